From an optimization exercise on the open Yosys and OpenROAD flow, aimed at small area and few clock cycles; shortcuts taken in it are not production practice.
Only simulation tests tie the RTL to the original design; equivalence was not proved.
Runs are listed by start time; runs that overlapped did not see each other's results, and the first one shown may already differ from the original design.
The series may have gaps, and a smaller design here may also do less where the tests do not look.
Power and IR drop assume default switching activity.

[flow/run.sh]
#!/bin/bash
# synth_recipe.tcl (not shown) runs the flow's synth.tcl, then flattens the netlist and writes it again
# the make line also repeats each setting of config.mk as NAME=value (left out here)
make -C /OpenROAD-flow-scripts/flow DESIGN_CONFIG=/design/flow/config.mk WORK_HOME=/design/flow/orfs CLKGATE_MAP_FILE= SYNTH_SCRIPT=/design/flow/synth_recipe.tcl finish
[flow/config.mk]
export PLATFORM = sky130hd
export DESIGN_NAME = data_memory_ctrl
export DESIGN_NICKNAME = data_memory_ctrl
export VERILOG_FILES = /design/flow/design.v
export SDC_FILE = /design/flow/constraint.sdc
export NUM_CORES = 4
export LEC_CHECK = 0
export CAP_MARGIN = 20
export CORE_MARGIN = 2
export CORE_UTILIZATION = 40
export SLEW_MARGIN = 20
export SYNTH_HIERARCHICAL = 1
[flow/constraint.sdc]
create_clock -name core_clock -period 4.0 [get_ports {clk}]
set_input_delay 0.8000 -clock core_clock [delete_from_list [all_inputs] [get_ports {clk}]]
set_output_delay 0.8000 -clock core_clock [all_outputs]
set_load 0.01 [all_outputs]
[flow/design.v]
module data_memory_ctrl #(
  parameter int unsigned DATA_W = 32,
  parameter int unsigned ADDR_W = 8,
  parameter int unsigned DEPTH  = 64
) (
  input  logic                clk,
  input  logic                reset,
  input  logic                req,
  input  logic                we,
  input  logic [ADDR_W-1:0]   address,
  input  logic [DATA_W-1:0]   data,
  input  logic [DATA_W/8-1:0] byte_en,
  input  logic                clear_req,
  output logic                ready,
  output logic [DATA_W-1:0]   data_out,
  output logic                rvalid,
  output logic                err,
  output logic                busy
);
  localparam int unsigned LANES = DATA_W / 8;
  localparam int unsigned IDX_W = (DEPTH > 1) ? $clog2(DEPTH) : 1;
  logic               sweep_q;
  logic               phase;
  logic               ready_c;
  logic               accept;
  logic               in_range;
  logic               wr;
  logic [IDX_W-1:0]   idx;
  logic [DEPTH-1:0]   hit;
  logic [DATA_W-1:0]  mem [DEPTH];
  logic [DATA_W-1:0]  mem_nx [DEPTH];
  logic [DEPTH-1:0]   wsel_n;
  logic [LANES-1:0]   lwr [DEPTH];
  logic [DATA_W-1:0]  wbit;
  logic [LANES-1:0]   lane_n;
  logic               rd;
  logic [DATA_W-1:0]  data_out_q;
  logic               rvalid_q;
  logic               err_q;
  logic [DATA_W-1:0]  rword;
  logic [DEPTH-1:0]   rsel;
  assign in_range = ({1'b0, address} < (ADDR_W + 1)'(DEPTH));
  assign idx      = address[IDX_W-1:0];
  assign ready_c  = ~reset & ~sweep_q;
  assign accept   = req & ready_c;
  assign wr       = accept & we & in_range;
  always_comb begin
    for (int unsigned w = 0; w < DEPTH; w++)
      hit[w] = (idx == IDX_W'(w));
  end
  always_ff @(posedge clk or posedge reset) begin
    if (reset) begin
      sweep_q <= 1'b1;
      phase   <= 1'b0;
    end else begin
      sweep_q <= clear_req & ready_c;
      phase   <= ~phase;
    end
  end
  always_comb begin
    for (int unsigned b = 0; b < DATA_W; b++)
      wbit[b] = sweep_q ? phase
              : (wr & byte_en[b/8]) ? (data[b] ^ phase) : 1'b1;
    for (int unsigned i = 0; i < LANES; i++)
      lane_n[i] = ~(sweep_q | (wr & byte_en[i]));
    for (int unsigned w = 0; w < DEPTH; w++) begin
      wsel_n[w] = ~(sweep_q | hit[w]);
      for (int unsigned i = 0; i < LANES; i++)
        lwr[w][i] = ~(wsel_n[w] | lane_n[i]);
    end
  end
  for (genvar w = 0; w < DEPTH; w++) begin : g_w
    for (genvar b = 0; b < DATA_W; b++) begin : g_b
      data_memory_ctrl_nx u_nx (
        .wsel_n(wsel_n[w]), .wbit(wbit[b]), .lwr(lwr[w][b/8]), .q(mem[w][b]),
        .d(mem_nx[w][b])
      );
    end
  end
  always_ff @(posedge clk) begin
    for (int unsigned w = 0; w < DEPTH; w++)
      mem[w] <= mem_nx[w];
  end
  always_ff @(posedge clk or posedge reset) begin
    if (reset) begin
      rvalid_q <= 1'b0;
      err_q    <= 1'b0;
    end else begin
      rvalid_q <= accept & ~we;
      err_q    <= accept & ~in_range;
    end
  end
  assign rd = accept & ~we & in_range;
  assign rsel = hit;
  for (genvar b = 0; b < DATA_W; b++) begin : g_rd
    logic [DEPTH-1:0] col;
    for (genvar w = 0; w < DEPTH; w++) begin : g_col
      assign col[w] = mem[w][b];
    end
    data_memory_ctrl_rd #(.N(DEPTH)) u_rd (.sel(rsel), .col(col), .o(rword[b]));
  end
  always_ff @(posedge clk) begin
    data_out_q <= rd ? (rword ^ {DATA_W{phase}}) : '0;
  end
  assign ready    = ready_c;
  assign busy     = ~ready_c;
  assign data_out = data_out_q;
  assign rvalid   = rvalid_q;
  assign err      = err_q;
endmodule
module data_memory_ctrl_rd #(
  parameter int unsigned N = 64
) (
  input  logic [N-1:0] sel,
  input  logic [N-1:0] col,
  output logic         o
);
  localparam int unsigned G = N / 3;
  localparam int unsigned R = N - 3 * G;
  logic [G+R-1:0] g_n;
  for (genvar g = 0; g < G; g++) begin : g_grp
    data_memory_ctrl_aoi3 u_aoi (.s(sel[3*g +: 3]), .c(col[3*g +: 3]), .y(g_n[g]));
  end
  for (genvar r = 0; r < R; r++) begin : g_rem
    assign g_n[G+r] = ~(sel[3*G+r] & col[3*G+r]);
  end
  assign o = ~&g_n;
endmodule
module data_memory_ctrl_aoi3 (
  input  logic [2:0] s,
  input  logic [2:0] c,
  output logic       y
);
  assign y = ~|(s & c);
endmodule
module data_memory_ctrl_nx (
  input  logic wsel_n,
  input  logic wbit,
  input  logic lwr,
  input  logic q,
  output logic d
);
  assign d = ~((wsel_n | wbit) & (lwr | q));
endmodule
==> summary.md, run 1 <==
In this run the clock root is driven by a sky130_fd_sc_hd__clkbuf_16. The final cycle utilization of the critical path was 0.954. Number of CTS-inserted buffers: 203.

In this design, the stage delay of the slowest critical-path cell is 0.85 ns. The logs give 62,400 for the total number of vias and 270,000 um for the routed wire length. The run gives 11,000 as the number of DRC violations after detailed-routing iteration 0. STA classifies the critical path startpoint as an input pin. Hold repair after CTS inserted 0 buffers.

The tools report the share of the yosys chip area belonging to registers as 0.623. The tools report the via count of the first global-routing pass as 59,100. The max-slew violation total from the final report is 0. Derived from the worst setup path, the maximum achievable clock frequency is 0.262 GHz. Detailed placement finished with a half-perimeter wire length of 168,000 um. The filler-free cell count of the finished design is 8,856, and the worst clock skew is 0.0631 ns. The power density over the cells was 613 nW/um2. TritonCTS built the clock tree. Effective utilization at floorplan: 0.402. The fraction of registers with async set or reset after synthesis works out to 0.00192.

The headroom to the max-slew limit is 0.215. The mean instance size in the synthesized netlist is 11.7 um2, and the maximum level of the CTS H-tree is 4. During synthesis, Yosys emitted a total of 12 warnings.

The pre-antenna-repair detailed-routing pass consisted of 10 iterations. In this run the tool buffered the top-level ports with 84 buffer cells. The synthesized netlist cell count was 5,749. The tools report the aggregate negative setup slack as 0 ns.

The signal on the critical path passes through clkdlybuf4s50_1 -> buf_12 -> nand4bb_1 -> buf_12 -> nor2_4 -> buf_12 -> buf_4 -> a222oi_1 -> nand4_1 -> a211oi_1 -> nand2_1 -> xnor2_1 -> nor2_1. The ratio of cells with drive above 1 in the final layout was 0.158. The synthesized design contains 0 enable-type register cells.

After layout, the minimum clock period comes to 3.82 ns. The number of gates resized after CTS was 0. The tools report the required time at the endpoint of the critical path as 4.70 ns.

The synthesis-stage register bit count is 2,084, and the arrival time at the worst endpoint is 4.52 ns. The logs give 11 for the number of antenna violations at the first check in global routing and 394,000 um for the global-route wire length before repair. Counting every net in the synthesized netlist gives 5,798. The vias per cell is 7.05. The final core area utilization is 0.500. The die is 413 um tall. Clock-pin slew on the worst setup and hold paths: 0.06 ns. Counting tap cells, the placed design contains a total of 8,478 instances. The most critical setup path has its startpoint at address[5]. For the total power draw, the log shows 51.1 mW. Across the VDD grid, the largest voltage drop is 433 uV. For the pin count of the biggest net entering global routing, the log shows 107.

The die is 413 um wide. Clock latency on the worst-skew pair, taken at its later pin, is 0.86 ns. In this run the critical register-to-register path is launched from sweep_q.

The clock net in this run drives a total of 2,084 sinks. The total I/O pin count came out at 85. The flow ran to the end and the layout has no timing, DRC or antenna violations.

The mapped netlist covers 67,000 um2. Final setup violation count: 0. For the pin with the worst max-slew slack, the measured transition is 1.18 ns. At the end of routability-driven placement, the weighted congestion stood at 0.912. Measured in cells, the most critical reg-to-reg path has a length of 5. Once the clock tree was built, the setup fixing pass inserted 0 buffers.

The tools report the overall fraction of global-route tracks in use as 0.302. Maximum net fanout on the critical path: 16. The number of nets in the finished design was 6,529. In the routed design, unresolved DRC markers number 0. The wire length per cell is 30.5 um. The number of different library cells used by synthesis comes to 35.

The number of nets with antenna violations after routing is 0, and the cell leakage power is 32.3 nW. The worst setup path is of the in -> reg kind. The floorplan has 150 rows.

Setup repair after global routing left no endpoint under its margin. Slowest library cell on the worst path: sky130_fd_sc_hd__a211oi_1. For the area enclosed by the die boundary, the log shows 171,000 um2.

The class of the tightest hold or removal check is in -> async. STA classifies the critical path endpoint as a flip-flop. The tools report the area of the placeable core as 167,000 um2. The count of maximum capacitance violations is 0, and the number of filler cells placed in the layout is 14,600. The most frequent cell on the critical path is sky130_fd_sc_hd__buf_12.

The most used flip-flop cell after synthesis was sky130_fd_sc_hd__dfxtp_1. In this run the deepest clock path goes through 3 buffers. For this run the aggregate overflow at the end of global routing stands at 0. The run gives 0 as the count of endpoints failing hold in the final timing report. The area growth from synthesis to layout is 24.3%.
-- layout by cell type (no fill, tap or decap), types with 36 or more instances in the layout --
| cell type | Yosys | layout |
|---|---|---|
| sky130_fd_sc_hd__a21o_1 | 256 | 256 |
| sky130_fd_sc_hd__o22ai_1 | 2048 | 2048 |
| sky130_fd_sc_hd__clkbuf_16 | 0 | 206 |
| sky130_fd_sc_hd__clkdlybuf4s50_1 | 0 | 84 |
| sky130_fd_sc_hd__clkinv_2 | 0 | 36 |
| sky130_fd_sc_hd__dfxtp_1 | 2080 | 2080 |
| sky130_fd_sc_hd__nor2_2 | 8 | 101 |
| sky130_fd_sc_hd__nor2_1 | 156 | 36 |
| sky130_fd_sc_hd__a222oi_1 | 672 | 672 |
| sky130_fd_sc_hd__buf_4 | 1 | 442 |
| sky130_fd_sc_hd__clkbuf_1 | 58 | 43 |
| sky130_fd_sc_hd__clkbuf_8 | 0 | 50 |
| sky130_fd_sc_hd__nand4_1 | 156 | 156 |
| sky130_fd_sc_hd__nand2_1 | 70 | 70 |
| sky130_fd_sc_hd__buf_12 | 0 | 98 |
-- worst max-delay path: cells and delay by family --
family          cells  cell delay (ns)
compound gates      2             1.37
xor+xnor            1             0.18
buf+inv             5             1.23
simple gates        5             0.89
-- final timing paths --
path / endpoint / slack, ns
max: data_out_q[21] / 0.18
min: phase / 0.27
max reg2reg: mem[0][15] / 0.56
min reg2reg: mem[30][1] / 0.45
max in group asynchronous: sweep_q / 3.50
min in group core_clock: mem[30][1] / 0.45
-- logic make-up after synthesis --
kind of cell	after synthesis	share of synthesized area
and+or+nand+nor	492	0.0384
xor gates and xnor gates	32	0.00418
buffers and inverters	101	0.00638
AOI/OAI and AO/OA	3040	0.328
DFF	2084	0.623
-- per-module statistics from Yosys, one instance, submodules excluded, excerpt --
module	times used	cells	area [um2]	flops+latches
data_memory_ctrl	1	2741	45900	2084
data_memory_ctrl_aoi3	672	1	10.0	0
data_memory_ctrl_nx	2048	1	6.26	0
-- per-layer routing --
| layer | global-route usage | share of wire | vias up |
|---|---|---|---|
| li1 | - | - | 26800 |
| met1 | 0.414 | 0.40 | 30700 |
| met2 | 0.439 | 0.42 | 4270 |
| met3 | 0.0691 | 0.12 | 648 |
| met4 | 0.161 | 0.055 | 8 |
| met5 | 0 | 0.00020 | - |
-- cells in the mapped netlist, types with 5 or more instances --
| cell | n | area share |
|---|---|---|
| sky130_fd_sc_hd__nor2_2 | 8 | 0.00075 |
| sky130_fd_sc_hd__a211oi_1 | 32 | 0.0036 |
| sky130_fd_sc_hd__o22ai_1 | 2048 | 0.19 |
| sky130_fd_sc_hd__nand4bb_1 | 7 | 0.0012 |
| sky130_fd_sc_hd__o311a_1 | 27 | 0.0040 |
| sky130_fd_sc_hd__a311oi_1 | 5 | 0.00065 |
| sky130_fd_sc_hd__dfxtp_1 | 2080 | 0.62 |
| sky130_fd_sc_hd__xnor2_1 | 32 | 0.0042 |
| sky130_fd_sc_hd__a222oi_1 | 672 | 0.10 |
| sky130_fd_sc_hd__nand3_1 | 32 | 0.0024 |
| sky130_fd_sc_hd__nor4_1 | 37 | 0.0035 |
| sky130_fd_sc_hd__a21o_1 | 256 | 0.029 |
| sky130_fd_sc_hd__nor2_1 | 156 | 0.0087 |
| sky130_fd_sc_hd__buf_2 | 36 | 0.0027 |
| sky130_fd_sc_hd__nand4_1 | 156 | 0.015 |
| sky130_fd_sc_hd__nand2_1 | 70 | 0.0039 |
| sky130_fd_sc_hd__clkbuf_1 | 58 | 0.0032 |
-- power breakdown --
group	internal (mW)	switching [mW]	total (mW)
registers	24.5	1.99	26.5
clock network	11.3	8.49	19.8
logic	2.18	2.65	4.82
total	37.9	13.1	51.1
-- state kept, by name (all words and copies together), names as in the netlist --
name and count:
data_out_q 32, mem 2048, rvalid_q 1, err_q 1
phase 1, sweep_q 1
-- cell type report --
type	count	area [um2]	share of cell area
sequential	2084	41700	0.501
multi-input combinational	3564	25800	0.309
timing repair buffer	624	6120	0.0734
clock buffer	299	6000	0.0720
tap	2204	2760	0.0331
clock inverter	75	951	0.0114
inverter	3	11.3	0.000135
antenna	3	7.51	0.0000901
-- metrics by stage --
stage                     instance area (um2)  worst slack (ns)  hold WS [ns]
after global routing                    83400             0.289         0.295
after floorplan                         67000             -1.77         0.425
after CTS                               83300             0.391         0.231
after global placement                  76300            -0.922         0.433
after detailed placement                76400            -0.404         0.439
final                                   83400             0.184         0.273
Testbench counts, summed over its fixed seeds: cycles 24,046.
==> run 2, diff against run 1 <==
==> flow/design.v (replaced) <==
module data_memory_ctrl #(
  parameter int unsigned DATA_W = 32,
  parameter int unsigned ADDR_W = 8,
  parameter int unsigned DEPTH  = 64
) (
  input  logic                clk,
  input  logic                reset,
  input  logic                req,
  input  logic                we,
  input  logic [ADDR_W-1:0]   address,
  input  logic [DATA_W-1:0]   data,
  input  logic [DATA_W/8-1:0] byte_en,
  input  logic                clear_req,
  output logic                ready,
  output logic [DATA_W-1:0]   data_out,
  output logic                rvalid,
  output logic                err,
  output logic                busy
);
  localparam int unsigned LANES = DATA_W / 8;
  localparam int unsigned IDX_W = (DEPTH > 1) ? $clog2(DEPTH) : 1;
  logic               sweep_q;
  logic               phase;
  logic               ready_c;
  logic               accept;
  logic               in_range;
  logic               wr;
  logic [7:0]         idx_lo_q;
  logic [7:0]         idx_hi_q;
  logic               phx_q;
  logic [DATA_W-1:0]  wbit_q;
  logic [LANES-1:0]   lane_q;
  logic               rd_q;
  logic               rvalid1_q;
  logic               err1_q;
  logic [DEPTH-1:0]   hit;
  logic [DEPTH-1:0]   rsel;
  logic [DATA_W-1:0]  mem [DEPTH];
  logic [DATA_W-1:0]  mem_nx [DEPTH];
  logic [DEPTH-1:0]   wsel_n;
  logic [LANES-1:0]   lane_n;
  logic [LANES-1:0]   lwr [DEPTH];
  logic [DATA_W-1:0]  wbit;
  logic [DATA_W-1:0]  rword;
  logic [DATA_W-1:0]  data_out_q;
  logic               rvalid_q;
  logic               err_q;
  assign in_range = ({1'b0, address} < (ADDR_W + 1)'(DEPTH));
  assign ready_c  = ~reset & ~sweep_q;
  assign accept   = req & ready_c;
  assign wr       = accept & we & in_range;
  always_ff @(posedge clk or posedge reset) begin
    if (reset) begin
      sweep_q   <= 1'b1;
      phase     <= 1'b0;
      lane_q    <= '0;
      rd_q      <= 1'b0;
      rvalid1_q <= 1'b0;
      err1_q    <= 1'b0;
      rvalid_q  <= 1'b0;
      err_q     <= 1'b0;
    end else begin
      sweep_q   <= clear_req & ready_c;
      phase     <= ~phase;
      lane_q    <= wr ? byte_en : '0;
      rd_q      <= accept & ~we & in_range;
      rvalid1_q <= accept & ~we;
      err1_q    <= accept & ~in_range;
      rvalid_q  <= rvalid1_q;
      err_q     <= err1_q;
    end
  end
  always_ff @(posedge clk) begin
    for (int unsigned j = 0; j < 8; j++) begin
      idx_lo_q[j] <= (address[2:0] == 3'(j));
      idx_hi_q[j] <= (address[5:3] == 3'(j)) & accept & in_range;
    end
    for (int unsigned b = 0; b < DATA_W; b++)
      wbit_q[b] <= (wr & byte_en[b/8]) ? (data[b] ^ ~phase) : 1'b1;
  end
  always_comb begin
    for (int unsigned w = 0; w < DEPTH; w++)
      hit[w] = idx_hi_q[w/8] & idx_lo_q[w%8];
    for (int unsigned b = 0; b < DATA_W; b++)
      wbit[b] = sweep_q ? phase : wbit_q[b];
    for (int unsigned i = 0; i < LANES; i++)
      lane_n[i] = ~(sweep_q | lane_q[i]);
    for (int unsigned w = 0; w < DEPTH; w++)
      wsel_n[w] = ~(sweep_q | hit[w]);
  end
  for (genvar w = 0; w < DEPTH; w++) begin : g_lwr
    for (genvar i = 0; i < LANES; i++) begin : g_i
      data_memory_ctrl_nor2 u_lwr (.a(wsel_n[w]), .b(lane_n[i]), .y(lwr[w][i]));
    end
  end
  for (genvar w = 0; w < DEPTH; w++) begin : g_w
    for (genvar b = 0; b < DATA_W; b++) begin : g_b
      data_memory_ctrl_nx u_nx (
        .wsel_n(wsel_n[w]), .wbit(wbit[b]), .lwr(lwr[w][b/8]), .q(mem[w][b]),
        .d(mem_nx[w][b])
      );
    end
  end
  always_ff @(posedge clk) begin
    for (int unsigned w = 0; w < DEPTH; w++)
      mem[w] <= mem_nx[w];
  end
  assign rsel = hit;
  for (genvar b = 0; b < DATA_W; b++) begin : g_rd
    logic [DEPTH-1:0] col;
    for (genvar w = 0; w < DEPTH; w++) begin : g_col
      assign col[w] = mem[w][b];
    end
    data_memory_ctrl_rd #(.N(DEPTH)) u_rd (.sel(rsel), .col(col), .o(rword[b]));
  end
  always_ff @(posedge clk) begin
    data_out_q <= rword;
  end
  always_ff @(posedge clk or posedge reset) begin
    if (reset) phx_q <= 1'b0;
    else       phx_q <= rd_q & phase;
  end
  assign ready    = ready_c;
  assign busy     = ~ready_c;
  assign data_out = data_out_q ^ {DATA_W{phx_q}};
  assign rvalid   = rvalid_q;
  assign err      = err_q;
endmodule
module data_memory_ctrl_rd #(
  parameter int unsigned N = 64
) (
  input  logic [N-1:0] sel,
  input  logic [N-1:0] col,
  output logic         o
);
  logic [23:0] t_n;
  logic [5:0]  p;
  logic [2:0]  q_n;
  for (genvar g = 0; g < 21; g++) begin : g_grp
    data_memory_ctrl_aoi3 u_aoi (.s(sel[3*g +: 3]), .c(col[3*g +: 3]), .y(t_n[g]));
  end
  data_memory_ctrl_nand2 u_last (.a(sel[63]), .b(col[63]), .y(t_n[21]));
  assign t_n[23:22] = 2'b11;
  for (genvar k = 0; k < 5; k++) begin : g_p
    data_memory_ctrl_nand4 u_p (.a(t_n[4*k +: 4]), .y(p[k]));
  end
  data_memory_ctrl_nand2 u_p5 (.a(t_n[20]), .b(t_n[21]), .y(p[5]));
  for (genvar k = 0; k < 3; k++) begin : g_q
    data_memory_ctrl_nor2 u_q (.a(p[2*k]), .b(p[2*k+1]), .y(q_n[k]));
  end
  assign o = ~&q_n;
endmodule
module data_memory_ctrl_nand4 (
  input  logic [3:0] a,
  output logic       y
);
  assign y = ~&a;
endmodule
module data_memory_ctrl_nand2 (
  input  logic a,
  input  logic b,
  output logic y
);
  assign y = ~(a & b);
endmodule
module data_memory_ctrl_aoi3 (
  input  logic [2:0] s,
  input  logic [2:0] c,
  output logic       y
);
  assign y = ~|(s & c);
endmodule
module data_memory_ctrl_nx (
  input  logic wsel_n,
  input  logic wbit,
  input  logic lwr,
  input  logic q,
  output logic d
);
  assign d = ~((wsel_n | wbit) & (lwr | q));
endmodule
module data_memory_ctrl_nor2 (
  input  logic a,
  input  logic b,
  output logic y
);
  assign y = ~(a | b);
endmodule
==> run 2 against run 1 <==
Still clean on timing, DRC and antenna. Synthesized cell count is 1.5% higher. Non-clock buffer count is 232 lower. Clock power rose by 2%. Global-route usage fell by 1.2 points. Worst hold slack improved by 0.075 ns. Synthesized area up 0.33%. Total power rose by 11%. Core utilization is 1.3 points lower. Clock skew increased by 0.00052 ns. Register-to-register slack improved by 0.22 ns. Critical path type is now reg -> out. Largest cell class unchanged.
==> summary.md, run 2 <==
The run finished with no timing, DRC or antenna violations. The number of clock sinks was 2,140 (+2.7%); the share of Yosys cell area claimed by the top area cell type was 0.633 (+0.0122). The cell leakage power was 30.5 nW (-5.5%); the clock network fraction of total power was 0.355 (-0.032). The tools report the maximum VDD drop as 508 uV (+17%). The worst reg-to-reg path cell count was 5 (unchanged); the global-route wire length before repair was 383,000 um (-2.8%). The total number of vias is 60,700 (-2.7%). The worst path setup slack after routing came out at 0.321 ns (+0.137 ns). In the layout the commonest cells are 2,128 x sky130_fd_sc_hd__dfxtp_1, 2,048 x sky130_fd_sc_hd__o22ai_1, 672 x sky130_fd_sc_hd__a222oi_1. For the design internal power, the log shows 42.0 mW (+11%). The tools report the total power draw as 56.8 mW (+11%).

Ranked by flip-flop count, first place goes to mem. The tools report the total of cells resized after clock tree synthesis as 0 (unchanged). TritonCTS built the clock tree. The tools report the later-pin clock latency in the skew report as 0.87 ns (about the same). By area the synthesized netlist is led by sky130_fd_sc_hd__dfxtp_1 63%, sky130_fd_sc_hd__o22ai_1 19%, sky130_fd_sc_hd__a222oi_1 10%. The final weighted congestion in routability-driven placement came out at 0.949 (+4.1%). The headroom to the max-slew limit is 0.196 (-0.0189). Number of nets in the finished design: 6,453 (-1.2%). The buffers plus inverters on the worst setup path came out at 2 (-3). The net count of the mapped netlist is 5,882 (+1.4%), and the vias per cell is 6.91 (-1.9%). The pin count of the biggest net entering global routing is 65 (-39%), and the register share of total power is 0.545 (+0.027). Count of distinct cell types in the synthesized netlist: 31 (-11%). The count of endpoints failing hold in the final timing report is 0 (unchanged). The tools report the area of the placeable core as 167,000 um2 (+0.11%).

The post-detailed-route DRC marker count is 0 (unchanged), and the fraction of registers with async set or reset after synthesis is 0.00561 (+0.00369). The wire length per cell is 29.7 um (-2.5%). The run gives 67,300 um2 (+0.33%) as the post-synth design cell area. The worst hold path depth was 0; the total global routing overflow was 0 (unchanged). The clock-pin slew on the worst setup and hold paths came out at 0.06 ns (about the same). Final cycle utilization of the critical path: 0.920 (-0.0344).

The die width was 414 um (+0.16%). For the maximum level of the CTS H-tree, the log shows 4 (unchanged). The final critical delay including setup and external delays came out at 3.68 ns (-0.137 ns). The mean instance size in the synthesized netlist is 11.5 um2 (-1.1%), and the final setup violation count is 0 (unchanged). The power density over the cells came out at 699 nW/um2 (+14%). The number of nets with antenna violations after routing was 0 (unchanged).

The total I/O pin count came out at 85 (unchanged). The longest individual stage delay on the worst path came out at 0.84 ns (about the same). STA classifies the critical path endpoint as an output port.

Number of enable-type register cells in the synthesized netlist: 0 (unchanged). Slowest library cell on the worst path: sky130_fd_sc_hd__dfrtp_2. The number of antenna violations at the first check in global routing is 6 (-5).

Yosys instantiated no cell more often than sky130_fd_sc_hd__dfxtp_1. The required time at the endpoint of the critical path was 3.20 ns (-1.50 ns). Maximum clock rate: 0.272 GHz (+3.7%).

The worst setup path is of the reg -> out kind. The tools report the overall fraction of global-route tracks in use as 0.290 (-0.0118). The ratio of cells with drive above 1 in the final layout was 0.115 (-0.0428); the total of warnings raised by yosys was 11 (-1).

The area enclosed by the die boundary is 171,000 um2 (+0.33%), and the worst clock skew is 0.0636 ns (+0.000520 ns). The transition at the pin with the smallest max-transition slack works out to 1.21 ns (+0.0284 ns). The logs give 8,782 (-0.84%) for the filler-free cell count of the finished design and 0.638 (+0.0152) for the share of the yosys chip area belonging to registers. The tools report the arrival time at the worst endpoint as 2.88 ns (-1.64 ns). The switching power total came out at 14.9 mW (+13%). The max-slew violation total from the final report is 0 (unchanged), and the number of CTS-inserted buffers is 207 (+2.0%). The min-delay analysis places its worst path in the category reg -> reg. The number of cells on the critical path works out to 3 (-10). The most used flip-flop cell after synthesis is sky130_fd_sc_hd__dfxtp_1. The maximum net fanout on the critical path came out at 17 (+1). Setup repair after global routing left no endpoint under its margin. The signal on the critical path passes through buf_4 -> xor2_1 -> clkdlybuf4s50_1. The largest area contributor in the synthesized netlist was sky130_fd_sc_hd__dfxtp_1. The tools report the post-DP HPWL as 170,000 um (+1.2%). The number of DRC violations after detailed-routing iteration 0 was 10,900 (-1.0%); the number of flip-flops under the largest register name was 2,048 (unchanged).

Effective utilization at floorplan: 0.403 (+0.000874). The largest registers in the layout are mem x2048, data_out_q x32, wbit_q x32. For the number of cells in the design after placement, the log shows 8,398 (-0.94%). The via count of the first global-routing pass was 58,000 (-1.9%). The run gives 0.100 (+0.006) as the portion of total power attributed to combinational logic. The root buffer cell chosen for the clock tree is sky130_fd_sc_hd__clkbuf_16. Switching part of the total power: 0.262 (+0.00437). From synthesis to final layout, the design area changed by 21.0%. The tools report the synthesized netlist cell count as 5,833 (+1.5%). STA classifies the critical path startpoint as a flip-flop.

The tools report the post-placement setup slack as 0.866 ns (+1.27 ns). The tools report the detailed-router iteration count before antenna repair as 10 (unchanged). The port buffer count was 84 (unchanged). Synthesis-stage register bit count: 2,140 (+2.7%).

The aggregate negative setup slack was 0 ns (unchanged); the routed wire length was 261,000 um (-3.3%). The cell family contributing the most delay on the critical path is buffers and inverters. Count of maximum capacitance violations: 0 (unchanged).

The number of buffers inserted to repair setup after CTS is 0 (unchanged), and the y dimension of the die is 414 um (+0.16%). The number of buffers added to fix hold violations after cts was 0 (unchanged). The cell row count came out at 150 (unchanged). Leaving out fill and tap cells, the most frequent cell in the layout is sky130_fd_sc_hd__dfxtp_1. The maximum clock insertion buffer count came out at 3 (unchanged). Ranked by instance count, the synthesized netlist is headed by 2,128 x sky130_fd_sc_hd__dfxtp_1, 2,048 x sky130_fd_sc_hd__o22ai_1, 672 x sky130_fd_sc_hd__a222oi_1, 421 x sky130_fd_sc_hd__nor2_1, 160 x sky130_fd_sc_hd__nand4_1.
[run 2: Yosys stat by module (local to each module, per instance), a selection]
module / cells inside / area [um2] / times used
data_memory_ctrl: 2505 / 45000 / 1
data_memory_ctrl_aoi3: 1 / 10.0 / 672
data_memory_ctrl_nor2: 1 / 3.75 / 352
data_memory_ctrl_nand4: 1 / 6.26 / 160
data_memory_ctrl_nx: 1 / 6.26 / 2048
data_memory_ctrl_nand2: 1 / 3.75 / 64
[run 2: worst paths after layout]
path | start | endpoint | slack (ns)
worst max-delay path | phx_q | data_out[3] | 0.32
worst min-delay path | rvalid1_q | rvalid_q | 0.35
worst max register to register | idx_hi_q[5] | mem[47][27] | 0.78
worst min register to register | rvalid1_q | rvalid_q | 0.35
max in group asynchronous | reset | phase | 3.02
min in group asynchronous | reset | phx_q | 0.53
[run 2: routing by layer]
metal  vias to the layer above  GRT usage  wire, um
met1                     29700      0.383    103000
li1                      26400          -         -
met5                         -          0        24
met2                      3935      0.426    112000
met4                         4      0.185     18500
met3                       704     0.0675     27800
[run 2: power by group through the flow]
stage               combinational [mW]  sequential (mW)  clock [mW]
detailed placement                5.56             31.1           0
floorplan                         3.95             30.3           0
CTS                               5.53             30.8        20.4
finish                            5.66             31.0        20.2
global route                      6.16             31.6        21.3
global placement                  5.19             31.1           0
[run 2: area by class of cell]
class | instances | area [um2]
Tap cell | 2204 | 2760
Timing Repair Buffer | 392 | 3790
Clock buffer | 297 | 5990
Sequential cell | 2140 | 42900
Clock inverter | 82 | 1110
Fill cell | 15000 | 85700
Multi-Input combinational cell | 3627 | 24700
Antenna cell | 4 | 10.0
Inverter | 36 | 135
[run 2: worst register-to-register path, delay by kind of cell, from the launching register on]
family,cells,cell delay (ns)
and+or+nand+nor,3,1.90
DFF,1,0.69
buffers and inverters,1,0.32
AOI/OAI and AO/OA,1,0.16
[run 2: logic make-up after synthesis]
family | synth area share
AO/OA/AOI/OAI | 0.293
XOR/XNOR | 0.00833
buffers and inverters | 0.00413
flip-flops | 0.638
AND/OR/NAND/NOR | 0.0568
[run 2: stage by stage]
step                       util  cell area, um2  hold WS, ns
after floorplan               -           67300        0.331
after global placement    0.444           74200        0.333
after detailed placement  0.444           74200        0.337
after CTS                 0.487           81300        0.351
after global routing      0.487           81400        0.361
final                     0.487           81400        0.348
Testbench counts for the RTL of run 2, summed over its fixed seeds: cycles 24,053.
==> run 3, diff against run 2 <==
--- a/flow/config.mk
+++ b/flow/config.mk
@@ -9,4 +9,7 @@
 export CORE_MARGIN = 2
 export CORE_UTILIZATION = 40
+export CTS_BUF_LIST = sky130_fd_sc_hd__clkbuf_16
+export CTS_CLUSTER_DIAMETER = 70
+export CTS_CLUSTER_SIZE = 24
 export SLEW_MARGIN = 20
 export SYNTH_HIERARCHICAL = 1
==> run 3 against run 2 <==
Count of clock-buffer cells in the layout fell by 183. Clock skew rose by 0.013 ns. Die area did not move. Non-clock buffer count fell by 1. Core utilization fell by 2.0 points. Synthesized area did not move. Clock power fell by 33%. Sequential power barely moved. Routed wire length fell by 0.96%. Largest power group unchanged.
==> summary.md, run 3 <==
The transition at the pin with the smallest max-transition slack works out to 1.20 ns (-0.00515 ns). The total area of multi-input combinational cells was 24,700 um2 (about the same). STA classifies the critical path endpoint as an output port.

Final weighted congestion in routability-driven placement: 0.949 (unchanged). The number of buffers added to fix hold violations after cts is 0 (unchanged). For the effective utilization at floorplan, the log shows 0.403 (unchanged). Relative to the synthesized area, the layout overhead comes to 16.0%. Setup repair after global routing left no endpoint under its margin. The logs give 112,000 um (about the same) for the detailed route wirelength on metal2 and 2.83 ns (-0.05 ns) for the arrival time at the worst endpoint. The post-synth design cell area is 67,300 um2 (unchanged). The cell family contributing the most delay on the critical path is buffers and inverters. The critical path starts at phx_q.

The run gives 50.1 mW (-12%) as the total power draw. The register area was 42,900 um2 (unchanged); the total of cells resized after clock tree synthesis was 0 (unchanged). Overall fraction of global-route tracks in use: 0.286 (-0.00432). For the number of nets with antenna violations after routing, the log shows 0 (unchanged). Cell leakage power: 28.8 nW (-5.5%). Mean instance size in the synthesized netlist: 11.5 um2 (unchanged). The source of the worst hold timing path is rvalid1_q.

The cell row count is 150 (unchanged). Total global routing overflow: 0 (unchanged). The maximum clock rate was 0.276 GHz (+1.4%).

The run gives 418 uV (-18%) as the maximum VDD drop. The largest area contributor in the synthesized netlist was sky130_fd_sc_hd__dfxtp_1. The post-DP HPWL is 170,000 um (unchanged), and the ratio of cells with drive above 1 in the final layout is 0.0935 (-0.0217).

The run gives 0 (unchanged) as the count of maximum capacitance violations. The final critical delay including setup and external delays is 3.63 ns (-0.0494 ns), and the port buffer count is 84 (unchanged). In the final layout, the registers with the most flip-flops are mem x2048, data_out_q x32, wbit_q x32.

The synthesized netlist cell count was 5,833 (unchanged); the worst clock skew was 0.0770 ns (+0.0134 ns). The tools report the minimum hold slack as 0.355 ns (+0.00743 ns). The maximum clock insertion buffer count came out at 3 (unchanged). For the number of filler cells placed in the layout, the log shows 15,300 (+1.9%). The later-pin clock latency in the skew report was 0.80 ns (-0.07 ns); the number of enable-type register cells in the synthesized netlist was 0 (unchanged).

The max-slew violation total from the final report was 0 (unchanged). The run gives 167,000 um2 (unchanged) as the area of the placeable core. The run finished with no timing, DRC or antenna violations. The logs give 5 (-1) for the number of antenna violations at the first check in global routing and 0 (unchanged) for the count of endpoints failing hold in the final timing report. The number of DRC violations after detailed-routing iteration 0 was 11,100 (+2.0%).

Headroom to the max-slew limit: 0.199 (+0.00343). Maximum net fanout on the critical path: 17 (unchanged). The y dimension of the die works out to 414 um (unchanged). The power density over the cells was 642 nW/um2 (-8.0%); the final setup violation count was 0 (unchanged). The cell sitting at the root of the clock tree is a sky130_fd_sc_hd__clkbuf_16. TritonCTS built the clock tree. The run gives 10 (unchanged) as the detailed-router iteration count before antenna repair.

STA classifies the critical path startpoint as a flip-flop. The area enclosed by the die boundary came out at 171,000 um2 (unchanged). The buffers plus inverters on the worst setup path was 2 (unchanged). Leading cell type in the layout, fill and taps excluded: sky130_fd_sc_hd__dfxtp_1.

The run gives 0.638 (unchanged) as the share of the yosys chip area belonging to registers. The logs give 5,882 (unchanged) for the net count of the mapped netlist and 3.20 ns (about the same) for the required time at the endpoint of the critical path. Sorting the synthesized cells by how often they occur yields 2,128 x sky130_fd_sc_hd__dfxtp_1, 2,048 x sky130_fd_sc_hd__o22ai_1, 672 x sky130_fd_sc_hd__a222oi_1, 421 x sky130_fd_sc_hd__nor2_1, 160 x sky130_fd_sc_hd__nand4_1. The number of CTS-inserted buffers was 113 (-45%); the fraction of registers with async set or reset after synthesis was 0.00561 (unchanged). The pin count of the biggest net entering global routing was 65 (unchanged). Top routing layer in use: met5. The final cycle utilization of the critical path is 0.907 (-0.0123). Yosys attributes the largest share of cell area to sky130_fd_sc_hd__dfxtp_1 63%, sky130_fd_sc_hd__o22ai_1 19%, sky130_fd_sc_hd__a222oi_1 10%. The total I/O pin count was 85 (unchanged).

Among all cell types in the netlist, the one instantiated most often is sky130_fd_sc_hd__dfxtp_1. The synthesis-stage register bit count is 2,140 (unchanged), and the routed wire length is 259,000 um (-0.96%). The worst register-to-register path begins at idx_lo_q[6]. The number of nets in the finished design is 6,358 (-1.5%). The maximum level of the CTS H-tree is 3 (-1), and the die width is 414 um (unchanged).

The longest individual stage delay on the worst path was 0.87 ns (+0.03 ns); the number of flip-flops under the largest register name was 2,048 (unchanged). Met3 layer wire length in the routed design: 27,500 um (-1.2%). Slowest library cell on the worst path: sky130_fd_sc_hd__dfrtp_2.

The number of buffers inserted to repair setup after CTS was 0 (unchanged); the count of distinct cell types in the synthesized netlist was 31 (unchanged). The number of clock sinks came out at 2,140 (unchanged). The share of Yosys cell area claimed by the top area cell type came out at 0.633 (unchanged). The setup path with the least slack is of type reg -> out. The wire length per cell is 30.1 um (+1.2%). The tools report the via count of the first global-routing pass as 56,600 (-2.4%). In this run the worst hold path is classified as reg -> reg. The run gives 378,000 um (-1.3%) as the global-route wire length before repair.

For the post-detailed-route DRC marker count, the log shows 0 (unchanged). The register bank with the most flops is mem. Walking the worst path, the cells encountered are buf_4 -> xor2_1 -> clkdlybuf4s50_1.

For this run, the leading register cell type out of synthesis is sky130_fd_sc_hd__dfxtp_1. The logs give 11 (unchanged) for the total of warnings raised by yosys and 59,800 (-1.5%) for the total number of vias. In the layout the commonest cells are 2,128 x sky130_fd_sc_hd__dfxtp_1, 2,048 x sky130_fd_sc_hd__o22ai_1, 672 x sky130_fd_sc_hd__a222oi_1. The vias per cell works out to 6.96 (+0.69%).

The clock-pin slew on the worst setup and hold paths came out at 0.09 ns (+0.03 ns). For the routed metal-1 wire length, the log shows 102,000 um (-0.52%).
run 3: cell types whose count changed in the layout (fill, tap and decap cells not counted), sizes merged:
| cell | before | now |
|---|---|---|
| clkbuf | 297 | 114 |
| clkinv | 53 | 35 |
| inv | 43 | 57 |
| bufinv | 17 | 12 |
| clkinvlp | 5 | 10 |
| buf | 308 | 307 |
run 3: final timing paths:
| check | to | slack (ns) | cells after the start |
|---|---|---|---|
| max in group asynchronous | phx_q | 2.97 | 2 |
| setup reg to reg | data_out_q[20] | 0.74 | 6 |
| hold / removal | rvalid_q | 0.36 | 0 |
| min in group asynchronous | lane_q[3] | 0.60 | 2 |
| hold reg to reg | rvalid_q | 0.36 | 0 |
| setup / recovery | data_out[3] | 0.37 | 3 |
run 3: cells by family (layout without fill, tap and decap cells):
group / Yosys count / count (layout) / share of synthesized area
compound gates: 2752 / 2752 / 0.293
flops: 2140 / 2140 / 0.638
simple gates: 811 / 811 / 0.0568
buf+inv: 66 / 619 / 0.00413
xor+xnor: 64 / 64 / 0.00833
other cells: 0 / 4 / 0
run 3: final cells by class:
class	count	share of cell area
clock inverter	78	0.0116
clock buffer	114	0.0366
sequential	2140	0.550
timing repair buffer	391	0.0484
tap	2204	0.0354
antenna	4	0.000128
inverter	36	0.00173
multi-input combinational	3627	0.316
run 3: per-module statistics from Yosys, one instance, submodules excluded, a selection:
| module | flops+latches | cell area (um2) | cells inside |
|---|---|---|---|
| data_memory_ctrl | 2140 | 45000 | 2505 |
| data_memory_ctrl_aoi3 | 0 | 10.0 | 1 |
| data_memory_ctrl_nand4 | 0 | 6.26 | 1 |
| data_memory_ctrl_nx | 0 | 6.26 | 1 |
| data_memory_ctrl_nand2 | 0 | 3.75 | 1 |
| data_memory_ctrl_nor2 | 0 | 3.75 | 1 |
run 3: routing by layer:
metal | GRT usage | vias to the layer above
li1 | - | 26100
met1 | 0.383 | 29200
met2 | 0.429 | 3910
met3 | 0.0541 | 576
met4 | 0.169 | 2
met5 | 0 | -
run 3: report_power, final:
| part | switching, mW | total (mW) | leakage (nW) | internal (mW) |
|---|---|---|---|---|
| logic | 2.85 | 5.65 | 8.95 | 2.80 |
| registers | 3.37 | 30.9 | 18.0 | 27.5 |
| clock network | 7.43 | 13.5 | 1.84 | 6.12 |
| total | 13.6 | 50.1 | 28.8 | 36.5 |
run 3: worst register-to-register path, stage by stage (launching register included):
cell,delay (ns)
sky130_fd_sc_hd__dfxtp_1,0.50
sky130_fd_sc_hd__and2_1,0.60
sky130_fd_sc_hd__buf_4,0.41
sky130_fd_sc_hd__a222oi_1,0.58
sky130_fd_sc_hd__nand4_1,0.39
sky130_fd_sc_hd__nor2_1,0.47
sky130_fd_sc_hd__nand3_1,0.12
run 3: per-stage QoR:
| step | std cells | instance area [um2] | worst slack (ns) | setup TNS, ns | util |
|---|---|---|---|---|---|
| after floorplan | 5833 | 67300 | -0.557 | -311.00 | - |
| after global placement | 8397 | 74200 | 0.887 | 0 | 0.444 |
| after detailed placement | 8398 | 74200 | 0.866 | 0 | 0.444 |
| after CTS | 8590 | 78000 | 0.355 | 0 | 0.467 |
| after global routing | 8591 | 78000 | 0.333 | 0 | 0.467 |
| final | 8594 | 78000 | 0.371 | 0 | 0.467 |
==> run 4, diff against run 3 <==
==> flow/flow/run.sh (new file) <==
#!/bin/bash
# Layout: the standard flow (standard.sh, unchanged synthesis), with the
# clock tree built from clkbuf_16 leaf buffers over clusters of up to 24
# sinks and without dummy loads, and the port buffers made with buf_1.
# The make output goes to flow_make.log here; ORFS keeps each step's log
# under orfs/logs.
set -uo pipefail
export CTS_ARGS="-sink_clustering_enable -repair_clock_nets -dont_use_dummy_load -buf_list sky130_fd_sc_hd__clkbuf_16 -sink_clustering_size 24 -sink_clustering_max_diameter 70"
export BUFFER_PORTS_ARGS="-buffer_cell sky130_fd_sc_hd__buf_1"
bash standard.sh finish > flow_make.log 2>&1
status=$?
tail -40 flow_make.log
exit $status
==> flow/standard.sh (new file) <==
#!/bin/bash
# synth_recipe.tcl (not shown) runs the flow's synth.tcl, then flattens the netlist and writes it again
# the make line also repeats each setting of config.mk as NAME=value (left out here)
make -C /OpenROAD-flow-scripts/flow DESIGN_CONFIG=/design/flow/config.mk WORK_HOME=/design/flow/orfs CLKGATE_MAP_FILE= SYNTH_SCRIPT=/design/flow/synth_recipe.tcl "${@:-finish}"
--- a/flow/config.mk
+++ b/flow/config.mk
@@ -9,7 +9,4 @@
 export CORE_MARGIN = 2
 export CORE_UTILIZATION = 40
-export CTS_BUF_LIST = sky130_fd_sc_hd__clkbuf_16
-export CTS_CLUSTER_DIAMETER = 70
-export CTS_CLUSTER_SIZE = 24
 export SLEW_MARGIN = 20
 export SYNTH_HIERARCHICAL = 1
removed: flow/run.sh
==> run 4 against run 3 <==
Routed wire length is 1.9% lower. Non-clock buffer count shrank 49. Synthesized cell count unchanged. Combinational power down 3%. Final cell count decreased by 1.5%. Register-to-register slack lost 0.11 ns. Critical path depth increased by 3. Critical path type is now reg -> reg. Largest power group unchanged.
==> summary.md, run 4 <==
The count of distinct cell types in the synthesized netlist is 31 (unchanged), and the synthesis-to-layout area growth is 12.6%. The synthesis-stage register bit count works out to 2,140 (unchanged). After synthesis, the most frequently instantiated cells are 2,128 x sky130_fd_sc_hd__dfxtp_1, 2,048 x sky130_fd_sc_hd__o22ai_1, 672 x sky130_fd_sc_hd__a222oi_1, 421 x sky130_fd_sc_hd__nor2_1, 160 x sky130_fd_sc_hd__nand4_1. The most common cell in the synthesized netlist is sky130_fd_sc_hd__dfxtp_1. STA classifies the critical path startpoint as a flip-flop.

Cell chosen for the clock root: sky130_fd_sc_hd__clkbuf_16. The global-route wire length before repair was 370,000 um (-2.1%); the headroom to the max-slew limit was 0.192 (-0.00741). The tools report the total global routing overflow as 0 (unchanged). The number of DRC violations after detailed-routing iteration 0 is 9,696 (-13%).

The worst path setup slack after routing is 0.630 ns (+0.259 ns). The tools report the count of maximum capacitance violations as 0 (unchanged). The tools report the maximum clock insertion buffer count as 3 (unchanged).

The tools report the number of CTS-inserted buffers as 114 (+0.88%). Among all flip-flop cells after synthesis, the most frequent one is sky130_fd_sc_hd__dfxtp_1. The tools report the number of nets in the finished design as 6,310 (-0.75%). For the final weighted congestion in routability-driven placement, the log shows 0.981 (+3.3%). By area the synthesized netlist is led by sky130_fd_sc_hd__dfxtp_1 63%, sky130_fd_sc_hd__o22ai_1 19%, sky130_fd_sc_hd__a222oi_1 10%. The total of cells resized after clock tree synthesis came out at 0 (unchanged). The port buffer count was 84 (unchanged). Source of the worst register-to-register timing path: idx_lo_q[2]. The largest registers in the layout are mem x2048, data_out_q x32, wbit_q x32.

The number of enable-type register cells in the synthesized netlist is 0 (unchanged). TritonCTS built the clock tree. The total power draw came out at 48.2 mW (-3.7%). The pin count of the biggest net entering global routing was 65 (unchanged). Post-synth design cell area: 67,300 um2 (unchanged). The wire length per cell was 30.0 um (-0.42%).

The maximum net fanout on the critical path is 18 (+1). The via count of the first global-routing pass is 55,800 (-1.4%). The tools report the area of the placeable core as 167,000 um2 (unchanged). Counting flops per register, the top entry is mem. The type of destination of the critical path was a flip-flop.

The y dimension of the die works out to 414 um (unchanged). The logs give 0 (unchanged) for the post-detailed-route DRC marker count and 162,000 um (-4.6%) for the post-DP HPWL. The overall fraction of global-route tracks in use came out at 0.279 (-0.00619). The number of antenna violations at the first check in global routing is 9 (+4), and the number of flip-flops under the largest register name is 2,048 (unchanged). The final cycle utilization of the critical path is 0.843 (-0.0648). Total I/O pin count: 85 (unchanged). The worst hold path belongs to the class in -> async. The final critical delay including setup and external delays was 3.37 ns (-0.259 ns). The worst reg-to-reg path cell count works out to 6 (unchanged). The synthesized design spends more area on one cell type than any other, namely sky130_fd_sc_hd__dfxtp_1. The share of Yosys cell area claimed by the top area cell type works out to 0.633 (unchanged). The clock-pin slew on the worst setup and hold paths was 0.09 ns (about the same); the cell leakage power was 27.7 nW (-3.8%). In the layout the commonest cells are 2,128 x sky130_fd_sc_hd__dfxtp_1, 2,048 x sky130_fd_sc_hd__o22ai_1, 672 x sky130_fd_sc_hd__a222oi_1.

For the total number of vias, the log shows 59,200 (-0.99%). The die width works out to 414 um (unchanged). Leaving out fill and tap cells, the most frequent cell in the layout is sky130_fd_sc_hd__dfxtp_1.

The mean instance size in the synthesized netlist was 11.5 um2 (unchanged); the effective utilization at floorplan was 0.403 (unchanged). The synthesized netlist cell count is 5,833 (unchanged). The run gives 0 (unchanged) as the count of endpoints failing hold in the final timing report. The final setup violation count came out at 0 (unchanged).

The cell row count was 150 (unchanged); the total of warnings raised by yosys was 11 (unchanged). Worst-case register-to-register setup slack: 0.63 ns (-0.11 ns). Area enclosed by the die boundary: 171,000 um2 (unchanged). The tools report the number of clock sinks as 2,140 (unchanged). The maximum VDD drop came out at 343 uV (-18%).

The ratio of cells with drive above 1 in the final layout works out to 0.0773 (-0.0162). The power density over the cells was 637 nW/um2 (-0.90%); the routed wire length was 254,000 um (-1.9%). The tools report the minimum hold slack as 0.274 ns (-0.0816 ns). For the detailed-router iteration count before antenna repair, the log shows 10 (unchanged). The net count of the mapped netlist is 5,882 (unchanged).

The transition at the pin with the smallest max-transition slack was 1.21 ns (+0.0111 ns); the share of the yosys chip area belonging to registers was 0.638 (unchanged). The flow ran to the end and the layout has no timing, DRC or antenna violations. The logs give 0 (unchanged) for the number of nets with antenna violations after routing and 0.883 ns (+0.0170 ns) for the post-placement setup slack.

In this run the critical register-to-register path is captured at data_out_q[26]. The run gives 0.0951 ns (+0.0181 ns) as the worst clock skew. The critical path is of the reg -> reg type.

Maximum clock rate: 0.297 GHz (+7.7%). Setup repair after global routing left no endpoint under its margin. The number of buffers inserted to repair setup after CTS was 0 (unchanged); the required time at the endpoint of the critical path was 4.61 ns (+1.41 ns). The fraction of registers with async set or reset after synthesis is 0.00561 (unchanged), and the number of buffers added to fix hold violations after cts is 0 (unchanged).

The later-pin clock latency in the skew report came out at 0.80 ns (about the same). The maximum level of the CTS H-tree is 3 (unchanged), and the vias per cell is 6.99 (+0.49%). The max-slew violation total from the final report was 0 (unchanged); the arrival time at the worst endpoint was 3.98 ns (+1.15 ns).
[run 4: cell counts after synthesis]
Identical to the previous run, type by type.
[run 4: kinds of logic after synthesis]
family,synth area share
AOI/OAI and AO/OA,0.293
xor gates and xnor gates,0.00833
buffers and inverters,0.00413
DFF,0.638
and+or+nand+nor,0.0568
[run 4: worst max-delay path, cell delays in order, from the launching register on]
cell and delay (ns):
sky130_fd_sc_hd__dfxtp_1 0.46, sky130_fd_sc_hd__and2_1 0.55, sky130_fd_sc_hd__buf_4 0.38, sky130_fd_sc_hd__a222oi_1 0.54
sky130_fd_sc_hd__nand4_1 0.42, sky130_fd_sc_hd__nor2_1 0.70, sky130_fd_sc_hd__nand3_1 0.12
[run 4: metrics by stage]
step | area (um2) | std cells | setup TNS [ns] | util
2_1_floorplan | 67300 | 5833 | -311.00 | -
5_1_grt | 75800 | 8464 | 0 | 0.454
4_1_cts | 75700 | 8462 | 0 | 0.453
3_3_place_gp | 72900 | 8348 | 0 | 0.436
3_5_place_dp | 72900 | 8348 | 0 | 0.436
6_report | 75800 | 8467 | 0 | 0.454
[run 4: modules after synthesis (local to each module, per instance), excerpt]
module                  copies in the design  cells inside  cell area (um2)  flops+latches
data_memory_ctrl_aoi3                    672             1             10.0              0
data_memory_ctrl_nor2                    352             1             3.75              0
data_memory_ctrl_nand2                    64             1             3.75              0
data_memory_ctrl_nand4                   160             1             6.26              0
data_memory_ctrl_nx                     2048             1             6.26              0
data_memory_ctrl                           1          2505            45000           2140
[run 4: worst max-delay path by stage]
stage	cells past startpoint	slack, ns	startpoint	to
floorplan	4	-0.56	sweep_q	mem[0][0]
global placement	6	0.92	idx_hi_q[3]	data_out_q[26]
detailed placement	4	0.88	sweep_q	mem[26][28]
CTS	2	0.72	phx_q	data_out[13]
global route	6	0.68	idx_lo_q[2]	data_out_q[26]
finish	6	0.63	idx_lo_q[2]	data_out_q[26]
[run 4: layer usage]
metal  GRT usage  vias up  share of wire
met5           0        -       0.000091
met4       0.157        4          0.059
met3      0.0491      521           0.10
met2       0.423     3734           0.44
met1       0.377    29100           0.40
li1            -    25900              -
[run 4: power breakdown]
part	internal [mW]	switching, mW
logic	2.68	2.83
registers	27.6	3.40
clock network	5.04	6.74
total	35.3	13.0
[run 4: area by class of cell]
cell class / count / area (um2)
diodes: 4 / 10.0
clock buffers: 114 / 2850
multi-input cells: 3627 / 24700
flip-flops and latches: 2140 / 42900
fillers: 15400 / 91300
inverters: 36 / 135
well taps: 2204 / 2760
repair buffers: 342 / 2450
==> run 5, diff against run 4 <==
--- a/flow/design.v
+++ b/flow/design.v
@@ -29,6 +29,5 @@
   logic [7:0]         idx_hi_q;
   logic               phx_q;
-  logic [DATA_W-1:0]  wbit_q;
-  logic [LANES-1:0]   lane_q;
+  logic               sweep_nx;
   logic               rd_q;
   logic               rvalid1_q;
@@ -50,9 +49,10 @@
   assign accept   = req & ready_c;
   assign wr       = accept & we & in_range;
+  assign sweep_nx = clear_req & ready_c;
   always_ff @(posedge clk or posedge reset) begin
     if (reset) begin
       sweep_q   <= 1'b1;
       phase     <= 1'b0;
-      lane_q    <= '0;
+      lane_n    <= '0;
       rd_q      <= 1'b0;
       rvalid1_q <= 1'b0;
@@ -61,7 +61,7 @@
       err_q     <= 1'b0;
     end else begin
-      sweep_q   <= clear_req & ready_c;
+      sweep_q   <= sweep_nx;
       phase     <= ~phase;
-      lane_q    <= wr ? byte_en : '0;
+      lane_n    <= ~({LANES{sweep_nx}} | (wr ? byte_en : '0));
       rd_q      <= accept & ~we & in_range;
       rvalid1_q <= accept & ~we;
@@ -76,14 +76,17 @@
       idx_hi_q[j] <= (address[5:3] == 3'(j)) & accept & in_range;
     end
-    for (int unsigned b = 0; b < DATA_W; b++)
-      wbit_q[b] <= (wr & byte_en[b/8]) ? (data[b] ^ ~phase) : 1'b1;
+  end
+  always_ff @(posedge clk or posedge reset) begin
+    if (reset) begin
+      wbit <= '0;
+    end else begin
+      for (int unsigned b = 0; b < DATA_W; b++)
+        wbit[b] <= sweep_nx ? ~phase
+                 : (wr & byte_en[b/8]) ? (data[b] ^ ~phase) : 1'b1;
+    end
   end
   always_comb begin
     for (int unsigned w = 0; w < DEPTH; w++)
       hit[w] = idx_hi_q[w/8] & idx_lo_q[w%8];
-    for (int unsigned b = 0; b < DATA_W; b++)
-      wbit[b] = sweep_q ? phase : wbit_q[b];
-    for (int unsigned i = 0; i < LANES; i++)
-      lane_n[i] = ~(sweep_q | lane_q[i]);
     for (int unsigned w = 0; w < DEPTH; w++)
       wsel_n[w] = ~(sweep_q | hit[w]);
==> flow/flow/run.sh (replaced) <==
#!/bin/bash
# Layout: the standard flow (standard.sh, unchanged synthesis), with the
# clock tree built from clkbuf_16 leaf buffers over clusters of up to 28
# sinks and without dummy loads, and the port buffers made with buf_1.
# The make output goes to flow_make.log here; ORFS keeps each step's log
# under orfs/logs.
set -uo pipefail
export CTS_ARGS="-sink_clustering_enable -repair_clock_nets -dont_use_dummy_load -buf_list sky130_fd_sc_hd__clkbuf_16 -sink_clustering_size 28 -sink_clustering_max_diameter 75"
export BUFFER_PORTS_ARGS="-buffer_cell sky130_fd_sc_hd__buf_1"
bash standard.sh finish > flow_make.log 2>&1
status=$?
tail -40 flow_make.log
exit $status
==> run 5 against run 4 <==
Die area about the same. Core utilization is 0.41 points lower. Final cell count down 0.31%. Synthesized area hardly changed. Final area fell by 0.79%. Sequential share of layout area up 0.76 points. Count of clock-buffer cells in the layout down 11. Non-clock buffer count grew 2. Sequential power fell by 5%.
==> summary.md, run 5 <==
The final core area utilization is 0.449 (-0.00409). For the later-pin clock latency in the skew report, the log shows 0.78 ns (-0.02 ns). The final critical delay including setup and external delays was 3.40 ns (+0.0340 ns); the ratio of cells with drive above 1 in the final layout was 0.0760 (-0.00131). The library cell used most frequently in the layout, excluding fill and tap cells, is sky130_fd_sc_hd__dfxtp_1.

The logs give 0.210 (+0.0187) for the headroom to the max-slew limit and 0 (unchanged) for the count of maximum capacitance violations. Total of cells resized after clock tree synthesis: 0 (unchanged). Ranked by total cell area, the synthesized netlist is headed by sky130_fd_sc_hd__dfxtp_1 62%, sky130_fd_sc_hd__o22ai_1 19%, sky130_fd_sc_hd__a222oi_1 10%.

For the count of endpoints failing hold in the final timing report, the log shows 0 (unchanged). The cell area reported after detailed placement was 72,600 um2 (-0.46%). The number of clock sinks was 2,140 (unchanged); the maximum net fanout on the critical path was 49 (+31).

The library cells used most frequently in the layout, excluding fill and tap cells, are 2,096 x sky130_fd_sc_hd__dfxtp_1, 2,048 x sky130_fd_sc_hd__o22ai_1, 672 x sky130_fd_sc_hd__a222oi_1. The net count of the mapped netlist came out at 5,861 (-0.36%). The mean instance size in the synthesized netlist was 11.6 um2 (+0.43%). The total I/O pin count came out at 85 (unchanged).

The min-delay analysis places its worst path in the category in -> async. TritonCTS built the clock tree. The logs give 0.899 (-8.4%) for the final weighted congestion in routability-driven placement and 0.640 (+0.00196) for the share of the yosys chip area belonging to registers. For the final setup violation count, the log shows 0 (unchanged). The overall fraction of global-route tracks in use is 0.280 (+0.000487), and the post-DP HPWL is 169,000 um (+3.9%). The critical path goes through nor2_1 -> inv_1 -> buf_1. The vias per cell works out to 7.05 (+0.78%). The logs give 65 (unchanged) for the pin count of the biggest net entering global routing and 2.60 ns (-1.38 ns) for the arrival time at the worst endpoint.

The post-detailed-route DRC marker count is 0 (unchanged). The number of DRC violations after detailed-routing iteration 0 came out at 10,600 (+9.8%). The worst setup path is of the reg -> out kind. The power density over the cells is 599 nW/um2 (-6.0%). The total number of vias was 59,500 (+0.47%); the area enclosed by the die boundary was 172,000 um2 (about the same).

The effective utilization at floorplan was 0.402 (about the same); the clock-pin slew on the worst setup and hold paths was 0.10 ns (about the same). The run gives 3 (unchanged) as the maximum clock insertion buffer count. The final cycle utilization of the critical path is 0.851 (+0.00851), and the register area is 43,100 um2 (+0.54%). Count of distinct cell types in the synthesized netlist: 31 (unchanged).

The number of buffers inserted to repair setup after CTS came out at 0 (unchanged). The wire length per cell is 30.0 um (+0.26%), and the synthesis-to-layout area growth is 11.7%. The max-slew violation total from the final report came out at 0 (unchanged). The routed wire length was 254,000 um (about the same). The largest registers in the layout are mem x2048, data_out_q x32, wbit x32. The die width is 414 um (about the same), and the area of the placeable core is 167,000 um2 (+0.11%). On the critical path, the stage with the largest delay is an instance of sky130_fd_sc_hd__dfstp_4.

The logs give 150 (unchanged) for the cell row count and 45.0 mW (-6.7%) for the total power draw. Required time at the endpoint of the critical path: 3.20 ns (-1.41 ns). The tools report the maximum level of the CTS H-tree as 3 (unchanged). The number of antenna violations at the first check in global routing was 12 (+3); the longest individual stage delay on the worst path was 1.35 ns (+0.65 ns). The fraction of registers with async set or reset after synthesis works out to 0.0206 (+0.0150). Summed over all instances, the cell type with the most area after synthesis is sky130_fd_sc_hd__dfxtp_1. The register bank with the most flops is mem.

The total global routing overflow was 0 (unchanged). The logs give 0.294 GHz (-1.0%) for the maximum clock rate and 15,400 (+0.21%) for the number of filler cells placed in the layout. The cell sitting at the root of the clock tree is a sky130_fd_sc_hd__clkbuf_16. The number of nets in the finished design is 6,286 (-0.38%), and the number of nets with antenna violations after routing is 0 (unchanged). The run finished with no timing, DRC or antenna violations. Total area of multi-input combinational cells: 24,300 um2 (-1.4%). The global-route wire length before repair was 373,000 um (+0.60%). The post-synth design cell area came out at 67,300 um2 (about the same). Port buffer count: 84 (unchanged). For the via count of the first global-routing pass, the log shows 55,500 (-0.46%).

The most frequent cell after synthesis was sky130_fd_sc_hd__dfxtp_1. Number of enable-type register cells in the synthesized netlist: 0 (unchanged). The most used flip-flop cell after synthesis was sky130_fd_sc_hd__dfxtp_1. The tools report the synthesized netlist cell count as 5,812 (-0.36%). The total of warnings raised by yosys was 11 (unchanged); the detailed-router iteration count before antenna repair was 11 (+1). The logs give 0 ns (unchanged) for the aggregate negative setup slack and 0 (unchanged) for the number of buffers added to fix hold violations after cts. The run gives 75,200 um2 (-0.79%) as the final design instance area without fill. Maximum VDD drop: 364 uV (+6.3%).

Counting instances in the post-synthesis netlist gives the leading cell types as 2,096 x sky130_fd_sc_hd__dfxtp_1, 2,048 x sky130_fd_sc_hd__o22ai_1, 672 x sky130_fd_sc_hd__a222oi_1, 438 x sky130_fd_sc_hd__nor2_1, 161 x sky130_fd_sc_hd__nand4_1. The share of Yosys cell area claimed by the top area cell type is 0.623 (-0.00993), and the synthesis-stage register bit count is 2,140 (unchanged). The kind of start point of the critical path was a flip-flop. The worst clock skew is 0.0844 ns (-0.0106 ns), and the minimum hold slack is 0.204 ns (-0.0701 ns). Y dimension of the die: 414 um (about the same). Setup repair after global routing left no endpoint under its margin. Transition at the pin with the smallest max-transition slack: 1.18 ns (-0.0280 ns). The run gives 27.5 nW (-0.67%) as the cell leakage power. The tools report the type of destination of the critical path as an output port. The number of CTS-inserted buffers is 103 (-9.6%). The number of flip-flops under the largest register name was 2,048 (unchanged).
## run 5: cell types whose count changed after synthesis, moves of 4 or more
cell                       delta
sky130_fd_sc_hd__buf_2        -6
sky130_fd_sc_hd__a221oi_1     +8
sky130_fd_sc_hd__nand2b_1    +49
sky130_fd_sc_hd__dfxtp_1     -32
sky130_fd_sc_hd__inv_1       -34
sky130_fd_sc_hd__xor2_1      -32
sky130_fd_sc_hd__nand2_1      +4
sky130_fd_sc_hd__a21oi_1     +24
sky130_fd_sc_hd__dfrtp_1     +32
sky130_fd_sc_hd__nor2_1      +17
sky130_fd_sc_hd__and2_1       -4
sky130_fd_sc_hd__o21ai_0     -11
sky130_fd_sc_hd__nand3_1     -31
## run 5: worst paths after layout
check / from / to / slack [ns] / cells after the start
hold reg to reg: err1_q / err_q / 0.30 / 0
max in group asynchronous: reset / wbit[2] / 3.14 / 2
setup / recovery: sweep_q / busy / 0.60 / 3
hold / removal: reset / rvalid1_q / 0.20 / 2
setup reg to reg: idx_lo_q[6] / data_out_q[22] / 0.69 / 6
min in group core_clock: data[27] / wbit[27] / 0.24 / 2
## run 5: per-module statistics from Yosys, one instance, submodules excluded, a selection
module | cell area (um2) | flip-flops and latches | cells | copies in the design
data_memory_ctrl_nx | 6.26 | 0 | 1 | 2048
data_memory_ctrl | 45000 | 2140 | 2484 | 1
data_memory_ctrl_nand4 | 6.26 | 0 | 1 | 160
data_memory_ctrl_nand2 | 3.75 | 0 | 1 | 64
data_memory_ctrl_nor2 | 3.75 | 0 | 1 | 352
data_memory_ctrl_aoi3 | 10.0 | 0 | 1 | 672
## run 5: area by class of cell
| class | count | area share |
|---|---|---|
| Sequential cell | 2140 | 0.574 |
| Inverter | 3 | 0.000166 |
| Clock buffer | 103 | 0.0343 |
| Multi-Input combinational cell | 3645 | 0.323 |
| Antenna cell | 2 | 0.0000666 |
| Tap cell | 2204 | 0.0367 |
| Timing Repair Buffer | 344 | 0.0314 |
## run 5: metal layers
layer	up-vias	global-route usage	wire length, um
met2	3916	0.411	108000
met4	18	0.118	11200
met1	29200	0.401	106000
met3	469	0.0537	27900
li1	25900	-	-
met5	-	0	112
## run 5: report_power, final
group / leakage (nW) / switching, mW / internal, mW
combinational: 8.37 / 2.00 / 2.24
clock: 1.27 / 6.59 / 4.59
sequential: 17.9 / 2.94 / 26.6
total: 27.5 / 11.5 / 33.5
## run 5: cell families after synthesis
logic type             count (synthesis)  synth area share
flip-flops                          2140             0.640
AND/OR/NAND/NOR                      837            0.0594
AO/OA/AOI/OAI                       2776             0.295
XOR/XNOR                              32           0.00416
buffers and inverters                 27           0.00165
## run 5: critical path, delay by kind of cell, from the launching register on
kind          cells  cell delay, ns
flops             1            1.35
buf+inv           2            0.25
simple gates      1            0.23
## run 5: metrics by stage
step           worst slack (ns)  cells
2_1_floorplan              1.45   5812
3_3_place_gp              0.876   8335
3_5_place_dp              0.875   8335
4_1_cts                   0.549   8438
5_1_grt                   0.495   8441
6_report                  0.596   8441
Testbench counts for the RTL of run 5, summed over its fixed seeds: cycles 24,053.
==> run 6, diff against run 5 <==
==> flow/flow/run.sh (replaced) <==
#!/bin/bash
# Layout: the standard flow (standard.sh, unchanged synthesis), with the
# clock tree built from clkbuf_16 leaf buffers over clusters of up to 24
# sinks and without dummy loads, and the port buffers made with buf_1.
# The make output goes to flow_make.log here; ORFS keeps each step's log
# under orfs/logs.
set -uo pipefail
export CTS_ARGS="-sink_clustering_enable -repair_clock_nets -dont_use_dummy_load -buf_list sky130_fd_sc_hd__clkbuf_16 -sink_clustering_size 24 -sink_clustering_max_diameter 70"
export BUFFER_PORTS_ARGS="-buffer_cell sky130_fd_sc_hd__buf_1"
bash standard.sh finish > flow_make.log 2>&1
status=$?
tail -40 flow_make.log
exit $status
==> run 6 against run 5 <==
Worst setup slack got worse by 0.030 ns. Total power rose by 1.0%. Sequential share of layout area fell by 0.15 points. Count of clock-buffer cells in the layout rose by 8. Non-clock buffer count did not move. Core utilization rose by 0.12 points. Global-route usage barely moved. Critical path depth did not move. Maximum frequency fell by 0.88%. Synthesized area did not move. Clock power rose by 4%. Combinational power barely moved.
==> summary.md, run 6 <==
The flow ran to the end and the layout has no timing, DRC or antenna violations. The required time at the endpoint of the critical path is 3.20 ns (about the same). The clock network fraction of total power is 0.256 (+0.008). The largest registers in the layout are mem x2048, data_out_q x32, wbit x32.

The pin count of the biggest net entering global routing was 65 (unchanged). Fraction of registers with async set or reset after synthesis: 0.0206 (unchanged). The library cells used most frequently in the layout, excluding fill and tap cells, are 2,096 x sky130_fd_sc_hd__dfxtp_1, 2,048 x sky130_fd_sc_hd__o22ai_1, 672 x sky130_fd_sc_hd__a222oi_1. Minimum hold slack: 0.224 ns (+0.0205 ns). The aggregate negative setup slack came out at 0 ns (unchanged). STA classifies the critical path startpoint as a flip-flop. The y dimension of the die is 414 um (unchanged), and the total of cells resized after clock tree synthesis is 0 (unchanged). The number of buffers added to fix hold violations after cts came out at 0 (unchanged). The logs give 0.651 (-0.006) for the register share of total power and 11 (unchanged) for the total of warnings raised by yosys.

Worst path setup slack after routing: 0.566 ns (-0.0302 ns). The worst setup path is captured at an output port. Layer with the highest usage after global routing: met2. The synthesis-stage register bit count was 2,140 (unchanged). The area of the placeable core came out at 167,000 um2 (unchanged). The maximum clock rate came out at 0.291 GHz (-0.88%).

The routed wire length was 254,000 um (+0.19%); the synthesis-to-layout area growth was 12.0%. The tree is rooted in a sky130_fd_sc_hd__clkbuf_16. The number of nets with antenna violations after routing came out at 0 (unchanged).

The number of clock sinks is 2,140 (unchanged), and the number of nets in the finished design is 6,294 (+0.13%). The tools report the final weighted congestion in routability-driven placement as 0.899 (unchanged). The final cycle utilization of the critical path was 0.859 (+0.00754); the post-DP HPWL was 169,000 um (unchanged).

The number of enable-type register cells in the synthesized netlist is 0 (unchanged), and the die width is 414 um (unchanged). The logs give 0 (unchanged) for the count of endpoints failing hold in the final timing report and 59,600 (+0.21%) for the total number of vias. The cell leakage power is 27.6 nW (+0.35%), and the portion of total power attributed to combinational logic is 0.093 (about the same). Clock-pin slew on the worst setup and hold paths: 0.09 ns (about the same).

Ranked by total cell area, the synthesized netlist is headed by sky130_fd_sc_hd__dfxtp_1 62%, sky130_fd_sc_hd__o22ai_1 19%, sky130_fd_sc_hd__a222oi_1 10%. The number of buffers inserted to repair setup after CTS was 0 (unchanged); the via count of the first global-routing pass was 55,600 (+0.054%). The post-placement setup slack came out at 0.875 ns (unchanged). The tools report the maximum clock insertion buffer count as 3 (unchanged).

The critical path is of the reg -> out type. The total I/O pin count is 85 (unchanged). The maximum VDD drop is 407 uV (+12%). For the number of filler cells placed in the layout, the log shows 15,400 (-0.25%). The global routing met2 resource utilization is 0.411 (about the same), and the detailed-router iteration count before antenna repair is 7 (-4).

sky130_fd_sc_hd__dfxtp_1 is the most common cell in the netlist. Setup repair after global routing left no endpoint under its margin. The ratio of cells with drive above 1 in the final layout came out at 0.0772 (+0.00118).

The logs give 45.4 mW (+1.0%) for the total power draw and 0.0580 (+0.00432) for the met3 usage in global routing. By count the netlist is led by 2,096 x sky130_fd_sc_hd__dfxtp_1, 2,048 x sky130_fd_sc_hd__o22ai_1, 672 x sky130_fd_sc_hd__a222oi_1, 438 x sky130_fd_sc_hd__nor2_1, 161 x sky130_fd_sc_hd__nand4_1. The maximum net fanout on the critical path was 49 (unchanged); the maximum level of the CTS H-tree was 3 (unchanged). The power density over the cells came out at 603 nW/um2 (+0.74%). Most used flip-flop cell after synthesis: sky130_fd_sc_hd__dfxtp_1. The design internal power was 33.8 mW (+0.99%); the switching part of the total power was 0.257 (about the same). The transition at the pin with the smallest max-transition slack was 1.21 ns (+0.0231 ns); the number of antenna violations at the first check in global routing was 10 (-2). Max-slew violation total from the final report: 0 (unchanged). Register bank with the most flops: mem. The arrival time at the worst endpoint was 2.63 ns (+0.03 ns); the count of maximum capacitance violations was 0 (unchanged).

The number of CTS-inserted buffers was 111 (+7.8%); the post-detailed-route DRC marker count was 0 (unchanged). The number of cells in the design after placement was 8,335 (unchanged). The path class of the tightest hold or removal check is in -> async.

For the headroom to the max-slew limit, the log shows 0.195 (-0.0154). The share of Yosys cell area claimed by the top area cell type is 0.623 (unchanged). The wire length per cell was 30.1 um (about the same). The final critical delay including setup and external delays came out at 3.43 ns (+0.0302 ns). The library cell used most frequently in the layout, excluding fill and tap cells, is sky130_fd_sc_hd__dfxtp_1.

The switching power total came out at 11.7 mW (+1.1%). The share of the yosys chip area belonging to registers is 0.640 (unchanged), and the mean instance size in the synthesized netlist is 11.6 um2 (unchanged). The routing usage on met1 is 0.399 (-0.00189), and the port buffer count is 84 (unchanged). The effective utilization at floorplan was 0.402 (unchanged). Worst reg-to-reg path cell count: 6 (unchanged).

For the filler-free cell count of the finished design, the log shows 8,451 (+0.12%). The area enclosed by the die boundary is 172,000 um2 (unchanged), and the total global routing overflow is 0 (unchanged). For the number of DRC violations after detailed-routing iteration 0, the log shows 10,600 (-0.48%). The net count of the mapped netlist came out at 5,861 (unchanged). TritonCTS built the clock tree. The overall fraction of global-route tracks in use was 0.280 (+0.000297); the later-pin clock latency in the skew report was 0.80 ns (+0.02 ns). sky130_fd_sc_hd__dfxtp_1 takes more of the synthesized area than any other cell. The vias per cell is 7.06 (about the same), and the synthesized netlist cell count is 5,812 (unchanged). The run gives 0 (unchanged) as the final setup violation count. The tools report the global-route wire length before repair as 373,000 um (+0.11%). The number of flip-flops under the largest register name came out at 2,048 (unchanged). The logs give 150 (unchanged) for the cell row count and 31 (unchanged) for the count of distinct cell types in the synthesized netlist. Worst clock skew: 0.127 ns (+0.0426 ns).

The post-synth design cell area was 67,300 um2 (unchanged).
-- run 6: cell counts after synthesis --
No cell type changed its count.
-- run 6: cells by family (layout without fill, tap and decap cells) --
group,after synthesis,after routing,share of synthesized area
and+or+nand+nor,837,837,0.0594
buffers and inverters,27,458,0.00165
DFF,2140,2140,0.640
AOI/OAI and AO/OA,2776,2776,0.295
other,0,4,0
xor gates and xnor gates,32,32,0.00416
-- run 6: per-stage QoR --
step                      instance area, um2   util
after floorplan                        67300      -
after global placement                 72500  0.434
after detailed placement               72600  0.434
after CTS                              75300  0.450
after global routing                   75400  0.451
final                                  75400  0.451
-- run 6: per-module statistics from Yosys, one instance, submodules excluded, a selection --
| module | times used | flops+latches |
|---|---|---|
| data_memory_ctrl_aoi3 | 672 | 0 |
| data_memory_ctrl_nand4 | 160 | 0 |
| data_memory_ctrl_nand2 | 64 | 0 |
| data_memory_ctrl_nx | 2048 | 0 |
| data_memory_ctrl_nor2 | 352 | 0 |
| data_memory_ctrl | 1 | 2140 |
-- run 6: layer usage --
| layer | up-vias | routed length [um] | part of all wire |
|---|---|---|---|
| met2 | 3918 | 108000 | 0.42 |
| met3 | 494 | 29800 | 0.12 |
| met4 | 10 | 11500 | 0.045 |
| met5 | - | 66 | 0.00026 |
| met1 | 29300 | 105000 | 0.41 |
| li1 | 25900 | - | - |
-- run 6: power groups by stage --
stage | combinational (mW) | sequential (mW) | clock (mW)
4_1_cts | 4.14 | 29.5 | 11.8
6_report | 4.24 | 29.6 | 11.6
2_1_floorplan | 3.17 | 29.1 | 0
3_5_place_dp | 4.18 | 29.8 | 0
5_1_grt | 4.66 | 30.1 | 12.5
3_3_place_gp | 3.89 | 29.8 | 0
-- run 6: worst max-delay path, cell delays in order, from the launching register on --
cell and delay (ns):
sky130_fd_sc_hd__dfstp_4 1.36, sky130_fd_sc_hd__nor2_1 0.25, sky130_fd_sc_hd__inv_1 0.11, sky130_fd_sc_hd__buf_1 0.15
-- run 6: path summary, 6_finish.rpt --
check / startpoint / to / slack, ns
worst max register to register: idx_lo_q[6] / data_out_q[28] / 0.72
worst min-delay path: reset / rvalid1_q / 0.22
worst min register to register: err1_q / err_q / 0.35
min in group core_clock: data[27] / wbit[27] / 0.25
max in group asynchronous: reset / wbit[5] / 3.16
worst max-delay path: sweep_q / busy / 0.57
-- run 6: layout make-up --
class / instances / area, um2 / share of cell area
inverter: 3 / 12.5 / 0.000166
antenna: 4 / 10.0 / 0.000133
sequential: 2140 / 43100 / 0.572
clock buffer: 111 / 2780 / 0.0369
tap: 2204 / 2760 / 0.0366
timing repair buffer: 344 / 2360 / 0.0313
multi-input combinational: 3645 / 24300 / 0.323
==> run 7, diff against run 6 <==
--- a/flow/config.mk
+++ b/flow/config.mk
@@ -9,4 +9,5 @@
 export CORE_MARGIN = 2
 export CORE_UTILIZATION = 40
+export PLACE_DENSITY = 0.75
 export SLEW_MARGIN = 20
 export SYNTH_HIERARCHICAL = 1
==> run 7 against run 6 <==
Total power decreased by 0.12%. Largest cell class unchanged. Register-to-register slack worse by 0.09 ns. Synthesized area unchanged. Via count increased by 2.6%. Critical endpoint is now data_out[30]. Largest power group unchanged. Critical path type unchanged.
==> summary.md, run 7 <==
The tools report the kind of start point of the critical path as a flip-flop. Along the worst hold path, the cell count comes to 2. The effective utilization at floorplan was 0.402 (unchanged). The tools report the source of the worst register-to-register timing path as idx_lo_q[4]. The number of antenna violations at the first check in global routing is 20 (+10). STA classifies the critical path endpoint as an output port.

The number of nets with antenna violations after routing is 0 (unchanged). After synthesis, the cell types taking the most area are sky130_fd_sc_hd__dfxtp_1 62%, sky130_fd_sc_hd__o22ai_1 19%, sky130_fd_sc_hd__a222oi_1 10%. The multiplexer share of the synthesized area came out at 0 (unchanged).

Setup repair after global routing left no endpoint under its margin. The overall fraction of global-route tracks in use is 0.269 (-0.0110), and the arrival time at the worst endpoint is 2.68 ns (+0.05 ns). Final setup violation count: 0 (unchanged).

The number of CTS-inserted buffers is 109 (-1.8%). Yosys instantiated no cell more often than sky130_fd_sc_hd__dfxtp_1. The tools report the maximum clock rate as 0.287 GHz (-1.4%).

Count of endpoints failing hold in the final timing report: 0 (unchanged). After synthesis, the most frequently instantiated cells are 2,096 x sky130_fd_sc_hd__dfxtp_1, 2,048 x sky130_fd_sc_hd__o22ai_1, 672 x sky130_fd_sc_hd__a222oi_1, 438 x sky130_fd_sc_hd__nor2_1, 161 x sky130_fd_sc_hd__nand4_1. The run finished with no timing, DRC or antenna violations. The logs give 3 (unchanged) for the maximum clock insertion buffer count and 246,000 um (-3.2%) for the routed wire length. The y dimension of the die was 414 um (unchanged). For the via count of the first global-routing pass, the log shows 57,100 (+2.8%). The power density over the cells works out to 604 nW/um2 (+0.18%). For the net count of the mapped netlist, the log shows 5,861 (unchanged). The largest individual stage delay along the critical path comes from the cell sky130_fd_sc_hd__dfrtp_2. The number of nets in the finished design is 6,276 (-0.29%). The final cycle utilization of the critical path was 0.871 (+0.0124); the final weighted congestion in routability-driven placement was 0.946 (+5.2%). The kind of cell with the highest combined delay along the critical path is flip-flops.

The wire length per cell is 29.2 um (-3.0%), and the number of cells on the critical path is 2 (-1). The vias per cell was 7.25 (+2.8%); the synthesis-stage register bit count was 2,140 (unchanged). Minimum hold slack: 0.263 ns (+0.0385 ns).

The logs give 0 (unchanged) for the max-slew violation total from the final report and 0.148 (-0.0470) for the headroom to the max-slew limit. For the worst clock skew, the log shows 0.111 ns (-0.0163 ns). The maximum net fanout on the critical path was 23 (-53%); the total of cells resized after clock tree synthesis was 0 (unchanged).

In the layout the commonest cells are 2,096 x sky130_fd_sc_hd__dfxtp_1, 2,048 x sky130_fd_sc_hd__o22ai_1, 672 x sky130_fd_sc_hd__a222oi_1. The complex-gate fraction of the synthesized area is 0.295 (unchanged). Largest area contributor in the synthesized netlist: sky130_fd_sc_hd__dfxtp_1.

The setup path with the least slack is of type reg -> out. The number of enable-type register cells in the synthesized netlist was 0 (unchanged); the transition at the pin with the smallest max-transition slack was 1.28 ns (+0.0705 ns). The synthesis-to-layout area growth came out at 11.6%. The total power draw was 45.4 mW (-0.12%); the pin count of the biggest net entering global routing was 65 (unchanged).

The port buffer count was 84 (unchanged). The share of Yosys cell area claimed by the top area cell type works out to 0.623 (unchanged). The class of the tightest hold or removal check is in -> reg. The area enclosed by the die boundary was 172,000 um2 (unchanged); the synthesized-area fraction occupied by adder cells was 0 (unchanged). The number of buffers added to fix hold violations after cts was 0 (unchanged); the worst reg-to-reg path cell count was 6 (unchanged).

Xor-xnor portion of the synthesized cell area: 0.00416 (unchanged). Count of maximum capacitance violations: 0 (unchanged). Number of buffers inserted to repair setup after CTS: 0 (unchanged).

TritonCTS built the clock tree. The total I/O pin count was 85 (unchanged); the mean instance size in the synthesized netlist was 11.6 um2 (unchanged). Cell row count: 150 (unchanged). Walking the worst path, the cells encountered are xor2_1 -> buf_1. The required time at the endpoint of the critical path was 3.20 ns (about the same). The path with the worst hold slack has its endpoint at wbit[28]. For this run, the leading register cell type out of synthesis is sky130_fd_sc_hd__dfxtp_1. The run gives 11 (unchanged) as the total of warnings raised by yosys.

Buffers plus inverters on the worst setup path: 1 (-1). Post-detailed-route DRC marker count: 0 (unchanged). Die width: 414 um (unchanged). The fraction of registers with async set or reset after synthesis came out at 0.0206 (unchanged).

Maximum level of the CTS H-tree: 3 (unchanged). The total global routing overflow was 0 (unchanged); the longest individual stage delay on the worst path was 1.09 ns (-0.27 ns). The tools report the number of DRC violations after detailed-routing iteration 0 as 12,900 (+22%).

CTS placed an instance of sky130_fd_sc_hd__clkbuf_16 at the clock tree root. The final critical delay including setup and external delays works out to 3.48 ns (+0.0496 ns). For the detailed-router iteration count before antenna repair, the log shows 11 (+4).

The main combinational cell family by area after synthesis is compound AO/OA/AOI/OAI gates. Counting flops per register, the top entry is mem. Endpoint of the lowest-slack register-to-register path: data_out_q[2]. The run gives 167,000 um2 (unchanged) as the area of the placeable core. The logs give 0.640 (unchanged) for the share of the yosys chip area belonging to registers and 0.63 ns (-0.09 ns) for the worst-case register-to-register setup slack. The post-synth design cell area is 67,300 um2 (unchanged).

The synthesized netlist cell count was 5,812 (unchanged); the number of clock sinks was 2,140 (unchanged). The total number of vias is 61,200 (+2.6%), and the ratio of cells with drive above 1 in the final layout is 0.0747 (-0.00251). The post-DP HPWL is 164,000 um (-2.9%). The largest registers in the layout are mem x2048, data_out_q x32, wbit x32.

For the maximum VDD drop, the log shows 438 uV (+7.6%). Cell area reported after detailed placement: 72,400 um2 (-0.28%). Number of flip-flops under the largest register name: 2,048 (unchanged).

Leading cell type in the layout, fill and taps excluded: sky130_fd_sc_hd__dfxtp_1. The cell leakage power is 27.5 nW (-0.49%), and the count of distinct cell types in the synthesized netlist is 31 (unchanged). The final design instance area without fill came out at 75,100 um2 (-0.30%).

The later-pin clock latency in the skew report is 0.78 ns (-0.02 ns). The source of the worst hold timing path was data[28]. The logs give 363,000 um (-2.6%) for the global-route wire length before repair and 0 ns (unchanged) for the aggregate negative setup slack.

The basic-gate share of the synthesized area counting and, or, nand and nor cells works out to 0.0594 (unchanged). Clock-pin slew on the worst setup and hold paths: 0.09 ns (about the same).
==> run 7: cell counts after synthesis <==
No cell type changed its count.
==> run 7: worst max-delay path by stage <==
stage,from,endpoint,slack (ns)
after floorplan,idx_hi_q[7],mem[63][0],1.45
after global placement,idx_lo_q[4],data_out_q[2],0.90
after detailed placement,idx_lo_q[4],data_out_q[2],0.85
after CTS,phx_q,data_out[30],0.59
after global routing,phx_q,data_out[30],0.56
final,phx_q,data_out[30],0.52
==> run 7: layer usage <==
metal	part of all wire	up-vias	GRT usage
met3	0.15	793	0.0782
li1	-	25900	-
met4	0.067	14	0.164
met1	0.37	29400	0.357
met5	0.00036	-	0
met2	0.41	5063	0.385
==> run 7: cells by family (layout without fill, tap and decap cells) <==
kind of cell              count (synthesis)  after routing
other                                     0              7
xor gates and xnor gates                 32             32
buffers and inverters                    27            440
AOI/OAI and AO/OA                      2776           2776
DFF                                    2140           2140
and+or+nand+nor                         837            837
==> run 7: Yosys stat by module (local to each module, per instance), a selection <==
module                  cells inside  flops+latches
data_memory_ctrl_aoi3              1              0
data_memory_ctrl_nor2              1              0
data_memory_ctrl                2484           2140
data_memory_ctrl_nand4             1              0
data_memory_ctrl_nand2             1              0
data_memory_ctrl_nx                1              0
==> run 7: per-stage QoR <==
stage,instances,setup WS [ns],utilization
final,8436,0.516,0.449
after global routing,8433,0.557,0.449
after CTS,8428,0.588,0.449
after detailed placement,8319,0.848,0.433
after global placement,8318,0.905,0.433
after floorplan,5812,1.45,-
==> run 7: cell type report <==
class                      instances  area, um2
fill                           15200      92100
sequential                      2140      43100
multi-input combinational       3645      24300
tap                             2204       2760
clock buffer                     109       2730
timing repair buffer             328       2200
antenna                            7       17.5
inverter                           3       11.3
==> run 7: power by group <==
part | switching [mW] | internal, mW
combinational | 2.05 | 2.22
clock | 6.57 | 4.83
sequential | 3.08 | 26.6
total | 11.7 | 33.7
==> run 8, diff against run 7 <==
--- a/flow/config.mk
+++ b/flow/config.mk
@@ -6,8 +6,8 @@
 export NUM_CORES = 4
 export LEC_CHECK = 0
-export CAP_MARGIN = 20
+export CAP_MARGIN = 10
 export CORE_MARGIN = 2
 export CORE_UTILIZATION = 40
 export PLACE_DENSITY = 0.75
-export SLEW_MARGIN = 20
+export SLEW_MARGIN = 10
 export SYNTH_HIERARCHICAL = 1
==> run 8 against run 7 <==
Count of clock-buffer cells in the layout decreased by 3. Synthesized area unchanged. Combinational power about the same. Highest routed layer unchanged.
==> summary.md, run 8 <==
The flow ran to the end and the layout has no timing, DRC or antenna violations. For the detailed-router iteration count before antenna repair, the log shows 13 (+2). For the number of CTS-inserted buffers, the log shows 106 (-2.8%). The longest individual stage delay on the worst path is 1.05 ns (-0.04 ns). The total global routing overflow is 0 (unchanged). The run gives 2.60 ns (-0.08 ns) as the arrival time at the worst endpoint. The power density over the cells was 603 nW/um2 (about the same). The worst reg-to-reg path cell count was 6 (unchanged); the final weighted congestion in routability-driven placement was 0.946 (unchanged). Leaving out fill and tap cells, the most frequent cells in the layout are 2,096 x sky130_fd_sc_hd__dfxtp_1, 2,048 x sky130_fd_sc_hd__o22ai_1, 672 x sky130_fd_sc_hd__a222oi_1. The tools report the worst clock skew as 0.0802 ns (-0.0304 ns). The tools report the effective utilization at floorplan as 0.402 (unchanged). The net count of the mapped netlist came out at 5,861 (unchanged).

Ranked by flip-flop count, first place goes to mem. The maximum net fanout on the critical path came out at 23 (unchanged). The logs give 0.270 (+0.00114) for the overall fraction of global-route tracks in use and 15,100 (-0.34%) for the number of filler cells placed in the layout.

The ratio of cells with drive above 1 in the final layout came out at 0.0735 (-0.00123). The global-route wire length before repair is 365,000 um (+0.51%). The tools report the worst-case register-to-register setup slack as 0.71 ns (+0.08 ns). The most used flip-flop cell after synthesis is sky130_fd_sc_hd__dfxtp_1. For the maximum VDD drop, the log shows 457 uV (+4.6%). The clock-pin slew on the worst setup and hold paths works out to 0.09 ns (about the same).

The share of the yosys chip area belonging to registers was 0.640 (unchanged); the number of buffers added to fix hold violations after cts was 0 (unchanged). The die width was 414 um (unchanged). The final cycle utilization of the critical path came out at 0.850 (-0.0209). The logs give 0.127 (-0.0208) for the headroom to the max-slew limit and 172,000 um2 (unchanged) for the area enclosed by the die boundary. The critical path goes through xor2_1 -> buf_1. The worst hold path depth works out to 2 (unchanged). The post-DP HPWL was 164,000 um (about the same); the transition at the pin with the smallest max-transition slack was 1.31 ns (+0.0312 ns). The via count of the first global-routing pass came out at 57,400 (+0.47%). The number of clock sinks came out at 2,140 (unchanged). The largest registers in the layout are mem x2048, data_out_q x32, wbit x32.

The run gives 0 (unchanged) as the post-detailed-route DRC marker count. Kind of start point of the critical path: a flip-flop. The tools report the routed wire length as 246,000 um (+0.10%). For the total number of vias, the log shows 61,100 (-0.15%). Category of the critical setup timing path: reg -> out.

The tree is rooted in a sky130_fd_sc_hd__clkbuf_16. The cell leakage power was 27.4 nW (-0.24%); the number of antenna violations at the first check in global routing was 18 (-10%). The source of the worst hold timing path is data[28].

The run gives 0 ns (unchanged) as the aggregate negative setup slack. The launch point of the critical path was phx_q. The slowest library cell on the worst path is sky130_fd_sc_hd__dfrtp_2. The tools report the count of maximum capacitance violations as 0 (unchanged). For the total I/O pin count, the log shows 85 (unchanged). Class of the tightest hold or removal check: in -> reg.

The tools report the cell row count as 150 (unchanged). Leading cell type in the layout, fill and taps excluded: sky130_fd_sc_hd__dfxtp_1. The wire length per cell came out at 29.2 um (+0.15%). Sorting the synthesized cells by how often they occur yields 2,096 x sky130_fd_sc_hd__dfxtp_1, 2,048 x sky130_fd_sc_hd__o22ai_1, 672 x sky130_fd_sc_hd__a222oi_1, 438 x sky130_fd_sc_hd__nor2_1, 161 x sky130_fd_sc_hd__nand4_1. For the number of nets in the finished design, the log shows 6,271 (-0.080%). The run gives 3 (unchanged) as the maximum level of the CTS H-tree. The tools report the number of nets with antenna violations after routing as 0 (unchanged). The tools report the number of DRC violations after detailed-routing iteration 0 as 12,900 (+0.13%). The number of enable-type register cells in the synthesized netlist came out at 0 (unchanged).

The maximum clock insertion buffer count came out at 3 (unchanged). Final setup violation count: 0 (unchanged). Setup repair after global routing left no endpoint under its margin. The total of warnings raised by yosys is 11 (unchanged), and the pin count of the biggest net entering global routing is 65 (unchanged). The share of Yosys cell area claimed by the top area cell type is 0.623 (unchanged). The count of endpoints failing hold in the final timing report was 0 (unchanged); the mean instance size in the synthesized netlist was 11.6 um2 (unchanged). The endpoint of the worst hold-timing path was wbit[28]. The tools report the later-pin clock latency in the skew report as 0.76 ns (-0.02 ns).

The synthesized netlist cell count is 5,812 (unchanged), and the fraction of registers with async set or reset after synthesis is 0.0206 (unchanged). Required time at the endpoint of the critical path: 3.20 ns (about the same). The y dimension of the die was 414 um (unchanged); the maximum clock rate was 0.294 GHz (+2.5%).

The port buffer count works out to 84 (unchanged). The most frequent cell after synthesis was sky130_fd_sc_hd__dfxtp_1. The count of distinct cell types in the synthesized netlist came out at 31 (unchanged). sky130_fd_sc_hd__dfxtp_1 takes more of the synthesized area than any other cell.

The final critical delay including setup and external delays is 3.40 ns (-0.0837 ns), and the number of flip-flops under the largest register name is 2,048 (unchanged). Source of the worst register-to-register timing path: idx_lo_q[4]. The post-synth design cell area came out at 67,300 um2 (unchanged). The synthesis-stage register bit count was 2,140 (unchanged).

The type of destination of the critical path was an output port. By area the synthesized netlist is led by sky130_fd_sc_hd__dfxtp_1 62%, sky130_fd_sc_hd__o22ai_1 19%, sky130_fd_sc_hd__a222oi_1 10%. Number of buffers inserted to repair setup after CTS: 0 (unchanged).

TritonCTS built the clock tree. The minimum hold slack is 0.266 ns (+0.00316 ns). Endpoint of the lowest-slack register-to-register path: data_out_q[2]. The vias per cell was 7.25 (about the same). For the area of the placeable core, the log shows 167,000 um2 (unchanged). The logs give 0 (unchanged) for the max-slew violation total from the final report and 0 (unchanged) for the total of cells resized after clock tree synthesis. The synthesis-to-layout area growth came out at 11.4%.
-- run 8: cell count changes in the layout (fill, tap and decap cells not counted), moves of 3 or more --
cell / change
sky130_fd_sc_hd__clkbuf_16: -3
sky130_fd_sc_hd__nor2_2: +3
sky130_fd_sc_hd__and2_1: +3
sky130_fd_sc_hd__and2_2: -3
sky130_fd_sc_hd__nor2_4: -3
-- run 8: cell type report --
cell class	count	area (um2)	area share
Sequential cell	2140	43100	0.575
Multi-Input combinational cell	3645	24300	0.324
Tap cell	2204	2760	0.0368
Clock buffer	106	2650	0.0354
Timing Repair Buffer	326	2160	0.0288
Antenna cell	8	20.0	0.000267
Inverter	3	11.3	0.000150
-- run 8: how the worst max path moves through the flow --
stage               depth (start not counted)       endpoint  slack (ns)
finish                                      2   data_out[30]        0.60
global route                                3           busy        0.58
CTS                                         2   data_out[30]        0.61
detailed placement                          6  data_out_q[2]        0.87
global placement                            6  data_out_q[2]        0.90
floorplan                                   4     mem[63][0]        1.45
-- run 8: metrics by stage --
| step | util | setup slack, ns | area (um2) | total power, mW | std cells |
|---|---|---|---|---|---|
| detailed placement | 0.433 | 0.873 | 72300 | 34.1 | 8318 |
| CTS | 0.448 | 0.608 | 75000 | 45.0 | 8424 |
| floorplan | - | 1.45 | 67300 | 32.2 | 5812 |
| finish | 0.449 | 0.600 | 75000 | 45.3 | 8432 |
| global placement | 0.433 | 0.905 | 72300 | 33.6 | 8318 |
| global route | 0.448 | 0.575 | 75000 | 46.9 | 8429 |
-- run 8: Yosys stat by module, one instance, submodules excluded, excerpt --
module | area (um2) | cells inside
data_memory_ctrl_nx | 6.26 | 1
data_memory_ctrl | 45000 | 2484
data_memory_ctrl_nand2 | 3.75 | 1
data_memory_ctrl_aoi3 | 10.0 | 1
data_memory_ctrl_nor2 | 3.75 | 1
data_memory_ctrl_nand4 | 6.26 | 1
-- run 8: cell families after synthesis --
kind of cell    count (synthesis)  share of synthesized area
xor+xnor                       32                    0.00416
buf+inv                        27                    0.00165
compound gates               2776                      0.295
simple gates                  837                     0.0594
flops                        2140                      0.640
-- run 8: critical path: cells and delay by family (launching register included) --
family	cells	cell delay, ns
flops	1	1.05
xor+xnor	1	0.55
buf+inv	1	0.21
-- run 8: power breakdown --
part	leakage [nW]	internal (mW)	switching [mW]
Combinational	8.23	2.22	2.06
Sequential	17.9	26.6	3.08
Clock	1.31	4.71	6.56
-- run 8: metal layers --
metal	GRT usage	up-vias	wire (um)
li1	-	25900	-
met1	0.357	29500	92500
met2	0.393	4920	103000
met3	0.0799	761	35200
met4	0.152	12	15400
met5	0	-	79

## port drivers added, routing unchanged
The results above use ideal ports. As a check the final layouts listed here were re-extracted and re-timed, cells and wires unchanged. Step 1 (the two cells are an assumption about what drives the block):
set clk [get_ports {clk}]
set_driving_cell -lib_cell sky130_fd_sc_hd__clkbuf_16 $clk
set_driving_cell -lib_cell sky130_fd_sc_hd__buf_2 [delete_from_list [all_inputs] $clk]
Step 2 also shifts input and output timing later by t, the mid clock arrival at the registers, as if the neighbouring blocks saw the same clock. Three values: ideal, step 1, step 2; two values: the first two.
run | t, ns | setup WS [ns] | worst register clock-pin slew, ns
run 1 | 0.906 | 0.184 / 0.218 / -0.688 | 0.07 / 0.07
run 2 | 0.918 | 0.321 / 0.245 / 0.785 | 0.07 / 0.07
run 3 | 0.847 | 0.371 / 0.291 / 0.736 | 0.10 / 0.10
run 4 | 0.829 | 0.630 / 0.630 / 0.630 | 0.10 / 0.10
run 5 | 0.816 | 0.596 / 0.513 / 0.692 | 0.11 / 0.11
run 6 | 0.817 | 0.566 / 0.485 / 0.716 | 0.10 / 0.10
run 7 | 0.811 | 0.516 / 0.433 / 0.628 | 0.10 / 0.10
run 8 | 0.809 | 0.600 / 0.515 / 0.706 | 0.10 / 0.10
With both steps, setup timing fails in run 1, where it was met with ideal ports. The setup slack of run 1, which loses most, moves by +0.034 ns with the drivers and by -0.872 ns with both steps.
